This is an optimization exercise on Yosys and OpenROAD, whose aim is a short achievable clock period and few clock cycles per item, not a production implementation. Where RTL was checked, it was by simulation tests only, not by an equivalence proof against the original. Order is by start time. A run may have started before the one above it ended, and the first run may already hold edits. Some runs may be left out. An edit can pass the tests and still lose a function that they never use. The RTL of runs 2, 4, 6 and 7 was laid out without a check of its function. The flow treats the clock pin as an ideal source, which a real chip does not have. No activity file was given, so power comes from the tool's default toggle rates.

## design/flow/run.sh

```bash
#!/bin/bash
# synth_recipe.tcl (not shown) runs the flow's synth.tcl, then flattens the netlist and writes it again
# the make line also repeats each setting of config.mk as NAME=value (left out here)
make -C /OpenROAD-flow-scripts/flow DESIGN_CONFIG=/design/flow/config.mk WORK_HOME=/design/flow/orfs CLKGATE_MAP_FILE= SYNTH_SCRIPT=/design/flow/synth_recipe.tcl finish
```

## design/flow/config.mk

```make
export PLATFORM = sky130hd
export DESIGN_NAME = cpu_top
export DESIGN_NICKNAME = cpu_top
export VERILOG_FILES = /design/flow/design.v
export SDC_FILE = /design/flow/constraint.sdc
export NUM_CORES = 4
export LEC_CHECK = 0
export CAP_MARGIN = 20
export CORE_MARGIN = 2
export CORE_UTILIZATION = 40
export SLEW_MARGIN = 20
```

## design/flow/constraint.sdc

```tcl
create_clock -name core_clock -period 4.4 [get_ports {clk}]
set_input_delay 0.8800 -clock core_clock [delete_from_list [all_inputs] [get_ports {clk}]]
set_output_delay 0.8800 -clock core_clock [all_outputs]
set_load 0.01 [all_outputs]
```

## design/flow/design.v

```verilog
`timescale 1ns/1ps
`default_nettype none
package cpu_pkg;
  localparam int DATA_W = 8;
  localparam int IMEM_AW = 8;
  localparam int DMEM_AW = 4;
  localparam int REG_AW = 2;
  localparam int IMEM_DEPTH = 1 << IMEM_AW;
  localparam int DMEM_DEPTH = 1 << DMEM_AW;
  localparam int REG_NUM = 1 << REG_AW;
  localparam logic [3:0] OP_LD   = 4'd0;
  localparam logic [3:0] OP_ST   = 4'd1;
  localparam logic [3:0] OP_LDI  = 4'd2;
  localparam logic [3:0] OP_MOV  = 4'd3;
  localparam logic [3:0] OP_ADD  = 4'd4;
  localparam logic [3:0] OP_SUB  = 4'd5;
  localparam logic [3:0] OP_AND  = 4'd6;
  localparam logic [3:0] OP_CMP  = 4'd7;
  localparam logic [3:0] OP_OR   = 4'd8;
  localparam logic [3:0] OP_ORI  = 4'd9;
  localparam logic [3:0] OP_XOR  = 4'd10;
  localparam logic [3:0] OP_XORI = 4'd11;
  localparam logic [3:0] OP_ADDI = 4'd12;
  localparam logic [3:0] OP_SUBI = 4'd13;
  localparam logic [3:0] OP_ANDI = 4'd14;
  localparam logic [3:0] OP_CMPI = 4'd15;
endpackage
`default_nettype wire
`timescale 1ns/1ps
`default_nettype none
module instr_mem (
  input  wire logic         clk,
  input  wire logic         we,
  input  wire logic [7:0]   waddr,
  input  wire logic [7:0]   wdata,
  input  wire logic [3:0]   col,
  output logic [16*8-1:0]   colword
);
  logic [255:0][7:0] mem;
  always_ff @(posedge clk) begin
    if (we) begin
      mem[waddr] <= wdata;
    end
  end
  always_comb begin
    for (int r = 0; r < 16; r++) begin
      colword[r*8 +: 8] = mem[{r[3:0], col}];
    end
  end
endmodule
`default_nettype wire
`timescale 1ns/1ps
`default_nettype none
module data_mem (
  input  wire logic         clk,
  input  wire logic         host_we,
  input  wire logic [3:0]   host_addr,
  input  wire logic [7:0]   host_wdata,
  output logic [7:0]        host_rdata,
  input  wire logic [15:0]  st_sel,       
  input  wire logic [7:0]   st_data,
  input  wire logic [15:0]  ld_sel,       
  output logic [7:0]        ld_data
);
  logic [15:0][7:0] mem;
  always_ff @(posedge clk) begin
    for (int w = 0; w < 16; w++) begin
      if (host_we && host_addr == w[3:0]) begin
        mem[w] <= host_wdata;
      end else if (st_sel[w]) begin
        mem[w] <= st_data;
      end
    end
  end
  always_comb begin
    ld_data = '0;
    for (int w = 0; w < 16; w++) begin
      ld_data = ld_data | (mem[w] & {8{ld_sel[w]}});
    end
  end
  always_ff @(posedge clk) begin
    host_rdata <= mem[host_addr];
  end
endmodule
`default_nettype wire
`timescale 1ns/1ps
`default_nettype none
module reg_file (
  input  wire logic         clk,
  input  wire logic         rst,
  input  wire logic [3:0]   sel_a,
  input  wire logic [3:0]   sel_b,
  output logic [7:0]        a,
  output logic [7:0]        b,
  output logic [7:0]        r0,
  input  wire logic [3:0]   we,
  input  wire logic [7:0]   wdata
);
  logic [3:0][7:0] regs;
  always_ff @(posedge clk) begin
    for (int i = 0; i < 4; i++) begin
      if (rst) begin
        regs[i] <= '0;
      end else if (we[i]) begin
        regs[i] <= wdata;
      end
    end
  end
  always_comb begin
    a = '0;
    b = '0;
    for (int i = 0; i < 4; i++) begin
      a = a | (regs[i] & {8{sel_a[i]}});
      b = b | (regs[i] & {8{sel_b[i]}});
    end
  end
  assign r0 = regs[0];
endmodule
`default_nettype wire
`timescale 1ns/1ps
`default_nettype none
module alu (
  input  wire logic [7:0]   a,
  input  wire logic [7:0]   b,
  input  wire logic         sub,       
  input  wire logic [5:0]   kind,      
  input  wire logic [7:0]   ld_data,
  output logic [7:0]        result,
  output logic [1:0]        cmp        
);
  logic [8:0] sum;
  logic       eq;
  assign sum = {1'b0, a} + {1'b0, b ^ {8{sub}}} + {8'd0, sub};
  assign eq  = (a == b);
  assign cmp = {sum[8] & ~eq, eq};
  assign result = ({8{kind[0]}} & sum[7:0])
                | ({8{kind[1]}} & (a & b))
                | ({8{kind[2]}} & (a | b))
                | ({8{kind[3]}} & (a ^ b))
                | ({8{kind[4]}} & b)
                | ({8{kind[5]}} & ld_data);
endmodule
`default_nettype wire
`timescale 1ns/1ps
`default_nettype none
module control_unit (
  input  wire logic         clk,
  input  wire logic         rst,
  input  wire logic         run,
  input  wire logic         flush,      
  output logic [3:0]        col,
  input  wire logic [16*8-1:0] colword,
  output logic [7:0]        pc,
  output logic              issue,
  output logic [3:0]        sel_a,
  output logic [3:0]        sel_b,
  output logic [7:0]        imm,
  output logic              sub,
  output logic [5:0]        kind,
  output logic [3:0]        wsel,
  output logic [15:0]       dsel,
  output logic              is_st,
  output logic              is_cmp
);
  logic [7:0]       fa;
  logic             b_valid;
  logic [3:0]       fb_row;
  logic [16*8-1:0]  b_word;
  logic             ir_valid;
  logic             ir_load;
  logic             b_load;
  logic             ir_valid_next;
  logic [7:0]       w;
  assign col     = fa[3:0];
  assign ir_load = issue | ~ir_valid;
  assign b_load  = ir_load | ~b_valid;
  assign w       = b_word[fb_row*8 +: 8];
  always_comb begin
    if (rst || flush) begin
      ir_valid_next = 1'b0;
    end else if (ir_load) begin
      ir_valid_next = b_valid;
    end else begin
      ir_valid_next = ir_valid;
    end
  end
  always_ff @(posedge clk) begin
    if (rst) begin
      fa      <= '0;
      b_valid <= 1'b0;
    end else if (flush) begin
      fa      <= pc;
      b_valid <= 1'b0;
    end else if (b_load) begin
      fa      <= fa + 8'd1;
      b_valid <= 1'b1;
    end
    ir_valid <= ir_valid_next;
    issue    <= run & ~rst & ir_valid_next;
    if (rst) begin
      pc <= '0;
    end else if (issue) begin
      pc <= pc + 8'd1;
    end
  end
  always_ff @(posedge clk) begin
    if (b_load) begin
      fb_row <= fa[7:4];
      b_word <= colword;
    end
  end
  logic [3:0] op;
  logic [3:0] rd_oh;
  logic [3:0] rs_oh;
  logic       d_imm;
  logic       d_rr;
  logic       d_wr;
  assign op    = w[7:4];
  assign rd_oh = 4'b0001 << w[3:2];
  assign rs_oh = 4'b0001 << w[1:0];
  always_comb begin
    case (op)
      cpu_pkg::OP_LDI, cpu_pkg::OP_ORI, cpu_pkg::OP_XORI, cpu_pkg::OP_ADDI,
      cpu_pkg::OP_SUBI, cpu_pkg::OP_ANDI, cpu_pkg::OP_CMPI: d_imm = 1'b1;
      default: d_imm = 1'b0;
    endcase
    case (op)
      cpu_pkg::OP_MOV, cpu_pkg::OP_ADD, cpu_pkg::OP_SUB, cpu_pkg::OP_AND,
      cpu_pkg::OP_CMP, cpu_pkg::OP_OR, cpu_pkg::OP_XOR: d_rr = 1'b1;
      default: d_rr = 1'b0;
    endcase
    d_wr = !(op == cpu_pkg::OP_ST || op == cpu_pkg::OP_CMP || op == cpu_pkg::OP_CMPI);
  end
  always_ff @(posedge clk) begin
    if (ir_load) begin
      sel_a  <= (op == cpu_pkg::OP_ST) ? 4'b0001 : rd_oh;
      sel_b  <= d_rr ? rs_oh : 4'b0000;
      imm    <= d_imm ? {{7{w[1]}}, w[0]} : 8'h00;
      sub    <= (op == cpu_pkg::OP_SUB) || (op == cpu_pkg::OP_SUBI) ||
                (op == cpu_pkg::OP_CMP) || (op == cpu_pkg::OP_CMPI);
      kind   <= {op == cpu_pkg::OP_LD,
                 op == cpu_pkg::OP_LDI || op == cpu_pkg::OP_MOV,
                 op == cpu_pkg::OP_XOR || op == cpu_pkg::OP_XORI,
                 op == cpu_pkg::OP_OR  || op == cpu_pkg::OP_ORI,
                 op == cpu_pkg::OP_AND || op == cpu_pkg::OP_ANDI,
                 op == cpu_pkg::OP_ADD || op == cpu_pkg::OP_ADDI ||
                 op == cpu_pkg::OP_SUB || op == cpu_pkg::OP_SUBI};
      wsel   <= !d_wr ? 4'b0000 : (op == cpu_pkg::OP_LD) ? 4'b0001 : rd_oh;
      dsel   <= 16'h0001 << w[3:0];
      is_st  <= (op == cpu_pkg::OP_ST);
      is_cmp <= (op == cpu_pkg::OP_CMP) || (op == cpu_pkg::OP_CMPI);
    end
  end
endmodule
`default_nettype wire
`timescale 1ns/1ps
`default_nettype none
module cpu_top (
  input  wire logic                        clk,
  input  wire logic                        rst,
  input  wire logic                        prog_we,
  input  wire logic [cpu_pkg::IMEM_AW-1:0] prog_addr,
  input  wire logic [cpu_pkg::DATA_W-1:0]  prog_data,
  input  wire logic                        host_we,
  input  wire logic [cpu_pkg::DMEM_AW-1:0] host_addr,
  input  wire logic [cpu_pkg::DATA_W-1:0]  host_wdata,
  output logic [cpu_pkg::DATA_W-1:0]       dmem_host_rdata,
  input  wire logic                        run,
  output logic                             busy,
  output logic                             instr_done,
  output logic [cpu_pkg::IMEM_AW-1:0]      pc,
  output logic [1:0]                       flags
);
  logic       pw_we;
  logic [7:0] pw_addr;
  logic [7:0] pw_data;
  always_ff @(posedge clk) begin
    pw_we   <= prog_we;
    pw_addr <= prog_addr;
    pw_data <= prog_data;
  end
  logic [3:0]      col;
  logic [16*8-1:0] colword;
  logic            issue;
  logic [3:0]      sel_a;
  logic [3:0]      sel_b;
  logic [7:0]      imm;
  logic            sub;
  logic [5:0]      kind;
  logic [3:0]      wsel;
  logic [15:0]     dsel;
  logic            is_st;
  logic            is_cmp;
  instr_mem u_imem (
    .clk     (clk),
    .we      (pw_we),
    .waddr   (pw_addr),
    .wdata   (pw_data),
    .col     (col),
    .colword (colword)
  );
  control_unit u_ctrl (
    .clk     (clk),
    .rst     (rst),
    .run     (run),
    .flush   (pw_we),
    .col     (col),
    .colword (colword),
    .pc      (pc),
    .issue   (issue),
    .sel_a   (sel_a),
    .sel_b   (sel_b),
    .imm     (imm),
    .sub     (sub),
    .kind    (kind),
    .wsel    (wsel),
    .dsel    (dsel),
    .is_st   (is_st),
    .is_cmp  (is_cmp)
  );
  logic [7:0] a;
  logic [7:0] b_reg;
  logic [7:0] b;
  logic [7:0] r0;
  logic [7:0] result;
  logic [1:0] cmp;
  logic [7:0] ld_data;
  reg_file u_regs (
    .clk   (clk),
    .rst   (rst),
    .sel_a (sel_a),
    .sel_b (sel_b),
    .a     (a),
    .b     (b_reg),
    .r0    (r0),
    .we    (wsel & {4{issue}}),
    .wdata (result)
  );
  assign b = b_reg | imm;
  data_mem u_dmem (
    .clk        (clk),
    .host_we    (host_we),
    .host_addr  (host_addr),
    .host_wdata (host_wdata),
    .host_rdata (dmem_host_rdata),
    .st_sel     (dsel & {16{issue & is_st}}),
    .st_data    (r0),
    .ld_sel     (dsel),
    .ld_data    (ld_data)
  );
  alu u_alu (
    .a       (a),
    .b       (b),
    .sub     (sub),
    .kind    (kind),
    .ld_data (ld_data),
    .result  (result),
    .cmp     (cmp)
  );
  logic [1:0] flags_q;
  always_ff @(posedge clk) begin
    if (rst) begin
      flags_q <= 2'b00;
    end else if (issue && is_cmp) begin
      flags_q <= cmp;
    end
  end
  assign flags      = flags_q;
  assign instr_done = issue;
  assign busy       = run | issue;
endmodule
`default_nettype wire
```

==> results.json, run 1 <==
{
  "fmax_ghz": 0.247,
  "portBuffers": 52,
  "arrival_ps": 4680,
  "wirelength_mm": 313,
  "synth_edf_count": 2347,
  "final_nets": 6901,
  "grt_pass1_vias": 65369,
  "setup_viol": 0,
  "setup_tns_ps": 0,
  "synth_cells": 6775,
  "cts_made_buffers": 278,
  "synth_top_area_share": 0.585,
  "hpwl_mm": 201,
  "maxCapViolCount": 0,
  "max_slew.worst_pin.slew_ps": 1190,
  "synth_most_common_cell": "edfxtp_1",
  "grt_usage": 0.199,
  "clk_path_buf_depth": 4,
  "critPathMostFrequentCell": "nand2_1",
  "whs_ps": 393,
  "synth_cell_type_count": 77,
  "cp-start-kind": "flip-flop",
  "utilization": 0.452,
  "crit_path_max_fanout": 12,
  "io_pins": 53,
  "routed_via_density": 5.94,
  "status": "no timing/DRC/antenna violations",
  "yosysWarnings": 5,
  "path_cells": "inv_1 -> ha_1 -> nand2b_1 -> and2_1 -> buf_4 -> nand2_1 -> nor2_1 -> nand2_1 -> mux2_2",
  "cts.hold.buffers_added": 0,
  "critPathMaxStageDelay_ps": 1010,
  "core_sq_um": 300000,
  "p_int_uw": 42300,
  "setup_ws_ps": 352,
  "place_ws_ps": 485,
  "netSwitchingFraction": 0.234,
  "period_needed_ps": 4050,
  "grt_pass1_wl_mm": 459,
  "drtAntennaViolNets": 0,
  "synth_top_flop_cell": "edfxtp_1",
  "drt_iter0_drc": 6624,
  "cts_setup_buffers": 0,
  "drv_slew": 0,
  "timing.final.crit_share": 0.920,
  "clkSlewWorstSetupHoldPaths_ps": 60,
  "skew_ps": 67.4,
  "p_clk_frac": 0.411,
  "rows": 201,
  "cts-root-buf": "clkbuf_16",
  "drc": 0,
  "synthesis.area_sq_um": 120000,
  "crit_type": "flip-flop to flip-flop",
  "die-height_um": 553,
  "drive_above_1_share": 0.516,
  "fillCellCount": 25603,
  "areaGrowthSynthToFinish_pct": 12.4,
  "final_hold_viol_count": 0,
  "wl_per_cell_um": 28.4,
  "crit_path_end_kind": "flip-flop",
  "gp_congestion": 0.859,
  "p_leak_uw": 0.0442,
  "cts_tree": "done",
  "rsz0062_at_grt": "no",
  "initial_core_util": 0.402,
  "p_per_area_nw_per_um2": 408,
  "power.switching_uw": 12900,
  "gr-total-overflow": 0,
  "dp.cells": 10516,
  "fp.dieArea_sq_um": 306000,
  "die_x_um": 553,
  "dr.pass1.iters": 8,
  "cts_sinks": 2425,
  "crit_required_ps": 5040,
  "avgSynthCellArea_sq_um": 17.8,
  "ys_seq_area_frac": 0.598,
  "synthTopCellsByCount": "edfxtp_1, mux2_2, mux4_2",
  "syn-num-nets": 6836,
  "grt_max_degree": 140,
  "synth-seq-cells": 2425,
  "relSlewSlack": 0.205,
  "cts_resized": 0,
  "instances_no_fill": 11016,
  "htree_num_levels": 5,
  "hold_class": "input pin to flip-flop",
  "antenna_found_initial": 7,
  "num_vias": 65473,
  "power.share.sequential": 0.503,
  "worst_path_max_delay_cell": "nor2_1",
  "combPwrFrac": 0.086,
  "async_flop_share": 0,
  "yosys.area.top_type": "edfxtp_1",
  "insertion_delay_ps": 920,
  "vdd.ir_drop.worst_uv": 301,
  "synth_top_cells_by_area": "edfxtp_1, mux2_2, mux4_2, clkbuf_1, dfxtp_1"
}
-- cells in the final DEF, fill, tap and decap left out, types with 34 or more instances in the layout --
cell and instances:
a21oi_1 38, a221oi_1 35, buf_12 63, buf_4 169, clkbuf_1 67, clkbuf_16 288, clkdlybuf4s50_1 50, clkinv_1 62
dfxtp_1 65, edfxtp_1 2347, inv_1 34, mux2_1 52, mux2_2 2115, mux4_2 720, nand2_1 214, nand2_2 61
nor2_1 115, nor2_2 78, o21ai_0 35
-- flip-flops by register name (all words and copies together), names as in the netlist, 6 cells and up --
name,count
u_ctrl.fa,8
u_ctrl.pc,8
u_ctrl.b_word,128
u_imem.mem,2048
u_ctrl.kind,6
u_dmem.mem,128
pw_data,8
u_ctrl.dsel,16
pw_addr,8
u_dmem.host_rdata,8
u_regs.regs,32
-- per-layer routing --
layer	vias up	wire length (um)	track usage
met4	0	7670	0.0486
met1	35163	140000	0.288
li1	27851	-	-
met3	406	19600	0.0333
met5	-	0	0
met2	2053	146000	0.313
-- final timing paths --
kind / slack (ps) / from / cells after the start / to
worst max-delay path: 350 / pw_addr[1] / 9 / u_imem.mem[28]
worst min-delay path: 390 / prog_data[5] / 1 / pw_data[5]
worst max register to register: 350 / pw_addr[1] / 9 / u_imem.mem[28]
worst min register to register: 480 / u_ctrl.fa[7] / 0 / u_ctrl.fb_row[3]
-- cells by family after synthesis --
kind of cell / Yosys count / synth area share
and+or+nand+nor: 613 / 0.0264
buffers and inverters: 535 / 0.0173
DFF: 2425 / 0.598
adders and majority gates: 28 / 0.00297
xor gates and xnor gates: 23 / 0.00167
AOI/OAI and AO/OA: 250 / 0.0154
muxes: 2901 / 0.338
-- worst max-delay path, delay by kind of cell, from the launching register on --
family | cells | cell delay (ps)
adders and majority gates | 1 | 330
muxes | 1 | 400
DFF | 1 | 520
buffers and inverters | 2 | 260
and+or+nand+nor | 5 | 2300
-- per-stage QoR --
stage                     total power (uW)  cell area (sq um)
final                                55200             135000
after global placement               32800             127000
after detailed placement             33000             127000
after floorplan                      31600             120000
after CTS                            55800             135000
after global routing                 57000             135000
-- power groups by stage --
| stage | combinational [uW] | clock [uW] | sequential [uW] |
|---|---|---|---|
| global placement | 4690 | 0 | 28100 |
| global route | 5070 | 24100 | 27900 |
| detailed placement | 4790 | 0 | 28200 |
| finish | 4770 | 22700 | 27800 |
| floorplan | 3130 | 0 | 28400 |
| CTS | 4800 | 23200 | 27700 |
-- area by class of cell --
cell class,instances,area [sq um],share of cell area
Clock buffer,357,7490,0.0553
Sequential cell,2425,72100,0.532
Inverter,35,131,0.000970
Tap cell,3958,4950,0.0366
Timing Repair Buffer,285,3070,0.0227
Antenna cell,4,10.0,0.0000739
Clock inverter,137,1270,0.00940
Multi-Input combinational cell,3815,46400,0.343
Testbench counts, summed over its fixed seeds: cycles 8,200, items 8,192.
==> run 2, diff against run 1 <==
==> design/flow/design.v (replaced) <==
`timescale 1ns/1ps
`default_nettype none
package cpu_pkg;
  localparam int DATA_W = 8;
  localparam int IMEM_AW = 8;
  localparam int DMEM_AW = 4;
  localparam int REG_AW = 2;
  localparam int IMEM_DEPTH = 1 << IMEM_AW;
  localparam int DMEM_DEPTH = 1 << DMEM_AW;
  localparam int REG_NUM = 1 << REG_AW;
  localparam logic [3:0] OP_LD   = 4'd0;
  localparam logic [3:0] OP_ST   = 4'd1;
  localparam logic [3:0] OP_LDI  = 4'd2;
  localparam logic [3:0] OP_MOV  = 4'd3;
  localparam logic [3:0] OP_ADD  = 4'd4;
  localparam logic [3:0] OP_SUB  = 4'd5;
  localparam logic [3:0] OP_AND  = 4'd6;
  localparam logic [3:0] OP_CMP  = 4'd7;
  localparam logic [3:0] OP_OR   = 4'd8;
  localparam logic [3:0] OP_ORI  = 4'd9;
  localparam logic [3:0] OP_XOR  = 4'd10;
  localparam logic [3:0] OP_XORI = 4'd11;
  localparam logic [3:0] OP_ADDI = 4'd12;
  localparam logic [3:0] OP_SUBI = 4'd13;
  localparam logic [3:0] OP_ANDI = 4'd14;
  localparam logic [3:0] OP_CMPI = 4'd15;
endpackage
`default_nettype wire
`timescale 1ns/1ps
`default_nettype none
module instr_mem (
  input  wire logic         clk,
  input  wire logic [15:0]  whi,        
  input  wire logic [15:0]  wlo,        
  input  wire logic [7:0]   wdata,
  input  wire logic         adv,
  input  wire logic [7:0]   fa,
  output logic [7:0]        word
);
  logic [255:0][7:0] mem;
  always_ff @(posedge clk) begin
    for (int w = 0; w < 256; w++) begin
      if (whi[w / 16] && wlo[w % 16]) begin
        mem[w] <= wdata;
      end
    end
  end
  logic [63:0][7:0] s1_data;
  logic [5:0]       s1_a;
  logic [15:0][7:0] s2_data;
  logic [3:0]       s2_a;
  logic [3:0][7:0]  s3_data;
  logic [1:0]       s3_a;
  always_ff @(posedge clk) begin
    if (adv) begin
      for (int g = 0; g < 64; g++) begin
        s1_data[g] <= mem[{g[5:0], fa[1:0]}];
      end
      s1_a <= fa[7:2];
      for (int h = 0; h < 16; h++) begin
        s2_data[h] <= s1_data[{h[3:0], s1_a[1:0]}];
      end
      s2_a <= s1_a[5:2];
      for (int k = 0; k < 4; k++) begin
        s3_data[k] <= s2_data[{k[1:0], s2_a[1:0]}];
      end
      s3_a <= s2_a[3:2];
    end
  end
  assign word = s3_data[s3_a];
endmodule
`default_nettype wire
`timescale 1ns/1ps
`default_nettype none
module data_mem (
  input  wire logic         clk,
  input  wire logic         host_we,
  input  wire logic [3:0]   host_addr,
  input  wire logic [7:0]   host_wdata,
  output logic [7:0]        host_rdata,
  input  wire logic [15:0]  st_sel,       
  input  wire logic [7:0]   st_data,
  input  wire logic [15:0]  sel_d,        
  input  wire logic [15:0]  sel_e,        
  output logic [7:0]        rd_d,
  output logic [7:0]        rd_e
);
  logic [15:0][7:0] mem;
  always_ff @(posedge clk) begin
    for (int w = 0; w < 16; w++) begin
      if (host_we && host_addr == w[3:0]) begin
        mem[w] <= host_wdata;
      end else if (st_sel[w]) begin
        mem[w] <= st_data;
      end
    end
  end
  always_comb begin
    rd_d = '0;
    rd_e = '0;
    for (int w = 0; w < 16; w++) begin
      rd_d = rd_d | (mem[w] & {8{sel_d[w]}});
      rd_e = rd_e | (mem[w] & {8{sel_e[w]}});
    end
  end
  always_ff @(posedge clk) begin
    host_rdata <= mem[host_addr];
  end
endmodule
`default_nettype wire
`timescale 1ns/1ps
`default_nettype none
module reg_file (
  input  wire logic         clk,
  input  wire logic         rst,
  input  wire logic [3:0]   sel_a,
  input  wire logic [3:0]   sel_b,
  output logic [7:0]        a,
  output logic [7:0]        b,
  input  wire logic [3:0]   we,
  input  wire logic [7:0]   wdata
);
  logic [3:0][7:0] regs;
  always_ff @(posedge clk) begin
    for (int i = 0; i < 4; i++) begin
      if (rst) begin
        regs[i] <= '0;
      end else if (we[i]) begin
        regs[i] <= wdata;
      end
    end
  end
  always_comb begin
    a = '0;
    b = '0;
    for (int i = 0; i < 4; i++) begin
      a = a | (regs[i] & {8{sel_a[i]}});
      b = b | (regs[i] & {8{sel_b[i]}});
    end
  end
endmodule
`default_nettype wire
`timescale 1ns/1ps
`default_nettype none
module alu (
  input  wire logic [7:0]   a,
  input  wire logic [7:0]   bx,
  input  wire logic         cin,
  output logic [7:0]        p,
  output logic [8:0]        c,         
  output logic              z          
);
  logic [7:0] g;
  logic [7:0] g1, p1;    
  logic [7:0] g2, p2;    
  logic [7:0] gg;        
  assign p = a ^ bx;
  assign g = {a[7:1] & bx[7:1], (a[0] & bx[0]) | (a[0] & cin) | (bx[0] & cin)};
  always_comb begin
    for (int i = 0; i < 8; i++) begin
      if (i % 2 == 1) begin
        g1[i] = g[i] | (p[i] & g[i-1]);
        p1[i] = p[i] & p[i-1];
      end else begin
        g1[i] = g[i];
        p1[i] = p[i];
      end
    end
    for (int i = 0; i < 8; i++) begin
      if (i % 4 >= 2) begin
        g2[i] = g1[i] | (p1[i] & g1[(i / 4) * 4 + 1]);
        p2[i] = p1[i] & p1[(i / 4) * 4 + 1];
      end else begin
        g2[i] = g1[i];
        p2[i] = p1[i];
      end
    end
    for (int i = 0; i < 8; i++) begin
      if (i >= 4) begin
        gg[i] = g2[i] | (p2[i] & g2[3]);
      end else begin
        gg[i] = g2[i];
      end
    end
  end
  assign c = {gg, cin};
  assign z = &p;
endmodule
`default_nettype wire
`timescale 1ns/1ps
`default_nettype none
module control_unit (
  input  wire logic         clk,
  input  wire logic         rst,
  input  wire logic         run,
  input  wire logic         flush,      
  output logic              adv,
  output logic [7:0]        fa,
  input  wire logic [7:0]   word,
  output logic [7:0]        pc,
  output logic              issue,
  output logic [3:0]        d_sel_a,
  output logic [3:0]        d_sel_b,
  output logic [7:0]        d_imm,
  output logic [15:0]       d_dsel,
  output logic              d_sub,
  output logic [3:0]        e_sel_a,
  output logic [3:0]        e_sel_b,
  output logic [7:0]        e_imm,
  output logic              e_sub,
  output logic [5:0]        e_kind,
  output logic [3:0]        e_wsel,
  output logic [15:0]       e_dsel,
  output logic              e_st,
  output logic              e_cmp
);
  logic [2:0] s_valid;      
  logic       d_valid;
  logic       e_valid;
  logic       e_valid_next;
  logic       issue_next;
  logic [5:0] d_kind;
  logic [3:0] d_wsel;
  logic       d_st;
  logic       d_cmp;
  always_comb begin
    if (rst || flush) begin
      e_valid_next = 1'b0;
    end else if (adv) begin
      e_valid_next = d_valid;
    end else begin
      e_valid_next = e_valid;
    end
    issue_next = run & ~rst & e_valid_next;
  end
  always_ff @(posedge clk) begin
    if (rst) begin
      fa      <= '0;
      s_valid <= '0;
      d_valid <= 1'b0;
    end else if (flush) begin
      fa      <= pc;
      s_valid <= '0;
      d_valid <= 1'b0;
    end else if (adv) begin
      fa      <= fa + 8'd1;
      s_valid <= {s_valid[1:0], 1'b1};
      d_valid <= s_valid[2];
    end
    e_valid <= e_valid_next;
    issue   <= issue_next;
    adv     <= issue_next | ~e_valid_next;
    if (rst) begin
      pc <= '0;
    end else if (issue) begin
      pc <= pc + 8'd1;
    end
  end
  logic [3:0] op;
  logic [3:0] rd_oh;
  logic [3:0] rs_oh;
  logic       n_imm;
  logic       n_rr;
  logic       n_wr;
  logic [3:0] n_sel_a;
  logic [3:0] n_sel_b;
  logic [15:0] n_dsel;
  logic       n_st;
  assign op     = word[7:4];
  assign rd_oh  = 4'b0001 << word[3:2];
  assign rs_oh  = 4'b0001 << word[1:0];
  assign n_dsel = 16'h0001 << word[3:0];
  assign n_st   = (op == cpu_pkg::OP_ST);
  always_comb begin
    case (op)
      cpu_pkg::OP_LDI, cpu_pkg::OP_ORI, cpu_pkg::OP_XORI, cpu_pkg::OP_ADDI,
      cpu_pkg::OP_SUBI, cpu_pkg::OP_ANDI, cpu_pkg::OP_CMPI: n_imm = 1'b1;
      default: n_imm = 1'b0;
    endcase
    case (op)
      cpu_pkg::OP_MOV, cpu_pkg::OP_ADD, cpu_pkg::OP_SUB, cpu_pkg::OP_AND,
      cpu_pkg::OP_CMP, cpu_pkg::OP_OR, cpu_pkg::OP_XOR: n_rr = 1'b1;
      default: n_rr = 1'b0;
    endcase
    n_wr    = !(op == cpu_pkg::OP_ST || op == cpu_pkg::OP_CMP || op == cpu_pkg::OP_CMPI);
    n_sel_a = n_st ? 4'b0001 : rd_oh;
    n_sel_b = n_rr ? rs_oh : 4'b0000;
  end
  always_ff @(posedge clk) begin
    if (adv) begin
      d_sel_a <= n_sel_a;
      d_sel_b <= n_sel_b;
      d_imm   <= n_imm ? {{7{word[1]}}, word[0]} : 8'h00;
      d_sub   <= (op == cpu_pkg::OP_SUB) || (op == cpu_pkg::OP_SUBI) ||
                 (op == cpu_pkg::OP_CMP) || (op == cpu_pkg::OP_CMPI);
      d_kind  <= {op == cpu_pkg::OP_LD,
                  op == cpu_pkg::OP_LDI || op == cpu_pkg::OP_MOV,
                  op == cpu_pkg::OP_XOR || op == cpu_pkg::OP_XORI,
                  op == cpu_pkg::OP_OR  || op == cpu_pkg::OP_ORI,
                  op == cpu_pkg::OP_AND || op == cpu_pkg::OP_ANDI,
                  op == cpu_pkg::OP_ADD || op == cpu_pkg::OP_ADDI ||
                  op == cpu_pkg::OP_SUB || op == cpu_pkg::OP_SUBI};
      d_wsel  <= !n_wr ? 4'b0000 : (op == cpu_pkg::OP_LD) ? 4'b0001 : rd_oh;
      d_dsel  <= n_dsel;
      d_st    <= n_st;
      d_cmp   <= (op == cpu_pkg::OP_CMP) || (op == cpu_pkg::OP_CMPI);
      e_sel_a <= d_sel_a;
      e_sel_b <= d_sel_b;
      e_imm   <= d_imm;
      e_sub   <= d_sub;
      e_kind  <= d_kind;
      e_wsel  <= d_wsel;
      e_dsel  <= d_dsel;
      e_st    <= d_st;
      e_cmp   <= d_cmp;
    end
  end
endmodule
`default_nettype wire
`timescale 1ns/1ps
`default_nettype none
module cpu_top (
  input  wire logic                        clk,
  input  wire logic                        rst,
  input  wire logic                        prog_we,
  input  wire logic [cpu_pkg::IMEM_AW-1:0] prog_addr,
  input  wire logic [cpu_pkg::DATA_W-1:0]  prog_data,
  input  wire logic                        host_we,
  input  wire logic [cpu_pkg::DMEM_AW-1:0] host_addr,
  input  wire logic [cpu_pkg::DATA_W-1:0]  host_wdata,
  output logic [cpu_pkg::DATA_W-1:0]       dmem_host_rdata,
  input  wire logic                        run,
  output logic                             busy,
  output logic                             instr_done,
  output logic [cpu_pkg::IMEM_AW-1:0]      pc,
  output logic [1:0]                       flags
);
  logic        pw_we;
  logic [15:0] pw_hi;
  logic [15:0] pw_lo;
  logic [7:0]  pw_data;
  always_ff @(posedge clk) begin
    pw_we   <= prog_we;
    pw_hi   <= prog_we ? (16'h0001 << prog_addr[7:4]) : 16'h0000;
    pw_lo   <= 16'h0001 << prog_addr[3:0];
    pw_data <= prog_data;
  end
  logic        adv;
  logic [7:0]  fa;
  logic [7:0]  word;
  logic        issue;
  logic [3:0]  d_sel_a;
  logic [3:0]  d_sel_b;
  logic [7:0]  d_imm;
  logic [15:0] d_dsel;
  logic        d_sub;
  logic [3:0]  e_sel_a;
  logic [3:0]  e_sel_b;
  logic [7:0]  e_imm;
  logic        e_sub;
  logic [5:0]  e_kind;
  logic [3:0]  e_wsel;
  logic [15:0] e_dsel;
  logic        e_st;
  logic        e_cmp;
  instr_mem u_imem (
    .clk   (clk),
    .whi   (pw_hi),
    .wlo   (pw_lo),
    .wdata (pw_data),
    .adv   (adv),
    .fa    (fa),
    .word  (word)
  );
  control_unit u_ctrl (
    .clk     (clk),
    .rst     (rst),
    .run     (run),
    .flush   (pw_we),
    .adv     (adv),
    .fa      (fa),
    .word    (word),
    .pc      (pc),
    .issue   (issue),
    .d_sel_a (d_sel_a),
    .d_sel_b (d_sel_b),
    .d_imm   (d_imm),
    .d_dsel  (d_dsel),
    .d_sub   (d_sub),
    .e_sel_a (e_sel_a),
    .e_sel_b (e_sel_b),
    .e_imm   (e_imm),
    .e_sub   (e_sub),
    .e_kind  (e_kind),
    .e_wsel  (e_wsel),
    .e_dsel  (e_dsel),
    .e_st    (e_st),
    .e_cmp   (e_cmp)
  );
  logic [7:0] a_q;
  logic [7:0] bx_q;
  logic [7:0] l_q;
  logic [7:0] w_q;
  logic [3:0] w_we;
  logic [3:0] sel_a;
  logic [3:0] sel_b;
  logic [7:0] imm;
  logic       sub;
  assign sel_a = adv ? d_sel_a : e_sel_a;
  assign sel_b = adv ? d_sel_b : e_sel_b;
  assign imm   = adv ? d_imm : e_imm;
  assign sub   = adv ? d_sub : e_sub;
  logic [7:0] reg_a;
  logic [7:0] reg_b;
  logic [7:0] mem_d;
  logic [7:0] mem_e;
  reg_file u_regs (
    .clk   (clk),
    .rst   (rst),
    .sel_a (sel_a),
    .sel_b (sel_b),
    .a     (reg_a),
    .b     (reg_b),
    .we    (w_we),
    .wdata (w_q)
  );
  data_mem u_dmem (
    .clk        (clk),
    .host_we    (host_we),
    .host_addr  (host_addr),
    .host_wdata (host_wdata),
    .host_rdata (dmem_host_rdata),
    .st_sel     (e_dsel & {16{issue & e_st}}),
    .st_data    (a_q),
    .sel_d      (d_dsel),
    .sel_e      (e_dsel),
    .rd_d       (mem_d),
    .rd_e       (mem_e)
  );
  logic [7:0] p;
  logic [8:0] c;
  logic       z;
  alu u_alu (
    .a   (a_q),
    .bx  (bx_q),
    .cin (e_sub),
    .p   (p),
    .c   (c),
    .z   (z)
  );
  logic [7:0] other;
  assign other = ({8{e_kind[1]}} & (a_q & bx_q))
               | ({8{e_kind[2]}} & (a_q | bx_q))
               | ({8{e_kind[3]}} & (a_q ^ bx_q))
               | ({8{e_kind[4]}} & bx_q)
               | ({8{e_kind[5]}} & l_q);
  logic [7:0] res1;
  logic [7:0] res0;
  logic [7:0] result;
  assign res1   = e_kind[0] ? ~p : other;
  assign res0   = e_kind[0] ? p : other;
  logic       fwd_a;
  logic       fwd_b;
  logic [7:0] base_a;
  logic [7:0] base_b;
  logic [7:0] a_next;
  logic [7:0] bx_next;
  assign fwd_a  = issue & |(d_sel_a & e_wsel);
  assign fwd_b  = issue & |(d_sel_b & e_wsel);
  assign base_a = |(sel_a & w_we) ? w_q : reg_a;
  assign base_b = (|(sel_b & w_we) ? w_q : reg_b) | imm;
  always_comb begin
    for (int i = 0; i < 8; i++) begin
      result[i]  = c[i] ? res1[i] : res0[i];
      a_next[i]  = c[i] ? (fwd_a ? res1[i] : base_a[i])
                        : (fwd_a ? res0[i] : base_a[i]);
      bx_next[i] = c[i] ? ((fwd_b ? res1[i] : base_b[i]) ^ sub)
                        : ((fwd_b ? res0[i] : base_b[i]) ^ sub);
    end
  end
  always_ff @(posedge clk) begin
    a_q  <= a_next;
    bx_q <= bx_next;
    w_q  <= result;
    w_we <= (issue && !rst) ? e_wsel : 4'b0000;
    if (adv) begin
      l_q <= (issue && e_st && |(d_dsel & e_dsel)) ? a_q : mem_d;
    end else begin
      l_q <= mem_e;
    end
  end
  logic [1:0] flags_q;
  always_ff @(posedge clk) begin
    if (rst) begin
      flags_q <= 2'b00;
    end else if (issue && e_cmp) begin
      flags_q <= {c[8] & ~z, z};
    end
  end
  assign flags      = flags_q;
  assign instr_done = issue;
  assign busy       = run | issue;
endmodule
`default_nettype wire
--- a/design/flow/config.mk
+++ b/design/flow/config.mk
@@ -5,7 +5,9 @@
 export SDC_FILE = /design/flow/constraint.sdc
 export NUM_CORES = 4
 export LEC_CHECK = 0
+export ABC_CLOCK_PERIOD_IN_PS = 2000
 export CAP_MARGIN = 20
 export CORE_MARGIN = 2
 export CORE_UTILIZATION = 40
+export SETUP_SLACK_MARGIN = 2.2
 export SLEW_MARGIN = 20
==> run 2 against run 1 <==
Still clean on timing, DRC and antenna. Final cell count fell by 11%. Via count fell by 16%. Worst setup slack improved by 1700 ps. Maximum frequency rose by 69%. Sequential share of layout area rose by 15 points. Largest cell class unchanged. Highest routed layer is now met5.
==> results.json, run 2 <==
{
  "synthesis.area_sq_um": 116000,
  "reg_top3": "u_imem.mem (2048), u_imem.s1_data (512)",
  "cts_made_buffers": 318,
  "drc": 0,
  "crit_path_end_kind": "primary output",
  "rrSetupSlack_ps": 2190,
  "grt_pass1_vias": 55129,
  "timing.final.crit_share": 0.544,
  "routed_via_density": 5.59,
  "wirelength_mm": 285,
  "dr.pass1.iters": 8,
  "wl_per_cell_um": 29.1,
  "whs_endpoint": "u_ctrl.e_valid",
  "synth_top_area_share": 0.756,
  "status": "no timing/DRC/antenna violations",
  "ff2ff_path_depth": 6,
  "drive_above_1_share": 0.269,
  "grt_max_degree": 181,
  "arrival_ps": 1510,
  "final_common_cell": "edfxtp_1",
  "clkSlewWorstSetupHoldPaths_ps": 50,
  "place_area_sq_um": 122000,
  "portBuffers": 52,
  "crit_family": "flip-flops",
  "largest_register": "u_imem.mem",
  "cts_sinks": 3086,
  "critPathMaxStageDelay_ps": 330,
  "p_per_area_nw_per_um2": 458,
  "syn-num-nets": 5379,
  "gr-total-overflow": 0,
  "crit_required_ps": 3520,
  "cts.hold.buffers_added": 0,
  "maxCapViolCount": 0,
  "fmax_ghz": 0.418,
  "relSlewSlack": 0.205,
  "async_flop_share": 0,
  "core_sq_um": 290000,
  "worst_path_max_delay_cell": "dfxtp_4",
  "synth_edf_count": 2927,
  "yosys.area.top_type": "edfxtp_1",
  "critPathBufInv": 1,
  "max_slew.worst_pin.slew_ps": 1190,
  "avgSynthCellArea_sq_um": 21.8,
  "setup_ws_ps": 2010,
  "crit_type": "flip-flop to primary output",
  "yosysWarnings": 6,
  "synth_top_cells_by_area": "edfxtp_1, mux4_2, dfxtp_1, and2_1, clkbuf_1",
  "synth_most_common_cell": "edfxtp_1",
  "final_hold_viol_count": 0,
  "gp_congestion": 0.964,
  "drv_slew": 0,
  "insertion_delay_ps": 900,
  "grt_pass1_wl_mm": 409,
  "rows": 198,
  "io_pins": 53,
  "instances_no_fill": 9792,
  "synth_cells": 5328,
  "grt_usage": 0.192,
  "rsz0062_at_grt": "yes",
  "cp-start-kind": "flip-flop",
  "largest_reg_flops": 2048,
  "path_cells": "or2_4 -> buf_6",
  "cts_tree": "done",
  "mostFrequentLayoutCells": "edfxtp_1, mux4_2, clkbuf_16, and2_1, buf_4",
  "die_x_um": 543,
  "vdd.ir_drop.worst_uv": 383,
  "period_needed_ps": 2390,
  "drt_iter0_drc": 6239,
  "final_cell_area_sq_um": 133000,
  "min_from": "rst",
  "whs_path_depth": 2,
  "dp.cells": 9117,
  "multiInputGateArea_sq_um": 24300,
  "crit_path_max_fanout": 2,
  "synth_top_flop_cell": "edfxtp_1",
  "setup_tns_ps": 0,
  "fillCellCount": 23906,
  "r2r_start": "u_ctrl.e_dsel[1]",
  "skew_ps": 68.7,
  "p_leak_uw": 0.0425,
  "fp.dieArea_sq_um": 295000,
  "hpwl_mm": 170,
  "antenna_found_initial": 28,
  "cts-root-buf": "clkbuf_16",
  "die-height_um": 543,
  "clk_path_buf_depth": 4,
  "rr_endpoint": "l_q[5]",
  "synthTopCellsByCount": "edfxtp_1, mux4_2, and2_1",
  "initial_core_util": 0.401,
  "htree_num_levels": 5,
  "synth-seq-cells": 3086,
  "ys_seq_area_frac": 0.783,
  "areaGrowthSynthToFinish_pct": 14.7,
  "synth_cell_type_count": 54,
  "setup_viol": 0,
  "place_ws_ps": 1220,
  "drtAntennaViolNets": 0,
  "final_nets": 5663,
  "regArea_sq_um": 91200,
  "hold_class": "input pin to flip-flop",
  "num_vias": 54729
}
[run 2: cell count changes after synthesis, moves of 33 or more]
cell	before	now
dfxtp_1	78	159
nor2_2	78	1
buf_2	27	61
edfxtp_1	2347	2927
o21ai_0	36	99
clkbuf_1	418	182
a22oi_1	23	76
nand2_2	61	0
mux2i_1	14	47
nand2_1	214	133
mux2_2	2115	56
mux2_1	52	0
and2_1	18	269
[run 2: per-stage QoR]
step / total power (uW) / hold slack (ps) / util
2_1_floorplan: 34500 / 400 / -
3_3_place_gp: 35400 / 404 / 0.421
3_5_place_dp: 35400 / 406 / 0.421
4_1_cts: 61600 / 325 / 0.458
5_1_grt: 62800 / 370 / 0.460
6_report: 61100 / 354 / 0.460
[run 2: kinds of logic after synthesis]
family,after synthesis,synth area share
DFF,3086,0.783
muxes,826,0.149
xor gates and xnor gates,22,0.00166
AOI/OAI and AO/OA,396,0.0238
buffers and inverters,329,0.0114
adders and majority gates,18,0.00194
and+or+nand+nor,651,0.0291
[run 2: power breakdown]
group | switching, uW | internal [uW]
Sequential | 429 | 32500
Clock | 11200 | 15100
Combinational | 1050 | 805
Total | 12700 | 48400
[run 2: cell type report]
cell class                      count  area share
Clock buffer                      392      0.0630
Timing Repair Buffer              254      0.0205
Antenna cell                       21    0.000394
Tap cell                         3900      0.0366
Inverter                           39     0.00124
Sequential cell                  3086       0.684
Clock inverter                    187      0.0127
Multi-Input combinational cell   1913       0.182
[run 2: routing by layer]
| layer | routed length [um] | track usage |
|---|---|---|
| met5 | 45 | 0 |
| met4 | 8560 | 0.0567 |
| met3 | 19000 | 0.0318 |
| met2 | 138000 | 0.310 |
| met1 | 119000 | 0.268 |
[run 2: worst register-to-register path, stage by stage, from the launching register on]
cell and delay, ps:
edfxtp_1 440, buf_4 250, a22o_1 280, a221oi_1 250
nand3_1 110, nor3_1 670, a21oi_1 80
[run 2: worst max path at each step]
stage                       startpoint            end  slack (ps)  depth (start not counted)
after floorplan             u_ctrl.adv        bx_q[5]       -2960                          7
after CTS                 u_ctrl.issue           busy        1940                          2
after global placement    host_addr[2]  u_dmem.mem[7]        1210                          4
final                     u_ctrl.issue           busy        2010                          2
after detailed placement  host_addr[2]  u_dmem.mem[8]        1220                          4
after global routing      u_ctrl.issue           busy        1960                          2
[run 2: what timing repair did]
item	CTS	global route
setup buffers	35	38
setup endpoints to repair	606	496
cloned	2	0
pin swaps	9	13
resized for setup	185	35
==> run 3, diff against run 2 <==
--- a/design/flow/design.v
+++ b/design/flow/design.v
@@ -144,47 +144,24 @@
 `default_nettype none
 module alu (
   input  wire logic [7:0]   a,
-  input  wire logic [7:0]   bx,
-  input  wire logic         cin,
-  output logic [7:0]        p,
-  output logic [8:0]        c,         
-  output logic              z          
+  input  wire logic [7:0]   b,
+  input  wire logic         sub,       
+  input  wire logic [5:0]   kind,      
+  input  wire logic [7:0]   ld_data,
+  output logic [7:0]        result,
+  output logic [1:0]        cmp        
 );
-  logic [7:0] g;
-  logic [7:0] g1, p1;    
-  logic [7:0] g2, p2;    
-  logic [7:0] gg;        
-  assign p = a ^ bx;
-  assign g = {a[7:1] & bx[7:1], (a[0] & bx[0]) | (a[0] & cin) | (bx[0] & cin)};
-  always_comb begin
-    for (int i = 0; i < 8; i++) begin
-      if (i % 2 == 1) begin
-        g1[i] = g[i] | (p[i] & g[i-1]);
-        p1[i] = p[i] & p[i-1];
-      end else begin
-        g1[i] = g[i];
-        p1[i] = p[i];
-      end
-    end
-    for (int i = 0; i < 8; i++) begin
-      if (i % 4 >= 2) begin
-        g2[i] = g1[i] | (p1[i] & g1[(i / 4) * 4 + 1]);
-        p2[i] = p1[i] & p1[(i / 4) * 4 + 1];
-      end else begin
-        g2[i] = g1[i];
-        p2[i] = p1[i];
-      end
-    end
-    for (int i = 0; i < 8; i++) begin
-      if (i >= 4) begin
-        gg[i] = g2[i] | (p2[i] & g2[3]);
-      end else begin
-        gg[i] = g2[i];
-      end
-    end
-  end
-  assign c = {gg, cin};
-  assign z = &p;
+  logic [8:0] sum;
+  logic       eq;
+  assign sum = {1'b0, a} + {1'b0, b ^ {8{sub}}} + {8'd0, sub};
+  assign eq  = (a == b);
+  assign cmp = {sum[8] & ~eq, eq};
+  assign result = ({8{kind[0]}} & sum[7:0])
+                | ({8{kind[1]}} & (a & b))
+                | ({8{kind[2]}} & (a | b))
+                | ({8{kind[3]}} & (a ^ b))
+                | ({8{kind[4]}} & b)
+                | ({8{kind[5]}} & ld_data);
 endmodule
 `default_nettype wire
 `timescale 1ns/1ps
@@ -203,10 +180,9 @@
   output logic [3:0]        d_sel_b,
   output logic [7:0]        d_imm,
   output logic [15:0]       d_dsel,
-  output logic              d_sub,
-  output logic [3:0]        e_sel_a,
-  output logic [3:0]        e_sel_b,
-  output logic [7:0]        e_imm,
+  output logic              d_fwd_a,    
+  output logic              d_fwd_b,
+  output logic              d_fwd_l,    
   output logic              e_sub,
   output logic [5:0]        e_kind,
   output logic [3:0]        e_wsel,
@@ -219,6 +195,7 @@
   logic       e_valid;
   logic       e_valid_next;
   logic       issue_next;
+  logic       d_sub;
   logic [5:0] d_kind;
   logic [3:0] d_wsel;
   logic       d_st;
@@ -304,9 +281,9 @@
       d_dsel  <= n_dsel;
       d_st    <= n_st;
       d_cmp   <= (op == cpu_pkg::OP_CMP) || (op == cpu_pkg::OP_CMPI);
-      e_sel_a <= d_sel_a;
-      e_sel_b <= d_sel_b;
-      e_imm   <= d_imm;
+      d_fwd_a <= |(n_sel_a & d_wsel);
+      d_fwd_b <= |(n_sel_b & d_wsel);
+      d_fwd_l <= |(n_dsel & d_dsel) & d_st;
       e_sub   <= d_sub;
       e_kind  <= d_kind;
       e_wsel  <= d_wsel;
@@ -353,10 +330,9 @@
   logic [3:0]  d_sel_b;
   logic [7:0]  d_imm;
   logic [15:0] d_dsel;
-  logic        d_sub;
-  logic [3:0]  e_sel_a;
-  logic [3:0]  e_sel_b;
-  logic [7:0]  e_imm;
+  logic        d_fwd_a;
+  logic        d_fwd_b;
+  logic        d_fwd_l;
   logic        e_sub;
   logic [5:0]  e_kind;
   logic [3:0]  e_wsel;
@@ -386,10 +362,9 @@
     .d_sel_b (d_sel_b),
     .d_imm   (d_imm),
     .d_dsel  (d_dsel),
-    .d_sub   (d_sub),
-    .e_sel_a (e_sel_a),
-    .e_sel_b (e_sel_b),
-    .e_imm   (e_imm),
+    .d_fwd_a (d_fwd_a),
+    .d_fwd_b (d_fwd_b),
+    .d_fwd_l (d_fwd_l),
     .e_sub   (e_sub),
     .e_kind  (e_kind),
     .e_wsel  (e_wsel),
@@ -398,31 +373,23 @@
     .e_cmp   (e_cmp)
   );
   logic [7:0] a_q;
-  logic [7:0] bx_q;
+  logic [7:0] b_q;
   logic [7:0] l_q;
-  logic [7:0] w_q;
-  logic [3:0] w_we;
-  logic [3:0] sel_a;
-  logic [3:0] sel_b;
-  logic [7:0] imm;
-  logic       sub;
-  assign sel_a = adv ? d_sel_a : e_sel_a;
-  assign sel_b = adv ? d_sel_b : e_sel_b;
-  assign imm   = adv ? d_imm : e_imm;
-  assign sub   = adv ? d_sub : e_sub;
   logic [7:0] reg_a;
   logic [7:0] reg_b;
   logic [7:0] mem_d;
   logic [7:0] mem_e;
+  logic [7:0] result;
+  logic [1:0] cmp;
   reg_file u_regs (
     .clk   (clk),
     .rst   (rst),
-    .sel_a (sel_a),
-    .sel_b (sel_b),
+    .sel_a (d_sel_a),
+    .sel_b (d_sel_b),
     .a     (reg_a),
     .b     (reg_b),
-    .we    (w_we),
-    .wdata (w_q)
+    .we    (e_wsel & {4{issue}}),
+    .wdata (result)
   );
   data_mem u_dmem (
     .clk        (clk),
@@ -437,54 +404,20 @@
     .rd_d       (mem_d),
     .rd_e       (mem_e)
   );
-  logic [7:0] p;
-  logic [8:0] c;
-  logic       z;
   alu u_alu (
-    .a   (a_q),
-    .bx  (bx_q),
-    .cin (e_sub),
-    .p   (p),
-    .c   (c),
-    .z   (z)
+    .a       (a_q),
+    .b       (b_q),
+    .sub     (e_sub),
+    .kind    (e_kind),
+    .ld_data (l_q),
+    .result  (result),
+    .cmp     (cmp)
   );
-  logic [7:0] other;
-  assign other = ({8{e_kind[1]}} & (a_q & bx_q))
-               | ({8{e_kind[2]}} & (a_q | bx_q))
-               | ({8{e_kind[3]}} & (a_q ^ bx_q))
-               | ({8{e_kind[4]}} & bx_q)
-               | ({8{e_kind[5]}} & l_q);
-  logic [7:0] res1;
-  logic [7:0] res0;
-  logic [7:0] result;
-  assign res1   = e_kind[0] ? ~p : other;
-  assign res0   = e_kind[0] ? p : other;
-  logic       fwd_a;
-  logic       fwd_b;
-  logic [7:0] base_a;
-  logic [7:0] base_b;
-  logic [7:0] a_next;
-  logic [7:0] bx_next;
-  assign fwd_a  = issue & |(d_sel_a & e_wsel);
-  assign fwd_b  = issue & |(d_sel_b & e_wsel);
-  assign base_a = |(sel_a & w_we) ? w_q : reg_a;
-  assign base_b = (|(sel_b & w_we) ? w_q : reg_b) | imm;
-  always_comb begin
-    for (int i = 0; i < 8; i++) begin
-      result[i]  = c[i] ? res1[i] : res0[i];
-      a_next[i]  = c[i] ? (fwd_a ? res1[i] : base_a[i])
-                        : (fwd_a ? res0[i] : base_a[i]);
-      bx_next[i] = c[i] ? ((fwd_b ? res1[i] : base_b[i]) ^ sub)
-                        : ((fwd_b ? res0[i] : base_b[i]) ^ sub);
-    end
-  end
   always_ff @(posedge clk) begin
-    a_q  <= a_next;
-    bx_q <= bx_next;
-    w_q  <= result;
-    w_we <= (issue && !rst) ? e_wsel : 4'b0000;
     if (adv) begin
-      l_q <= (issue && e_st && |(d_dsel & e_dsel)) ? a_q : mem_d;
+      a_q <= (issue && d_fwd_a) ? result : reg_a;
+      b_q <= (issue && d_fwd_b) ? result : (reg_b | d_imm);
+      l_q <= (issue && d_fwd_l) ? a_q : mem_d;
     end else begin
       l_q <= mem_e;
     end
@@ -494,7 +427,7 @@
     if (rst) begin
       flags_q <= 2'b00;
     end else if (issue && e_cmp) begin
-      flags_q <= {c[8] & ~z, z};
+      flags_q <= cmp;
     end
   end
   assign flags      = flags_q;
==> run 3 against run 2 <==
Still clean on timing, DRC and antenna. Via count down 0.14%. Clock power barely moved. Global-route usage is 0.061 points higher. Routed wire length rose by 0.62%. Critical path depth rose by 1. Combinational power barely moved. Area after synthesis down 0.56%. Worst setup slack got worse by 150 ps. Sequential share of layout area grew 0.18 points. Sequential cell count decreased by 25. Cell area is 0.63% lower.
==> results.json, run 3 <==
{
  "status": "no timing/DRC/antenna violations",
  "cp-start-kind": "flip-flop",
  "drtAntennaViolNets": 0,
  "vdd.ir_drop.worst_uv": 328,
  "drv_slew": 0,
  "yosysWarnings": 5,
  "hpwl_mm": 167,
  "rows": 197,
  "drive_above_1_share": 0.267,
  "syn-num-nets": 5322,
  "insertion_delay_ps": 910,
  "final_cell_area_sq_um": 133000,
  "largest_register": "u_imem.mem",
  "cts_made_buffers": 320,
  "final_hold_viol_count": 0,
  "p_leak_uw": 0.0421,
  "synth_cell_type_count": 62,
  "num_vias": 54650,
  "utilization": 0.461,
  "timing.final.crit_share": 0.577,
  "htree_num_levels": 5,
  "routed_via_density": 5.69,
  "cts_tree": "done",
  "dr.pass1.iters": 8,
  "crit_path_max_fanout": 2,
  "crit_path_end_kind": "primary output",
  "cts_sinks": 3061,
  "antenna_found_initial": 41,
  "skew_ps": 64.6,
  "synthesis.area_sq_um": 116000,
  "setup_tns_ps": 0,
  "synth_top_flop_cell": "edfxtp_1",
  "final_common_cell": "edfxtp_1",
  "fillCellCount": 23643,
  "crit_required_ps": 3520,
  "grt_pass1_vias": 55212,
  "fmax_ghz": 0.394,
  "clkSlewWorstSetupHoldPaths_ps": 60,
  "avgSynthCellArea_sq_um": 22.0,
  "portBuffers": 52,
  "die_x_um": 542,
  "mostFrequentLayoutCells": "edfxtp_1, mux4_2, clkbuf_16, and2_1, buf_4",
  "synth_most_common_cell": "edfxtp_1",
  "synth_cells": 5263,
  "async_flop_share": 0,
  "synth_top_cells_by_area": "edfxtp_1, mux4_2, dfxtp_1, and2_1, clkbuf_1",
  "yosys.area.top_type": "edfxtp_1",
  "clk_path_buf_depth": 4,
  "synth_edf_count": 2947,
  "place_area_sq_um": 121000,
  "fp.dieArea_sq_um": 294000,
  "arrival_ps": 1660,
  "largest_reg_flops": 2048,
  "areaGrowthSynthToFinish_pct": 14.6,
  "cts-root-buf": "clkbuf_16",
  "relSlewSlack": 0.236,
  "wl_per_cell_um": 29.8,
  "io_pins": 53,
  "die-height_um": 542,
  "grt_max_degree": 186,
  "grt_usage": 0.192,
  "wirelength_mm": 286,
  "synth-seq-cells": 3061,
  "final_nets": 5603,
  "gp_congestion": 0.932,
  "p_per_area_nw_per_um2": 456,
  "rsz0062_at_grt": "yes",
  "maxCapViolCount": 0,
  "synthTopCellsByCount": "edfxtp_1, mux4_2, and2_1",
  "crit_type": "flip-flop to primary output",
  "gr-total-overflow": 0,
  "reg_top3": "u_imem.mem (2048), u_imem.s1_data (512)",
  "whs_ps": 328,
  "ys_seq_area_frac": 0.785,
  "setup_viol": 0,
  "cts.hold.buffers_added": 0,
  "drt_iter0_drc": 6866,
  "core_sq_um": 288000,
  "grt_pass1_wl_mm": 408,
  "initial_core_util": 0.402,
  "period_needed_ps": 2540,
  "max_slew.worst_pin.slew_ps": 1140,
  "synth_top_area_share": 0.765,
  "drc": 0,
  "hold_class": "input pin to flip-flop"
}
run 3: cell types whose count changed after synthesis, sizes merged, moves of 11 or more:
cell	previous run	this run
dfxtp	159	114
mux2i	47	13
a211oi	0	25
and3	5	28
a22o	56	36
edfxtp	2927	2947
a221oi	54	35
inv	39	26
a21oi	52	64
a222oi	1	13
clkbuf	182	193
nand3	30	19
run 3: power by group:
| group | total, uW | switching (uW) | internal, uW | leakage, uW |
|---|---|---|---|---|
| combinational | 1860 | 1040 | 814 | 0.00838 |
| sequential | 32800 | 436 | 32300 | 0.0289 |
| clock | 25900 | 11200 | 14700 | 0.00486 |
| total | 60500 | 12700 | 47800 | 0.0421 |
run 3: routing by layer:
layer,track usage,part of all wire
met1,0.269,0.41
met2,0.313,0.49
met3,0.0319,0.079
met4,0.0531,0.026
met5,0,0.00022
run 3: critical path: stages (launching register included):
cell and delay [ps]:
dfxtp_4 350, buf_12 110, or2_4 220, buf_6 120
run 3: area by class of cell:
cell class	instances	area, sq um	area share
antenna	26	65.1	0.000491
clock buffer	409	8480	0.0639
clock inverter	169	1530	0.0116
inverter	26	128	0.000962
multi-input combinational	1872	23900	0.180
sequential	3061	90900	0.685
tap	3781	4730	0.0357
timing repair buffer	263	2930	0.0221
run 3: cells by family (layout without fill, tap and decap cells):
logic type	Yosys count	after routing	synth area share
flops	3061	3061	0.785
mux	783	785	0.146
simple gates	649	649	0.0297
compound gates	390	390	0.0228
buf+inv	332	867	0.0119
fa+ha+maj	26	26	0.00288
xor+xnor	22	22	0.00167
other cells	0	26	0
run 3: worst paths after layout:
check	start	to	slack, ps	cells past startpoint
worst max-delay path	u_ctrl.issue	busy	1860	3
worst min-delay path	run	u_ctrl.adv	330	2
worst max register to register	u_ctrl.e_sub	b_q[6]	1910	10
worst min register to register	u_ctrl.d_kind[1]	u_ctrl.e_kind[1]	420	0
run 3: per-stage QoR:
stage | total power, uW | setup slack (ps) | cells
floorplan | 34200 | -2310 | 5263
global placement | 35100 | 1020 | 8904
detailed placement | 35200 | 868 | 8905
CTS | 61000 | 1780 | 9550
global route | 62200 | 1800 | 9583
finish | 60500 | 1860 | 9607
run 3: timing repair:
action / in CTS / in global routing
setup buffers: 63 / 30
pin swaps: 10 / 26
setup endpoints to repair: 740 / 252
gates resized for setup: 174 / 63
gates cloned: 4 / 1
Testbench counts for the RTL of run 3, summed over its fixed seeds: cycles 8,200, items 8,192.
==> run 4, diff against run 3 <==
--- a/design/flow/design.v
+++ b/design/flow/design.v
@@ -35,6 +35,7 @@
   input  wire logic [7:0]   wdata,
   input  wire logic         adv,
   input  wire logic [7:0]   fa,
+  input  wire logic [1:0]   col,
   output logic [7:0]        word
 );
   logic [255:0][7:0] mem;
@@ -52,10 +53,12 @@
   logic [3:0][7:0]  s3_data;
   logic [1:0]       s3_a;
   always_ff @(posedge clk) begin
+    for (int g = 0; g < 64; g++) begin
+      s1_data[g] <= mem[{g[5:0], col}];
+    end
+  end
+  always_ff @(posedge clk) begin
     if (adv) begin
-      for (int g = 0; g < 64; g++) begin
-        s1_data[g] <= mem[{g[5:0], fa[1:0]}];
-      end
       s1_a <= fa[7:2];
       for (int h = 0; h < 16; h++) begin
         s2_data[h] <= s1_data[{h[3:0], s1_a[1:0]}];
@@ -144,24 +147,47 @@
 `default_nettype none
 module alu (
   input  wire logic [7:0]   a,
-  input  wire logic [7:0]   b,
-  input  wire logic         sub,       
-  input  wire logic [5:0]   kind,      
-  input  wire logic [7:0]   ld_data,
-  output logic [7:0]        result,
-  output logic [1:0]        cmp        
+  input  wire logic [7:0]   bx,
+  input  wire logic         cin,
+  output logic [7:0]        p,
+  output logic [8:0]        c,         
+  output logic              z          
 );
-  logic [8:0] sum;
-  logic       eq;
-  assign sum = {1'b0, a} + {1'b0, b ^ {8{sub}}} + {8'd0, sub};
-  assign eq  = (a == b);
-  assign cmp = {sum[8] & ~eq, eq};
-  assign result = ({8{kind[0]}} & sum[7:0])
-                | ({8{kind[1]}} & (a & b))
-                | ({8{kind[2]}} & (a | b))
-                | ({8{kind[3]}} & (a ^ b))
-                | ({8{kind[4]}} & b)
-                | ({8{kind[5]}} & ld_data);
+  logic [7:0] g;
+  logic [7:0] g1, p1;    
+  logic [7:0] g2, p2;    
+  logic [7:0] gg;        
+  assign p = a ^ bx;
+  assign g = {a[7:1] & bx[7:1], (a[0] & bx[0]) | (a[0] & cin) | (bx[0] & cin)};
+  always_comb begin
+    for (int i = 0; i < 8; i++) begin
+      if (i % 2 == 1) begin
+        g1[i] = g[i] | (p[i] & g[i-1]);
+        p1[i] = p[i] & p[i-1];
+      end else begin
+        g1[i] = g[i];
+        p1[i] = p[i];
+      end
+    end
+    for (int i = 0; i < 8; i++) begin
+      if (i % 4 >= 2) begin
+        g2[i] = g1[i] | (p1[i] & g1[(i / 4) * 4 + 1]);
+        p2[i] = p1[i] & p1[(i / 4) * 4 + 1];
+      end else begin
+        g2[i] = g1[i];
+        p2[i] = p1[i];
+      end
+    end
+    for (int i = 0; i < 8; i++) begin
+      if (i >= 4) begin
+        gg[i] = g2[i] | (p2[i] & g2[3]);
+      end else begin
+        gg[i] = g2[i];
+      end
+    end
+  end
+  assign c = {gg, cin};
+  assign z = &p;
 endmodule
 `default_nettype wire
 `timescale 1ns/1ps
@@ -173,16 +199,20 @@
   input  wire logic         flush,      
   output logic              adv,
   output logic [7:0]        fa,
+  output logic [1:0]        col,        
   input  wire logic [7:0]   word,
   output logic [7:0]        pc,
   output logic              issue,
+  output logic              iss,
   output logic [3:0]        d_sel_a,
   output logic [3:0]        d_sel_b,
   output logic [7:0]        d_imm,
   output logic [15:0]       d_dsel,
-  output logic              d_fwd_a,    
-  output logic              d_fwd_b,
-  output logic              d_fwd_l,    
+  output logic              d_sub,
+  output logic [3:0]        c_sel_a,
+  output logic [3:0]        c_sel_b,
+  output logic [7:0]        c_imm,
+  output logic              c_sub,
   output logic              e_sub,
   output logic [5:0]        e_kind,
   output logic [3:0]        e_wsel,
@@ -195,11 +225,16 @@
   logic       e_valid;
   logic       e_valid_next;
   logic       issue_next;
-  logic       d_sub;
+  logic       adv_next;
+  logic [7:0] fa_next;
+  logic [3:0] e_sel_a;
+  logic [3:0] e_sel_b;
+  logic [7:0] e_imm;
   logic [5:0] d_kind;
   logic [3:0] d_wsel;
   logic       d_st;
   logic       d_cmp;
+  assign iss = adv & e_valid;
   always_comb begin
     if (rst || flush) begin
       e_valid_next = 1'b0;
@@ -209,27 +244,35 @@
       e_valid_next = e_valid;
     end
     issue_next = run & ~rst & e_valid_next;
-  end
-  always_ff @(posedge clk) begin
+    adv_next   = issue_next | ~e_valid_next;
     if (rst) begin
-      fa      <= '0;
-      s_valid <= '0;
-      d_valid <= 1'b0;
+      fa_next = '0;
     end else if (flush) begin
-      fa      <= pc;
+      fa_next = pc;
+    end else if (adv) begin
+      fa_next = fa + 8'd1;
+    end else begin
+      fa_next = fa;
+    end
+  end
+  always_ff @(posedge clk) begin
+    if (rst || flush) begin
       s_valid <= '0;
       d_valid <= 1'b0;
     end else if (adv) begin
-      fa      <= fa + 8'd1;
       s_valid <= {s_valid[1:0], 1'b1};
       d_valid <= s_valid[2];
     end
+    fa      <= fa_next;
     e_valid <= e_valid_next;
     issue   <= issue_next;
-    adv     <= issue_next | ~e_valid_next;
+    adv     <= adv_next;
+    if (adv_next) begin
+      col <= fa_next[1:0];
+    end
     if (rst) begin
       pc <= '0;
-    end else if (issue) begin
+    end else if (iss) begin
       pc <= pc + 8'd1;
     end
   end
@@ -264,6 +307,35 @@
     n_sel_b = n_rr ? rs_oh : 4'b0000;
   end
   always_ff @(posedge clk) begin
+    case ({adv_next, adv})
+      2'b11: begin
+        c_sel_a <= n_sel_a;
+        c_sel_b <= n_sel_b;
+        c_imm   <= n_imm ? {{7{word[1]}}, word[0]} : 8'h00;
+        c_sub   <= (op == cpu_pkg::OP_SUB) || (op == cpu_pkg::OP_SUBI) ||
+                   (op == cpu_pkg::OP_CMP) || (op == cpu_pkg::OP_CMPI);
+      end
+      2'b10: begin
+        c_sel_a <= d_sel_a;
+        c_sel_b <= d_sel_b;
+        c_imm   <= d_imm;
+        c_sub   <= d_sub;
+      end
+      2'b01: begin
+        c_sel_a <= d_sel_a;
+        c_sel_b <= d_sel_b;
+        c_imm   <= d_imm;
+        c_sub   <= d_sub;
+      end
+      default: begin
+        c_sel_a <= e_sel_a;
+        c_sel_b <= e_sel_b;
+        c_imm   <= e_imm;
+        c_sub   <= e_sub;
+      end
+    endcase
+  end
+  always_ff @(posedge clk) begin
     if (adv) begin
       d_sel_a <= n_sel_a;
       d_sel_b <= n_sel_b;
@@ -281,9 +353,9 @@
       d_dsel  <= n_dsel;
       d_st    <= n_st;
       d_cmp   <= (op == cpu_pkg::OP_CMP) || (op == cpu_pkg::OP_CMPI);
-      d_fwd_a <= |(n_sel_a & d_wsel);
-      d_fwd_b <= |(n_sel_b & d_wsel);
-      d_fwd_l <= |(n_dsel & d_dsel) & d_st;
+      e_sel_a <= d_sel_a;
+      e_sel_b <= d_sel_b;
+      e_imm   <= d_imm;
       e_sub   <= d_sub;
       e_kind  <= d_kind;
       e_wsel  <= d_wsel;
@@ -324,15 +396,19 @@
   end
   logic        adv;
   logic [7:0]  fa;
+  logic [1:0]  col;
   logic [7:0]  word;
   logic        issue;
+  logic        iss;
   logic [3:0]  d_sel_a;
   logic [3:0]  d_sel_b;
   logic [7:0]  d_imm;
   logic [15:0] d_dsel;
-  logic        d_fwd_a;
-  logic        d_fwd_b;
-  logic        d_fwd_l;
+  logic        d_sub;
+  logic [3:0]  c_sel_a;
+  logic [3:0]  c_sel_b;
+  logic [7:0]  c_imm;
+  logic        c_sub;
   logic        e_sub;
   logic [5:0]  e_kind;
   logic [3:0]  e_wsel;
@@ -346,6 +422,7 @@
     .wdata (pw_data),
     .adv   (adv),
     .fa    (fa),
+    .col   (col),
     .word  (word)
   );
   control_unit u_ctrl (
@@ -355,16 +432,20 @@
     .flush   (pw_we),
     .adv     (adv),
     .fa      (fa),
+    .col     (col),
     .word    (word),
     .pc      (pc),
     .issue   (issue),
+    .iss     (iss),
     .d_sel_a (d_sel_a),
     .d_sel_b (d_sel_b),
     .d_imm   (d_imm),
     .d_dsel  (d_dsel),
-    .d_fwd_a (d_fwd_a),
-    .d_fwd_b (d_fwd_b),
-    .d_fwd_l (d_fwd_l),
+    .d_sub   (d_sub),
+    .c_sel_a (c_sel_a),
+    .c_sel_b (c_sel_b),
+    .c_imm   (c_imm),
+    .c_sub   (c_sub),
     .e_sub   (e_sub),
     .e_kind  (e_kind),
     .e_wsel  (e_wsel),
@@ -373,23 +454,31 @@
     .e_cmp   (e_cmp)
   );
   logic [7:0] a_q;
-  logic [7:0] b_q;
+  logic [7:0] bx_q;
   logic [7:0] l_q;
+  logic [7:0] w_q;
+  logic [3:0] w_we;
+  logic [3:0] sel_a;
+  logic [3:0] sel_b;
+  logic [7:0] imm;
+  logic       sub;
+  assign sel_a = c_sel_a;
+  assign sel_b = c_sel_b;
+  assign imm   = c_imm;
+  assign sub   = c_sub;
   logic [7:0] reg_a;
   logic [7:0] reg_b;
   logic [7:0] mem_d;
   logic [7:0] mem_e;
-  logic [7:0] result;
-  logic [1:0] cmp;
   reg_file u_regs (
     .clk   (clk),
     .rst   (rst),
-    .sel_a (d_sel_a),
-    .sel_b (d_sel_b),
+    .sel_a (sel_a),
+    .sel_b (sel_b),
     .a     (reg_a),
     .b     (reg_b),
-    .we    (e_wsel & {4{issue}}),
-    .wdata (result)
+    .we    (w_we),
+    .wdata (w_q)
   );
   data_mem u_dmem (
     .clk        (clk),
@@ -397,27 +486,61 @@
     .host_addr  (host_addr),
     .host_wdata (host_wdata),
     .host_rdata (dmem_host_rdata),
-    .st_sel     (e_dsel & {16{issue & e_st}}),
+    .st_sel     (e_dsel & {16{iss & e_st}}),
     .st_data    (a_q),
     .sel_d      (d_dsel),
     .sel_e      (e_dsel),
     .rd_d       (mem_d),
     .rd_e       (mem_e)
   );
+  logic [7:0] p;
+  logic [8:0] c;
+  logic       z;
   alu u_alu (
-    .a       (a_q),
-    .b       (b_q),
-    .sub     (e_sub),
-    .kind    (e_kind),
-    .ld_data (l_q),
-    .result  (result),
-    .cmp     (cmp)
+    .a   (a_q),
+    .bx  (bx_q),
+    .cin (e_sub),
+    .p   (p),
+    .c   (c),
+    .z   (z)
   );
+  logic [7:0] other;
+  assign other = ({8{e_kind[1]}} & (a_q & bx_q))
+               | ({8{e_kind[2]}} & (a_q | bx_q))
+               | ({8{e_kind[3]}} & (a_q ^ bx_q))
+               | ({8{e_kind[4]}} & bx_q)
+               | ({8{e_kind[5]}} & l_q);
+  logic [7:0] res1;
+  logic [7:0] res0;
+  logic [7:0] result;
+  assign res1   = e_kind[0] ? ~p : other;
+  assign res0   = e_kind[0] ? p : other;
+  logic       fwd_a;
+  logic       fwd_b;
+  logic [7:0] base_a;
+  logic [7:0] base_b;
+  logic [7:0] a_next;
+  logic [7:0] bx_next;
+  assign fwd_a  = iss & |(d_sel_a & e_wsel);
+  assign fwd_b  = iss & |(d_sel_b & e_wsel);
+  assign base_a = |(sel_a & w_we) ? w_q : reg_a;
+  assign base_b = (|(sel_b & w_we) ? w_q : reg_b) | imm;
+  always_comb begin
+    for (int i = 0; i < 8; i++) begin
+      result[i]  = c[i] ? res1[i] : res0[i];
+      a_next[i]  = c[i] ? (fwd_a ? res1[i] : base_a[i])
+                        : (fwd_a ? res0[i] : base_a[i]);
+      bx_next[i] = c[i] ? ((fwd_b ? res1[i] : base_b[i]) ^ sub)
+                        : ((fwd_b ? res0[i] : base_b[i]) ^ sub);
+    end
+  end
   always_ff @(posedge clk) begin
+    a_q  <= a_next;
+    bx_q <= bx_next;
+    w_q  <= result;
+    w_we <= (iss && !rst) ? e_wsel : 4'b0000;
     if (adv) begin
-      a_q <= (issue && d_fwd_a) ? result : reg_a;
-      b_q <= (issue && d_fwd_b) ? result : (reg_b | d_imm);
-      l_q <= (issue && d_fwd_l) ? a_q : mem_d;
+      l_q <= (iss && e_st && |(d_dsel & e_dsel)) ? a_q : mem_d;
     end else begin
       l_q <= mem_e;
     end
@@ -426,12 +549,16 @@
   always_ff @(posedge clk) begin
     if (rst) begin
       flags_q <= 2'b00;
-    end else if (issue && e_cmp) begin
-      flags_q <= cmp;
+    end else if (iss && e_cmp) begin
+      flags_q <= {c[8] & ~z, z};
     end
   end
   assign flags      = flags_q;
   assign instr_done = issue;
-  assign busy       = run | issue;
+  logic busy_n;
+  always_ff @(posedge clk) begin
+    busy_n <= ~(run & ~rst);
+  end
+  assign busy       = ~(~run & busy_n);
 endmodule
 `default_nettype wire
==> design/flow/flow/run.sh (new file) <==
#!/bin/bash
# The standard layout, with the resizer free to change a cell's footprint
# (the platform pins it by default) and stronger port buffers to start from.
set -euo pipefail
bash standard.sh MATCH_CELL_FOOTPRINT=0 \
  "BUFFER_PORTS_ARGS=-buffer_cell sky130_fd_sc_hd__buf_4" \
  finish > standard.log 2>&1
==> design/flow/standard.sh (new file) <==
#!/bin/bash
# synth_recipe.tcl (not shown) runs the flow's synth.tcl, then flattens the netlist and writes it again
# the make line also repeats each setting of config.mk as NAME=value (left out here)
make -C /OpenROAD-flow-scripts/flow DESIGN_CONFIG=/design/flow/config.mk WORK_HOME=/design/flow/orfs CLKGATE_MAP_FILE= SYNTH_SCRIPT=/design/flow/synth_recipe.tcl "${@:-finish}"
--- a/design/flow/config.mk
+++ b/design/flow/config.mk
@@ -8,6 +8,6 @@
 export ABC_CLOCK_PERIOD_IN_PS = 2000
 export CAP_MARGIN = 20
 export CORE_MARGIN = 2
-export CORE_UTILIZATION = 40
-export SETUP_SLACK_MARGIN = 2.2
+export CORE_UTILIZATION = 55
+export SETUP_SLACK_MARGIN = 2.4
 export SLEW_MARGIN = 20
removed: design/flow/run.sh
==> run 4 against run 3 <==
Sequential share of layout area shrank 0.80 points. Combinational power increased by 3%. Utilization rose by 17 points. Routed wire length fell by 2.8%.
==> results.json, run 4 <==
{
  "largest_register": "u_imem.mem",
  "setup_tns_ps": 0,
  "routed_via_density": 6.25,
  "rsz0062_at_grt": "yes",
  "die-height_um": 454,
  "portBuffers": 52,
  "p_per_area_nw_per_um2": 476,
  "largest_reg_flops": 2048,
  "clkSlewWorstSetupHoldPaths_ps": 60,
  "maxCapViolCount": 0,
  "async_flop_share": 0,
  "synth_top_area_share": 0.654,
  "p_leak_uw": 0.0416,
  "grt_pass1_vias": 53378,
  "final_nets": 5687,
  "place_ws_ps": 1450,
  "synthTopCellsByCount": "edfxtp_1, mux4_2, dfxtp_1",
  "setup_ws_ps": 2100,
  "utilization": 0.632,
  "skew_ps": 66.7,
  "htree_num_levels": 5,
  "period_needed_ps": 2300,
  "die_x_um": 454,
  "insertion_delay_ps": 930,
  "drc": 0,
  "synth_most_common_cell": "edfxtp_1",
  "fp.dieArea_sq_um": 206000,
  "synthesis.area_sq_um": 111000,
  "io_pins": 53,
  "final_common_cell": "edfxtp_1",
  "reg_top3": "u_imem.mem (2048), u_imem.s1_data (512)",
  "relSlewSlack": 0.282,
  "gp_congestion": 0.934,
  "crit_type": "flip-flop to primary output",
  "cts_sinks": 3094,
  "synth-seq-cells": 3094,
  "num_vias": 53586,
  "synth_cell_type_count": 57,
  "cts-root-buf": "clkbuf_16",
  "cts_made_buffers": 323,
  "wl_per_cell_um": 32.4,
  "whs_path_depth": 1,
  "ff2ff_path_depth": 6,
  "synth_top_cells_by_area": "edfxtp_1, mux4_2, dfxtp_1, and2_1, a22oi_1",
  "wirelength_mm": 278,
  "antenna_found_initial": 36,
  "cts_tree": "done",
  "grt_max_degree": 161,
  "gr-total-overflow": 0,
  "mostFrequentLayoutCells": "edfxtp_1, mux4_2, dfxtp_1, clkbuf_16, and2_1",
  "fillCellCount": 13796,
  "drt_iter0_drc": 6466,
  "drive_above_1_share": 0.282,
  "synth_cells": 5345,
  "syn-num-nets": 5398,
  "avgSynthCellArea_sq_um": 20.9,
  "fmax_ghz": 0.434,
  "setup_viol": 0,
  "vdd.ir_drop.worst_uv": 414,
  "arrival_ps": 1420,
  "yosys.area.top_type": "edfxtp_1",
  "synth_edf_count": 2428,
  "grt_pass1_wl_mm": 395,
  "status": "no timing/DRC/antenna violations",
  "cp-start-kind": "flip-flop",
  "core_sq_um": 202000,
  "rows": 165,
  "grt_usage": 0.271,
  "clk_path_buf_depth": 4,
  "initial_core_util": 0.552,
  "final_hold_viol_count": 0,
  "hold_class": "input pin to flip-flop",
  "crit_path_max_fanout": 1,
  "timing.final.crit_share": 0.524,
  "hpwl_mm": 165,
  "crit_path_end_kind": "primary output",
  "areaGrowthSynthToFinish_pct": 14.4,
  "crit_required_ps": 3520,
  "dr.pass1.iters": 6,
  "ys_seq_area_frac": 0.773,
  "max_slew.worst_pin.slew_ps": 1080,
  "drv_slew": 0,
  "synth_top_flop_cell": "edfxtp_1",
  "drtAntennaViolNets": 0,
  "yosysWarnings": 6
}
## run 4: path summary, 6_finish.rpt
path                                     endpoint          startpoint  slack [ps]
worst max-delay path                         busy              busy_n        2100
worst min-delay path                   pw_data[0]        prog_data[0]          80
worst max register to register  u_ctrl.c_sel_a[3]  u_imem.s3_data[23]        2250
worst min register to register     u_imem.s2_a[2]      u_imem.s1_a[4]         410
## run 4: logic make-up (layout without fill, tap and decap cells)
group	after synthesis	in the layout	share of synthesized area
other	0	26	0
AO/OA/AOI/OAI	418	418	0.0258
multiplexers	817	817	0.155
flip-flops	3094	3094	0.773
buffers and inverters	337	872	0.0123
XOR/XNOR	22	22	0.00173
adder cells (fa/ha/maj)	20	20	0.00224
AND/OR/NAND/NOR	637	637	0.0297
## run 4: worst max-delay path, stage by stage (launching register included)
cell and delay (ps):
dfxtp_2 320, nand2b_1 60, buf_6 120
## run 4: power breakdown
part / total, uW / switching [uW] / internal, uW
clock: 26400 / 10800 / 15600
combinational: 1920 / 1060 / 861
sequential: 32400 / 488 / 31900
total: 60800 / 12400 / 48400
## run 4: area by class of cell
| class | instances | area (sq um) | area share |
|---|---|---|---|
| clock inverter | 112 | 1170 | 0.00916 |
| tap | 2672 | 3340 | 0.0262 |
| timing repair buffer | 265 | 2920 | 0.0228 |
| sequential | 3094 | 86400 | 0.677 |
| multi-input combinational | 1914 | 24500 | 0.192 |
| antenna | 26 | 65.1 | 0.000510 |
| clock buffer | 459 | 9030 | 0.0708 |
| inverter | 36 | 169 | 0.00132 |
## run 4: stage by stage
stage | power (uW) | hold WS (ps) | cells | area, sq um
detailed placement | 34900 | 405 | 7875 | 116000
finish | 60800 | 79.1 | 8578 | 128000
floorplan | 33900 | 400 | 5345 | 112000
CTS | 61200 | 5.68 | 8516 | 127000
global placement | 34800 | 400 | 7874 | 116000
global route | 62500 | 22.9 | 8555 | 128000
## run 4: what timing repair did
action | in CTS | in global routing
setup buffers | 68 | 33
pin swaps | 26 | 32
resized for setup | 167 | 64
cloned | 2 | 3
hold buffers | 0 | 0
setup endpoints to repair | 2034 | 178
## run 4: per-layer routing
| layer | track usage | vias to the layer above | wire [um] |
|---|---|---|---|
| li1 | - | 22306 | - |
| met1 | 0.403 | 28599 | 118000 |
| met2 | 0.423 | 2168 | 133000 |
| met3 | 0.0417 | 513 | 20100 |
| met4 | 0.0751 | 0 | 7440 |
| met5 | 0 | - | 0 |
==> run 5, diff against run 4 <==
--- a/design/flow/design.v
+++ b/design/flow/design.v
@@ -203,7 +203,6 @@
   input  wire logic [7:0]   word,
   output logic [7:0]        pc,
   output logic              issue,
-  output logic              iss,
   output logic [3:0]        d_sel_a,
   output logic [3:0]        d_sel_b,
   output logic [7:0]        d_imm,
@@ -234,7 +233,6 @@
   logic [3:0] d_wsel;
   logic       d_st;
   logic       d_cmp;
-  assign iss = adv & e_valid;
   always_comb begin
     if (rst || flush) begin
       e_valid_next = 1'b0;
@@ -272,7 +270,7 @@
     end
     if (rst) begin
       pc <= '0;
-    end else if (iss) begin
+    end else if (issue) begin
       pc <= pc + 8'd1;
     end
   end
@@ -399,7 +397,6 @@
   logic [1:0]  col;
   logic [7:0]  word;
   logic        issue;
-  logic        iss;
   logic [3:0]  d_sel_a;
   logic [3:0]  d_sel_b;
   logic [7:0]  d_imm;
@@ -436,7 +433,6 @@
     .word    (word),
     .pc      (pc),
     .issue   (issue),
-    .iss     (iss),
     .d_sel_a (d_sel_a),
     .d_sel_b (d_sel_b),
     .d_imm   (d_imm),
@@ -486,7 +482,7 @@
     .host_addr  (host_addr),
     .host_wdata (host_wdata),
     .host_rdata (dmem_host_rdata),
-    .st_sel     (e_dsel & {16{iss & e_st}}),
+    .st_sel     (e_dsel & {16{issue & e_st}}),
     .st_data    (a_q),
     .sel_d      (d_dsel),
     .sel_e      (e_dsel),
@@ -521,8 +517,8 @@
   logic [7:0] base_b;
   logic [7:0] a_next;
   logic [7:0] bx_next;
-  assign fwd_a  = iss & |(d_sel_a & e_wsel);
-  assign fwd_b  = iss & |(d_sel_b & e_wsel);
+  assign fwd_a  = issue & |(d_sel_a & e_wsel);
+  assign fwd_b  = issue & |(d_sel_b & e_wsel);
   assign base_a = |(sel_a & w_we) ? w_q : reg_a;
   assign base_b = (|(sel_b & w_we) ? w_q : reg_b) | imm;
   always_comb begin
@@ -538,9 +534,9 @@
     a_q  <= a_next;
     bx_q <= bx_next;
     w_q  <= result;
-    w_we <= (iss && !rst) ? e_wsel : 4'b0000;
+    w_we <= (issue && !rst) ? e_wsel : 4'b0000;
     if (adv) begin
-      l_q <= (iss && e_st && |(d_dsel & e_dsel)) ? a_q : mem_d;
+      l_q <= (issue && e_st && |(d_dsel & e_dsel)) ? a_q : mem_d;
     end else begin
       l_q <= mem_e;
     end
@@ -549,7 +545,7 @@
   always_ff @(posedge clk) begin
     if (rst) begin
       flags_q <= 2'b00;
-    end else if (iss && e_cmp) begin
+    end else if (issue && e_cmp) begin
       flags_q <= {c[8] & ~z, z};
     end
   end
==> run 5 against run 4 <==
Routed wire length decreased by 2.6%. Combinational power about the same. Total power decreased by 0.84%. Synthesized cell count about the same. First-iteration DRC count decreased by 7.4%. Via count decreased by 1.2%. Maximum frequency decreased by 0.28%. Critical path depth unchanged. Non-clock buffer count increased by 6. Final cell count increased by 0.13%. Sequential power about the same. Critical path type unchanged. Largest cell class unchanged. Highest routed layer unchanged.
==> results.json, run 5 <==
{
  "largest_reg_flops": 2048,
  "crit_path_end_kind": "primary output",
  "cts_made_buffers": 325,
  "grt_max_degree": 144,
  "cts_tree": "done",
  "fmax_ghz": 0.433,
  "htree_num_levels": 5,
  "hpwl_mm": 164,
  "hold_class": "input pin to flip-flop",
  "cts_sinks": 3094,
  "relSlewSlack": 0.319,
  "final_nets": 5701,
  "maxCapViolCount": 0,
  "yosysWarnings": 6,
  "io_pins": 53,
  "setup_tns_ps": 0,
  "yosys.area.top_type": "edfxtp_1",
  "critPathMaxStageDelay_ps": 330,
  "path_cells": "nand2b_1 -> buf_4",
  "timing.final.crit_share": 0.525,
  "clk_path_buf_depth": 4,
  "reg_top3": "u_imem.mem (2048), u_imem.s1_data (512)",
  "fillCellCount": 13797,
  "crit_cells": 2,
  "synth_top_area_share": 0.654,
  "combPwrFrac": 0.032,
  "whs_ps": 63.5,
  "status": "no timing/DRC/antenna violations",
  "gp_congestion": 0.985,
  "grt_use_met1": 0.391,
  "synth_cells": 5349,
  "power.share.sequential": 0.537,
  "antenna_found_initial": 30,
  "crit_type": "flip-flop to primary output",
  "largest_register": "u_imem.mem",
  "areaGrowthSynthToFinish_pct": 14.0,
  "p_clk_frac": 0.431,
  "critPathBufInv": 1,
  "initial_core_util": 0.552,
  "rsz0062_at_grt": "yes",
  "drc": 0,
  "rows": 165,
  "grt_pass1_wl_mm": 389,
  "ff2ff_path_depth": 8,
  "netSwitchingFraction": 0.206,
  "instances_no_fill": 8589,
  "use_met3": 0.0441,
  "die_x_um": 454,
  "vdd.ir_drop.worst_uv": 419,
  "cts-root-buf": "clkbuf_16",
  "period_needed_ps": 2310,
  "setup_viol": 0,
  "dp.cells": 7874,
  "synth_top_flop_cell": "edfxtp_1",
  "synth_edf_count": 2428,
  "drv_slew": 0,
  "grt_usage": 0.265,
  "syn-num-nets": 5402,
  "mostFrequentLayoutCells": "edfxtp_1, mux4_2, dfxtp_1, clkbuf_16, and2_1",
  "whs_path_depth": 1,
  "cp-start-kind": "flip-flop",
  "portBuffers": 52,
  "gr-usage-met2": 0.413,
  "crit_required_ps": 3520,
  "rrSetupSlack_ps": 2220,
  "final_hold_viol_count": 0,
  "avgSynthCellArea_sq_um": 20.8,
  "synthesis.area_sq_um": 112000,
  "regArea_sq_um": 86400,
  "synthTopCellsByCount": "edfxtp_1, mux4_2, dfxtp_1",
  "wl_per_cell_um": 31.5,
  "num_vias": 52958,
  "whs_endpoint": "pw_data[6]",
  "rr_endpoint": "a_q[4]",
  "p_leak_uw": 0.0415,
  "drive_above_1_share": 0.279,
  "crit_start": "busy_n",
  "max_slew.worst_pin.slew_ps": 1020,
  "skew_ps": 52.3,
  "ys_seq_area_frac": 0.773,
  "routed_via_density": 6.17,
  "drt_iter0_drc": 5986,
  "synth-seq-cells": 3094,
  "r2r_start": "a_q[1]",
  "synth_cell_type_count": 60,
  "drtAntennaViolNets": 0,
  "power.switching_uw": 12400,
  "dr.pass1.iters": 7,
  "min_from": "prog_data[6]",
  "die-height_um": 454,
  "wirelength_mm": 271,
  "final_common_cell": "edfxtp_1",
  "arrival_ps": 1430,
  "core_sq_um": 202000,
  "p_per_area_nw_per_um2": 474,
  "fp.dieArea_sq_um": 206000,
  "async_flop_share": 0,
  "insertion_delay_ps": 950,
  "synth_top_cells_by_area": "edfxtp_1, mux4_2, dfxtp_1, and2_1, clkbuf_1",
  "crit_family": "flip-flops",
  "crit_path_max_fanout": 1,
  "top_usage_layer": "met2",
  "worst_path_max_delay_cell": "dfxtp_2",
  "synth_most_common_cell": "edfxtp_1",
  "gr-total-overflow": 0,
  "multiInputGateArea_sq_um": 24400,
  "grt_pass1_vias": 53210,
  "p_int_uw": 47900,
  "clkSlewWorstSetupHoldPaths_ps": 60
}
## run 5: cell types whose count changed in the layout (fill, tap and decap cells not counted), sizes merged, moves of 7 or more
| cell | change |
|---|---|
| a22oi | -33 |
| bufinv | -10 |
| a21oi | -27 |
| clkinv | +23 |
| nand2 | +16 |
| nand3 | +9 |
| mux2i | -11 |
| o21ai | +21 |
| clkbuf | -7 |
| a22o | +15 |
| a221oi | +10 |
## run 5: metrics by stage
step / setup slack [ps] / utilization / total power, uW / area [sq um]
5_1_grt: 2010 / 0.630 / 61900 / 127000
3_3_place_gp: 1370 / 0.571 / 34800 / 115000
6_report: 2090 / 0.630 / 60300 / 127000
4_1_cts: 2010 / 0.628 / 60700 / 127000
3_5_place_dp: 1280 / 0.571 / 34800 / 115000
2_1_floorplan: 688 / - / 33900 / 112000
## run 5: what timing repair did
action,in CTS,in global routing
gates cloned,0,1
setup buffers,98,14
setup endpoints to repair,1298,193
resized for setup,149,62
pin swaps,37,34
hold buffers,6,0
hold endpoints to repair,6,0
## run 5: metal layers
metal | wire (um) | up-vias
li1 | - | 22305
met1 | 115000 | 28205
met2 | 129000 | 1948
met3 | 18300 | 500
met4 | 7960 | 0
met5 | 0 | -
## run 5: final cells by class
cell class	instances	area share
Inverter	35	0.00127
Antenna cell	20	0.000394
Tap cell	2672	0.0263
Sequential cell	3094	0.680
Clock buffer	456	0.0713
Timing Repair Buffer	271	0.0218
Multi-Input combinational cell	1921	0.192
Clock inverter	120	0.00763
## run 5: worst max-delay path by stage
stage | endpoint | slack, ps
after floorplan | u_ctrl.c_sel_b[0] | 690
after global placement | u_dmem.mem[113] | 1370
after detailed placement | u_dmem.mem[28] | 1280
after CTS | busy | 2010
after global routing | busy | 2010
final | busy | 2090
## run 5: power by group through the flow
stage	clock network (uW)	registers, uW	logic [uW]
CTS	26500	32300	1940
finish	26000	32300	1940
detailed placement	0	33000	1810
global route	27500	32300	2080
floorplan	0	32800	1080
global placement	0	33000	1780
## run 5: logic make-up after synthesis
family                     count (synthesis)  share of synthesized area
AOI/OAI and AO/OA                        407                     0.0255
xor gates and xnor gates                  22                    0.00173
adders and majority gates                 20                    0.00224
buffers and inverters                    334                     0.0122
DFF                                     3094                      0.773
muxes                                    810                      0.154
and+or+nand+nor                          662                     0.0306
Testbench counts for the RTL of run 5, summed over its fixed seeds: cycles 8,200, items 8,192.
==> run 6, diff against run 5 <==
--- a/design/flow/design.v
+++ b/design/flow/design.v
@@ -24,6 +24,41 @@
   localparam logic [3:0] OP_SUBI = 4'd13;
   localparam logic [3:0] OP_ANDI = 4'd14;
   localparam logic [3:0] OP_CMPI = 4'd15;
+  localparam int DEC_W = 33;
+  function automatic logic [DEC_W-1:0] decode(input logic [7:0] w);
+    logic [3:0] op;
+    logic [3:0] rd_oh;
+    logic [3:0] rs_oh;
+    logic       imm_f;
+    logic       rr_f;
+    logic       wr_f;
+    op    = w[7:4];
+    rd_oh = 4'b0001 << w[3:2];
+    rs_oh = 4'b0001 << w[1:0];
+    case (op)
+      OP_LDI, OP_ORI, OP_XORI, OP_ADDI, OP_SUBI, OP_ANDI, OP_CMPI: imm_f = 1'b1;
+      default: imm_f = 1'b0;
+    endcase
+    case (op)
+      OP_MOV, OP_ADD, OP_SUB, OP_AND, OP_CMP, OP_OR, OP_XOR: rr_f = 1'b1;
+      default: rr_f = 1'b0;
+    endcase
+    wr_f = !(op == OP_ST || op == OP_CMP || op == OP_CMPI);
+    decode[32:29] = (op == OP_ST) ? 4'b0001 : rd_oh;
+    decode[28:25] = rr_f ? rs_oh : 4'b0000;
+    decode[24:17] = imm_f ? {{7{w[1]}}, w[0]} : 8'h00;
+    decode[16]    = (op == OP_SUB) || (op == OP_SUBI) || (op == OP_CMP) || (op == OP_CMPI);
+    decode[15:10] = {op == OP_LD,
+                     op == OP_LDI || op == OP_MOV,
+                     op == OP_XOR || op == OP_XORI,
+                     op == OP_OR  || op == OP_ORI,
+                     op == OP_AND || op == OP_ANDI,
+                     op == OP_ADD || op == OP_ADDI || op == OP_SUB || op == OP_SUBI};
+    decode[9:6]   = !wr_f ? 4'b0000 : (op == OP_LD) ? 4'b0001 : rd_oh;
+    decode[5:2]   = w[3:0];
+    decode[1]     = (op == OP_ST);
+    decode[0]     = (op == OP_CMP) || (op == OP_CMPI);
+  endfunction
 endpackage
 `default_nettype wire
 `timescale 1ns/1ps
@@ -36,7 +71,7 @@
   input  wire logic         adv,
   input  wire logic [7:0]   fa,
   input  wire logic [1:0]   col,
-  output logic [7:0]        word
+  output logic [cpu_pkg::DEC_W-1:0] dec
 );
   logic [255:0][7:0] mem;
   always_ff @(posedge clk) begin
@@ -50,7 +85,7 @@
   logic [5:0]       s1_a;
   logic [15:0][7:0] s2_data;
   logic [3:0]       s2_a;
-  logic [3:0][7:0]  s3_data;
+  logic [3:0][cpu_pkg::DEC_W-1:0] s3_dec;
   logic [1:0]       s3_a;
   always_ff @(posedge clk) begin
     for (int g = 0; g < 64; g++) begin
@@ -65,12 +100,12 @@
       end
       s2_a <= s1_a[5:2];
       for (int k = 0; k < 4; k++) begin
-        s3_data[k] <= s2_data[{k[1:0], s2_a[1:0]}];
+        s3_dec[k] <= cpu_pkg::decode(s2_data[{k[1:0], s2_a[1:0]}]);
       end
       s3_a <= s2_a[3:2];
     end
   end
-  assign word = s3_data[s3_a];
+  assign dec = s3_dec[s3_a];
 endmodule
 `default_nettype wire
 `timescale 1ns/1ps
@@ -200,9 +235,10 @@
   output logic              adv,
   output logic [7:0]        fa,
   output logic [1:0]        col,        
-  input  wire logic [7:0]   word,
+  input  wire logic [cpu_pkg::DEC_W-1:0] dec,
   output logic [7:0]        pc,
   output logic              issue,
+  output logic              iss,
   output logic [3:0]        d_sel_a,
   output logic [3:0]        d_sel_b,
   output logic [7:0]        d_imm,
@@ -233,6 +269,7 @@
   logic [3:0] d_wsel;
   logic       d_st;
   logic       d_cmp;
+  assign iss = adv & e_valid;
   always_comb begin
     if (rst || flush) begin
       e_valid_next = 1'b0;
@@ -270,48 +307,35 @@
     end
     if (rst) begin
       pc <= '0;
-    end else if (issue) begin
+    end else if (iss) begin
       pc <= pc + 8'd1;
     end
   end
-  logic [3:0] op;
-  logic [3:0] rd_oh;
-  logic [3:0] rs_oh;
-  logic       n_imm;
-  logic       n_rr;
-  logic       n_wr;
-  logic [3:0] n_sel_a;
-  logic [3:0] n_sel_b;
+  logic [3:0]  n_sel_a;
+  logic [3:0]  n_sel_b;
+  logic [7:0]  n_imm;
+  logic        n_sub;
+  logic [5:0]  n_kind;
+  logic [3:0]  n_wsel;
   logic [15:0] n_dsel;
-  logic       n_st;
-  assign op     = word[7:4];
-  assign rd_oh  = 4'b0001 << word[3:2];
-  assign rs_oh  = 4'b0001 << word[1:0];
-  assign n_dsel = 16'h0001 << word[3:0];
-  assign n_st   = (op == cpu_pkg::OP_ST);
-  always_comb begin
-    case (op)
-      cpu_pkg::OP_LDI, cpu_pkg::OP_ORI, cpu_pkg::OP_XORI, cpu_pkg::OP_ADDI,
-      cpu_pkg::OP_SUBI, cpu_pkg::OP_ANDI, cpu_pkg::OP_CMPI: n_imm = 1'b1;
-      default: n_imm = 1'b0;
-    endcase
-    case (op)
-      cpu_pkg::OP_MOV, cpu_pkg::OP_ADD, cpu_pkg::OP_SUB, cpu_pkg::OP_AND,
-      cpu_pkg::OP_CMP, cpu_pkg::OP_OR, cpu_pkg::OP_XOR: n_rr = 1'b1;
-      default: n_rr = 1'b0;
-    endcase
-    n_wr    = !(op == cpu_pkg::OP_ST || op == cpu_pkg::OP_CMP || op == cpu_pkg::OP_CMPI);
-    n_sel_a = n_st ? 4'b0001 : rd_oh;
-    n_sel_b = n_rr ? rs_oh : 4'b0000;
-  end
+  logic        n_st;
+  logic        n_cmp;
+  assign n_sel_a = dec[32:29];
+  assign n_sel_b = dec[28:25];
+  assign n_imm   = dec[24:17];
+  assign n_sub   = dec[16];
+  assign n_kind  = dec[15:10];
+  assign n_wsel  = dec[9:6];
+  assign n_dsel  = 16'h0001 << dec[5:2];
+  assign n_st    = dec[1];
+  assign n_cmp   = dec[0];
   always_ff @(posedge clk) begin
     case ({adv_next, adv})
       2'b11: begin
         c_sel_a <= n_sel_a;
         c_sel_b <= n_sel_b;
-        c_imm   <= n_imm ? {{7{word[1]}}, word[0]} : 8'h00;
-        c_sub   <= (op == cpu_pkg::OP_SUB) || (op == cpu_pkg::OP_SUBI) ||
-                   (op == cpu_pkg::OP_CMP) || (op == cpu_pkg::OP_CMPI);
+        c_imm   <= n_imm;
+        c_sub   <= n_sub;
       end
       2'b10: begin
         c_sel_a <= d_sel_a;
@@ -337,20 +361,13 @@
     if (adv) begin
       d_sel_a <= n_sel_a;
       d_sel_b <= n_sel_b;
-      d_imm   <= n_imm ? {{7{word[1]}}, word[0]} : 8'h00;
-      d_sub   <= (op == cpu_pkg::OP_SUB) || (op == cpu_pkg::OP_SUBI) ||
-                 (op == cpu_pkg::OP_CMP) || (op == cpu_pkg::OP_CMPI);
-      d_kind  <= {op == cpu_pkg::OP_LD,
-                  op == cpu_pkg::OP_LDI || op == cpu_pkg::OP_MOV,
-                  op == cpu_pkg::OP_XOR || op == cpu_pkg::OP_XORI,
-                  op == cpu_pkg::OP_OR  || op == cpu_pkg::OP_ORI,
-                  op == cpu_pkg::OP_AND || op == cpu_pkg::OP_ANDI,
-                  op == cpu_pkg::OP_ADD || op == cpu_pkg::OP_ADDI ||
-                  op == cpu_pkg::OP_SUB || op == cpu_pkg::OP_SUBI};
-      d_wsel  <= !n_wr ? 4'b0000 : (op == cpu_pkg::OP_LD) ? 4'b0001 : rd_oh;
+      d_imm   <= n_imm;
+      d_sub   <= n_sub;
+      d_kind  <= n_kind;
+      d_wsel  <= n_wsel;
       d_dsel  <= n_dsel;
       d_st    <= n_st;
-      d_cmp   <= (op == cpu_pkg::OP_CMP) || (op == cpu_pkg::OP_CMPI);
+      d_cmp   <= n_cmp;
       e_sel_a <= d_sel_a;
       e_sel_b <= d_sel_b;
       e_imm   <= d_imm;
@@ -395,8 +412,9 @@
   logic        adv;
   logic [7:0]  fa;
   logic [1:0]  col;
-  logic [7:0]  word;
+  logic [cpu_pkg::DEC_W-1:0] dec;
   logic        issue;
+  logic        iss;
   logic [3:0]  d_sel_a;
   logic [3:0]  d_sel_b;
   logic [7:0]  d_imm;
@@ -420,7 +438,7 @@
     .adv   (adv),
     .fa    (fa),
     .col   (col),
-    .word  (word)
+    .dec   (dec)
   );
   control_unit u_ctrl (
     .clk     (clk),
@@ -430,9 +448,10 @@
     .adv     (adv),
     .fa      (fa),
     .col     (col),
-    .word    (word),
+    .dec     (dec),
     .pc      (pc),
     .issue   (issue),
+    .iss     (iss),
     .d_sel_a (d_sel_a),
     .d_sel_b (d_sel_b),
     .d_imm   (d_imm),
@@ -482,7 +501,7 @@
     .host_addr  (host_addr),
     .host_wdata (host_wdata),
     .host_rdata (dmem_host_rdata),
-    .st_sel     (e_dsel & {16{issue & e_st}}),
+    .st_sel     (e_dsel & {16{iss & e_st}}),
     .st_data    (a_q),
     .sel_d      (d_dsel),
     .sel_e      (e_dsel),
@@ -517,8 +536,8 @@
   logic [7:0] base_b;
   logic [7:0] a_next;
   logic [7:0] bx_next;
-  assign fwd_a  = issue & |(d_sel_a & e_wsel);
-  assign fwd_b  = issue & |(d_sel_b & e_wsel);
+  assign fwd_a  = iss & |(d_sel_a & e_wsel);
+  assign fwd_b  = iss & |(d_sel_b & e_wsel);
   assign base_a = |(sel_a & w_we) ? w_q : reg_a;
   assign base_b = (|(sel_b & w_we) ? w_q : reg_b) | imm;
   always_comb begin
@@ -534,9 +553,9 @@
     a_q  <= a_next;
     bx_q <= bx_next;
     w_q  <= result;
-    w_we <= (issue && !rst) ? e_wsel : 4'b0000;
+    w_we <= (iss && !rst) ? e_wsel : 4'b0000;
     if (adv) begin
-      l_q <= (issue && e_st && |(d_dsel & e_dsel)) ? a_q : mem_d;
+      l_q <= (iss && e_st && |(d_dsel & e_dsel)) ? a_q : mem_d;
     end else begin
       l_q <= mem_e;
     end
@@ -545,7 +564,7 @@
   always_ff @(posedge clk) begin
     if (rst) begin
       flags_q <= 2'b00;
-    end else if (issue && e_cmp) begin
+    end else if (iss && e_cmp) begin
       flags_q <= {c[8] & ~z, z};
     end
   end
--- a/design/flow/config.mk
+++ b/design/flow/config.mk
@@ -9,5 +9,7 @@
 export CAP_MARGIN = 20
 export CORE_MARGIN = 2
 export CORE_UTILIZATION = 55
+export CTS_CLUSTER_DIAMETER = 100
+export CTS_CLUSTER_SIZE = 25
 export SETUP_SLACK_MARGIN = 2.4
 export SLEW_MARGIN = 20
==> run 6 against run 5 <==
Routed wire length grew 4.3%. Die area rose by 3.1%. Sequential power is 2% higher. Utilization down 1.8 points. Cell area is 0.16% lower. Clock skew shrank 22 ps. Combinational power is 13% higher. Total power shrank 15%. Largest power group unchanged.
==> results.json, run 6 <==
{
  "synth-seq-cells": 3170,
  "cts-root-buf": "clkbuf_16",
  "combPwrFrac": 0.043,
  "io_pins": 53,
  "die_x_um": 461,
  "synthesis.area_sq_um": 115000,
  "p_clk_frac": 0.307,
  "core_sq_um": 207000,
  "finalPower_uw": 50900,
  "worst_path_max_delay_cell": "mux4_2",
  "drive_above_1_share": 0.267,
  "portBuffers": 52,
  "synth-compound-area-share": 0.0263,
  "synth_top_flop_cell": "edfxtp_1",
  "ff2ff_path_depth": 7,
  "hold_class": "input pin to flip-flop",
  "critPathMaxStageDelay_ps": 560,
  "grt_pass1_vias": 54200,
  "fp.dieArea_sq_um": 213000,
  "synthAdderAreaFrac": 0.00218,
  "cp-start-kind": "flip-flop",
  "critPathMostFrequentCell": "buf_12",
  "cts_tree": "done",
  "vdd.ir_drop.worst_uv": 432,
  "path_cells": "buf_12 -> buf_6 -> buf_12 -> mux4_2 -> or3_4 -> nor2_4 -> nor2_1",
  "yosys.area.top_type": "edfxtp_1",
  "instances_no_fill": 8717,
  "place_area_sq_um": 119000,
  "synth_cells": 5575,
  "period_needed_ps": 2330,
  "largest_reg_flops": 2048,
  "skew_ps": 30.1,
  "htree_num_levels": 4,
  "utilization": 0.612,
  "dp.cells": 8229,
  "ys_seq_area_frac": 0.770,
  "cts_made_buffers": 145,
  "antenna_found_initial": 34,
  "dr.pass1.iters": 6,
  "p_int_uw": 40200,
  "drtAntennaViolNets": 0,
  "synth_top_area_share": 0.654,
  "mostFrequentLayoutCells": "edfxtp_1, mux4_2, dfxtp_1, and2_1, buf_4",
  "synth_top_cells_by_area": "edfxtp_1, mux4_2, dfxtp_1, and2_1, a22oi_1",
  "drc": 0,
  "final_cell_area_sq_um": 127000,
  "rows": 167,
  "yosysWarnings": 6,
  "initial_core_util": 0.554,
  "avgSynthCellArea_sq_um": 20.6,
  "areaGrowthSynthToFinish_pct": 10.4,
  "power.share.sequential": 0.650,
  "drv_slew": 0,
  "crit_type": "flip-flop to flip-flop",
  "wirelength_mm": 282,
  "power.switching_uw": 10800,
  "synth.mux.area_fraction": 0.154,
  "grt_usage": 0.266,
  "die-height_um": 461,
  "num_vias": 54602,
  "synth_edf_count": 2504,
  "largest_register": "u_imem.mem",
  "grt_max_degree": 152,
  "crit_path_end": "u_imem.s3_dec[65]",
  "cts.hold.buffers_added": 0,
  "synthTopCellsByCount": "edfxtp_1, mux4_2, dfxtp_1",
  "rsz0062_at_grt": "yes",
  "synth-xor-area-share": 0.00160,
  "syn-num-nets": 5628,
  "synth_cell_type_count": 62,
  "p_per_area_nw_per_um2": 401,
  "crit_start": "u_imem.s2_a[0]",
  "wl_per_cell_um": 32.4,
  "grt_pass1_wl_mm": 402,
  "rr_endpoint": "u_imem.s3_dec[65]",
  "gr-total-overflow": 0,
  "routed_via_density": 6.26,
  "reg_top3": "u_imem.mem (2048), u_imem.s1_data (512)",
  "crit_path_end_kind": "flip-flop",
  "p_leak_uw": 0.0408,
  "clk_path_buf_depth": 3,
  "rrSetupSlack_ps": 2070,
  "final_nets": 5849,
  "max_slew.worst_pin.slew_ps": 1040,
  "clkSlewWorstSetupHoldPaths_ps": 100,
  "synth_most_common_cell": "edfxtp_1",
  "crit_path_max_fanout": 5,
  "final_hold_viol_count": 0,
  "fmax_ghz": 0.430,
  "relSlewSlack": 0.309,
  "r2r_start": "u_imem.s2_a[0]",
  "setup_viol": 0,
  "insertion_delay_ps": 860,
  "crit_required_ps": 5000,
  "setup_tns_ps": 0,
  "drt_iter0_drc": 6637,
  "async_flop_share": 0,
  "cts_sinks": 3170,
  "maxCapViolCount": 0,
  "synth_comb_area_leader": "multiplexers",
  "synthSimpleGateAreaFrac": 0.0326,
  "gp_congestion": 0.940,
  "arrival_ps": 2930,
  "netSwitchingFraction": 0.211,
  "hpwl_mm": 170,
  "status": "no timing/DRC/antenna violations",
  "final_common_cell": "edfxtp_1",
  "timing.final.crit_share": 0.529
}
## run 6: how the worst min path moves through the flow
stage	start	to	slack [ps]	cells past startpoint
after floorplan	u_ctrl.d_cmp	u_ctrl.e_cmp	400	0
after global placement	u_ctrl.d_wsel[1]	u_ctrl.e_wsel[1]	400	0
after detailed placement	u_ctrl.d_kind[5]	u_ctrl.e_kind[5]	400	0
after CTS	prog_data[7]	pw_data[7]	70	1
after global routing	prog_data[7]	pw_data[7]	90	1
final	prog_data[7]	pw_data[7]	140	1
## run 6: area by class of cell
type / instances / area [sq um]
multi-input combinational: 2052 / 25900
clock buffer: 255 / 4120
fill: 14580 / 80500
timing repair buffer: 383 / 4370
antenna: 12 / 30.0
clock inverter: 13 / 170
inverter: 44 / 213
tap: 2788 / 3490
sequential: 3170 / 88700
## run 6: logic make-up (layout without fill, tap and decap cells)
family	count (synthesis)	after routing
DFF	3170	3170
xor gates and xnor gates	21	21
adders and majority gates	20	20
muxes	841	841
other	0	12
buffers and inverters	353	695
and+or+nand+nor	728	728
AOI/OAI and AO/OA	442	442
## run 6: power groups by stage
stage	clock network, uW	registers, uW	logic, uW
6_report	15600	33100	2190
4_1_cts	15900	33100	2110
2_1_floorplan	0	33600	1150
3_5_place_dp	0	33900	1900
3_3_place_gp	0	33900	1870
5_1_grt	16900	33200	2330
## run 6: critical path, delay by kind of cell (launching register included)
kind | cells | cell delay, ps
AND/OR/NAND/NOR | 3 | 650
multiplexers | 1 | 560
flip-flops | 1 | 450
buffers and inverters | 3 | 420
## run 6: layer usage
metal / track usage / share of wire
met2: 0.410 / 0.47
met5: 0 / 0
met3: 0.0408 / 0.077
met4: 0.0730 / 0.024
met1: 0.403 / 0.43
## run 6: repair_timing
| action | in CTS | in global routing |
|---|---|---|
| setup buffers | 149 | 46 |
| resized for setup | 243 | 128 |
| cloned | 8 | 4 |
| setup endpoints to repair | 1774 | 394 |
| pin swaps | 43 | 48 |
## run 6: metrics by stage
step | hold WS, ps | setup slack (ps)
after detailed placement | 405 | 1350
after global routing | 92.4 | 2030
after CTS | 73.6 | 2110
after floorplan | 400 | 198
after global placement | 404 | 1360
final | 141 | 2070
==> run 7, diff against run 6 <==
==> design/flow/flow/run.sh (replaced) <==
#!/bin/bash
# The standard layout, with three changes:
# - the resizer may change a cell's footprint (the platform pins it by default)
# - stronger port buffers to start from
# - after CTS, the clock root is split into four buffers driven by the clock
#   port (flow/split_root.tcl), so the tree's top level is four times lighter
set -euo pipefail
ARGS=(MATCH_CELL_FOOTPRINT=0 "BUFFER_PORTS_ARGS=-buffer_cell sky130_fd_sc_hd__buf_4")
bash standard.sh "${ARGS[@]}" cts > standard_cts.log 2>&1
export RESULTS="$PWD/orfs/results/$FLOW_PLATFORM/cpu_top/base"
openroad -no_init -exit flow/split_root_run.tcl > split_root.log 2>&1
bash standard.sh "${ARGS[@]}" finish > standard_finish.log 2>&1
==> design/flow/flow/split_root.tcl (new file) <==
# Split the clock root buffer into NROOT buffers driven from the clock port,
# each driving the root's loads in one region (grouped by angle around the
# root's own loads' centroid).
proc split_clock_root {nroot} {
  set db [ord::get_db]
  set block [ord::get_db_block]
  set clknet [$block findNet clk]
  set root ""
  foreach it [$clknet getITerms] {
    if {[$it isInputSignal]} { set root [$it getInst] }
  }
  if {$root eq ""} { error "no clock root" }
  set master [$root getMaster]
  set n0 [[$root findITerm X] getNet]
  set loads {}
  set sx 0; set sy 0
  foreach it [$n0 getITerms] {
    if {[$it isInputSignal]} {
      set b [[$it getInst] getBBox]
      set x [expr {([$b xMin] + [$b xMax]) / 2}]
      set y [expr {([$b yMin] + [$b yMax]) / 2}]
      lappend loads [list $it $x $y]
      set sx [expr {$sx + $x}]; set sy [expr {$sy + $y}]
    }
  }
  set n [llength $loads]
  set cx [expr {$sx / $n}]; set cy [expr {$sy / $n}]
  # sort by angle around the centroid, cut into nroot equal runs
  set keyed {}
  foreach l $loads {
    lassign $l it x y
    lappend keyed [list [expr {atan2($y - $cy, $x - $cx)}] $it $x $y]
  }
  set keyed [lsort -real -index 0 $keyed]
  set per [expr {int(ceil(double($n) / $nroot))}]
  for {set g 0} {$g < $nroot} {incr g} {
    set grp [lrange $keyed [expr {$g * $per}] [expr {($g + 1) * $per - 1}]]
    if {[llength $grp] == 0} { continue }
    set gx 0; set gy 0
    foreach l $grp { set gx [expr {$gx + [lindex $l 2]}]; set gy [expr {$gy + [lindex $l 3]}] }
    set gx [expr {$gx / [llength $grp]}]; set gy [expr {$gy / [llength $grp]}]
    if {$g == 0} {
      set buf $root
      set net $n0
    } else {
      set buf [odb::dbInst_create $block $master "clkroot_split_$g"]
      [$buf findITerm A] connect $clknet
      set net [odb::dbNet_create $block "clknet_root_split_$g"]
      $net setSigType CLOCK
      [$buf findITerm X] connect $net
      foreach l $grp {
        set it [lindex $l 1]
        $it disconnect
        $it connect $net
      }
    }
    # put the buffer near its loads, pulled a little toward the centre
    set px [expr {int(($gx * 2 + $cx) / 3)}]
    set py [expr {int(($gy * 2 + $cy) / 3)}]
    $buf setLocation $px $py
    $buf setPlacementStatus PLACED
  }
  # loads left on n0 beyond group 0 were all moved; group 0 keeps the root
}
==> design/flow/flow/split_root_run.tcl (new file) <==
set results $::env(RESULTS)
read_db $results/4_cts.odb
source [file join [file dirname [info script]] split_root.tcl]
split_clock_root 4
global_connect
detailed_placement
check_placement -verbose
write_db $results/4_cts.odb
==> run 7 against run 6 <==
Synthesized cell count stayed put. Die area did not move. Count of clock-buffer cells in the layout unchanged. Routed wire length barely moved. Combinational power hardly changed. Non-clock buffer count increased by 8. Cell area grew 0.14%. Worst hold slack better by 250 ps. Worst setup slack worse by 0.70 ps.
==> results.json, run 7 <==
{
  "power.share.sequential": 0.649,
  "grt_pass1_vias": 54228,
  "die-height_um": 461,
  "largest_register": "u_imem.mem",
  "synth_top_area_share": 0.654,
  "die_x_um": 461,
  "rrSetupSlack_ps": 2070,
  "synth_most_common_cell": "edfxtp_1",
  "timing.final.crit_share": 0.529,
  "hold_class": "input pin to flip-flop",
  "ys_seq_area_frac": 0.770,
  "vdd.ir_drop.worst_uv": 385,
  "r2r_start": "u_imem.s2_a[0]",
  "reg_top3": "u_imem.mem (2048), u_imem.s1_data (512)",
  "synthSimpleGateAreaFrac": 0.0326,
  "io_pins": 53,
  "p_per_area_nw_per_um2": 401,
  "mostFrequentLayoutCells": "edfxtp_1, mux4_2, dfxtp_1, and2_1, buf_4",
  "fmax_ghz": 0.430,
  "gr-total-overflow": 0,
  "syn-num-nets": 5628,
  "initial_core_util": 0.554,
  "hpwl_mm": 170,
  "areaGrowthSynthToFinish_pct": 10.6,
  "rr_endpoint": "u_imem.s3_dec[63]",
  "final_hold_viol_count": 0,
  "skew_ps": 30.8,
  "synth_edf_count": 2504,
  "crit_path_end_kind": "flip-flop",
  "crit_type": "flip-flop to flip-flop",
  "synth_top_flop_cell": "edfxtp_1",
  "p_clk_frac": 0.308,
  "portBuffers": 52,
  "rows": 167,
  "netSwitchingFraction": 0.210,
  "core_sq_um": 207000,
  "period_needed_ps": 2330,
  "ff2ff_path_depth": 7,
  "synthTopCellsByCount": "edfxtp_1, mux4_2, dfxtp_1",
  "synthAdderAreaFrac": 0.00218,
  "synthesis.area_sq_um": 115000,
  "drtAntennaViolNets": 0,
  "synth_cell_type_count": 62,
  "synth.mux.area_fraction": 0.154,
  "utilization": 0.613,
  "crit_path_max_fanout": 5,
  "grt_max_degree": 152,
  "whs_ps": 394,
  "synth_cells": 5575,
  "grt_usage": 0.265,
  "critPathMaxStageDelay_ps": 560,
  "yosysWarnings": 6,
  "power.switching_uw": 10700,
  "routed_via_density": 6.27,
  "instances_no_fill": 8723,
  "synth_comb_area_leader": "multiplexers",
  "cts-root-buf": "clkbuf_16",
  "arrival_ps": 2690,
  "status": "no timing/DRC/antenna violations",
  "clkSlewWorstSetupHoldPaths_ps": 100,
  "largest_reg_flops": 2048,
  "dr.pass1.iters": 8,
  "cts_sinks": 3170,
  "cts_made_buffers": 145,
  "p_leak_uw": 0.0408,
  "combPwrFrac": 0.043,
  "maxCapViolCount": 0,
  "setup_tns_ps": 0,
  "worst_path_max_delay_cell": "mux4_2",
  "cp-start-kind": "flip-flop",
  "cts.hold.buffers_added": 0,
  "insertion_delay_ps": 600,
  "gp_congestion": 0.940,
  "synth-xor-area-share": 0.00160,
  "num_vias": 54669,
  "htree_num_levels": 4,
  "drt_iter0_drc": 6665,
  "yosys.area.top_type": "edfxtp_1",
  "rsz0062_at_grt": "yes",
  "relSlewSlack": 0.241,
  "max_slew.worst_pin.slew_ps": 1140,
  "whs_path_depth": 1,
  "synth-compound-area-share": 0.0263,
  "whs_endpoint": "pw_data[7]",
  "antenna_found_initial": 32,
  "wirelength_mm": 282,
  "crit_required_ps": 4760,
  "drv_slew": 0,
  "drive_above_1_share": 0.269,
  "min_from": "prog_data[7]",
  "cts_tree": "done",
  "synth_top_cells_by_area": "edfxtp_1, mux4_2, dfxtp_1, and2_1, a22oi_1",
  "clk_path_buf_depth": 3,
  "drc": 0,
  "fp.dieArea_sq_um": 213000,
  "critPathMostFrequentCell": "buf_12",
  "grt_pass1_wl_mm": 402,
  "async_flop_share": 0,
  "p_int_uw": 40300,
  "wl_per_cell_um": 32.4,
  "setup_viol": 0,
  "synth-seq-cells": 3170,
  "final_common_cell": "edfxtp_1",
  "final_nets": 5857,
  "dp.cells": 8229,
  "path_cells": "buf_12 -> buf_6 -> buf_12 -> mux4_2 -> or3_4 -> nor2_4 -> nor2_1",
  "fillCellCount": 14564,
  "avgSynthCellArea_sq_um": 20.6
}
==> run 7: changes by cell type in the layout (fill, tap and decap cells not counted), moves of 2 or more <==
| cell | before | now |
|---|---|---|
| nand2b_4 | 3 | 5 |
| buf_8 | 6 | 8 |
| nand2b_2 | 0 | 2 |
| nand2b_1 | 29 | 25 |
| clkbuf_16 | 159 | 162 |
| or3_4 | 4 | 6 |
| or3_1 | 5 | 3 |
| buf_4 | 227 | 231 |
| nor2_2 | 18 | 9 |
| nor2_4 | 10 | 19 |
| diode_2 | 12 | 10 |
==> run 7: logic make-up after synthesis <==
group | after synthesis
flops | 3170
simple gates | 728
fa+ha+maj | 20
compound gates | 442
buf+inv | 353
mux | 841
xor+xnor | 21
==> run 7: stage by stage <==
step / power (uW) / setup slack [ps] / cell area (sq um)
after floorplan: 34800 / 198 / 115000
after global placement: 35700 / 1360 / 119000
after detailed placement: 35800 / 1350 / 119000
after CTS: 51200 / 2110 / 126000
after global routing: 52500 / 2030 / 127000
final: 51000 / 2070 / 127000
==> run 7: critical path, delay by kind of cell, from the launching register on <==
family                 cells  cell delay [ps]
flip-flops                 1              460
buffers and inverters      3              410
multiplexers               1              560
AND/OR/NAND/NOR            3              650
==> run 7: worst max path at each step <==
stage	startpoint	end	slack (ps)	cells after the start
6_report	u_imem.s2_a[0]	u_imem.s3_dec[63]	2070	7
4_1_cts	busy_n	busy	2110	2
2_1_floorplan	u_ctrl.adv	u_ctrl.c_imm[0]	200	9
5_1_grt	u_imem.s2_a[0]	u_imem.s3_dec[58]	2030	9
3_5_place_dp	host_addr[0]	u_dmem.mem[74]	1350	4
3_3_place_gp	host_addr[0]	u_dmem.mem[44]	1360	4
==> run 7: power by group through the flow <==
stage	registers [uW]	clock network (uW)	logic, uW
final	33100	15700	2190
after global routing	33200	17000	2330
after CTS	33100	15900	2110
after detailed placement	33900	0	1900
after global placement	33900	0	1870
after floorplan	33600	0	1150
==> run 7: area by class of cell <==
type,instances,area (sq um),share of cell area
Sequential cell,3170,88700,0.698
Antenna cell,10,25.0,0.000197
Buffer,3,75.1,0.000590
Inverter,44,213,0.00167
Tap cell,2788,3490,0.0274
Multi-Input combinational cell,2052,26000,0.204
Clock inverter,13,170,0.00134
Timing Repair Buffer,388,4390,0.0345
Clock buffer,255,4120,0.0324
==> run 7: metal layers <==
layer | part of all wire | vias up | GRT usage | routed length [um]
met3 | 0.070 | 403 | 0.0355 | 19800
li1 | - | 22855 | - | -
met5 | 0.000046 | - | 0 | 13
met1 | 0.43 | 29351 | 0.403 | 121000
met4 | 0.028 | 2 | 0.0699 | 7840
met2 | 0.47 | 2058 | 0.410 | 133000
==> run 7: what timing repair did <==
action                      CTS  global route
setup endpoints to repair  1774           487
setup buffers               149            52
gates resized for setup     243           151
pin swaps                    43            50
gates cloned                  8             4
==> run 8, diff against run 7 <==
--- a/design/flow/design.v
+++ b/design/flow/design.v
@@ -86,6 +86,12 @@
   logic [15:0][7:0] s2_data;
   logic [3:0]       s2_a;
   logic [3:0][cpu_pkg::DEC_W-1:0] s3_dec;
+  logic [15:0][cpu_pkg::DEC_W-1:0] s2_dec;
+  always_comb begin
+    for (int h = 0; h < 16; h++) begin
+      s2_dec[h] = cpu_pkg::decode(s2_data[h]);
+    end
+  end
   logic [1:0]       s3_a;
   always_ff @(posedge clk) begin
     for (int g = 0; g < 64; g++) begin
@@ -100,7 +106,7 @@
       end
       s2_a <= s1_a[5:2];
       for (int k = 0; k < 4; k++) begin
-        s3_dec[k] <= cpu_pkg::decode(s2_data[{k[1:0], s2_a[1:0]}]);
+        s3_dec[k] <= s2_dec[{k[1:0], s2_a[1:0]}];
       end
       s3_a <= s2_a[3:2];
     end
@@ -116,6 +122,7 @@
   input  wire logic [3:0]   host_addr,
   input  wire logic [7:0]   host_wdata,
   output logic [7:0]        host_rdata,
+  output logic              hw_we,        
   input  wire logic [15:0]  st_sel,       
   input  wire logic [7:0]   st_data,
   input  wire logic [15:0]  sel_d,        
@@ -124,10 +131,17 @@
   output logic [7:0]        rd_e
 );
   logic [15:0][7:0] mem;
+  logic [15:0]      hw_sel;
+  logic [7:0]       hw_data;
+  always_ff @(posedge clk) begin
+    hw_we   <= host_we;
+    hw_sel  <= host_we ? (16'h0001 << host_addr) : 16'h0000;
+    hw_data <= host_wdata;
+  end
   always_ff @(posedge clk) begin
     for (int w = 0; w < 16; w++) begin
-      if (host_we && host_addr == w[3:0]) begin
-        mem[w] <= host_wdata;
+      if (hw_sel[w]) begin
+        mem[w] <= hw_data;
       end else if (st_sel[w]) begin
         mem[w] <= st_data;
       end
@@ -142,7 +156,7 @@
     end
   end
   always_ff @(posedge clk) begin
-    host_rdata <= mem[host_addr];
+    host_rdata <= hw_sel[host_addr] ? hw_data : mem[host_addr];
   end
 endmodule
 `default_nettype wire
@@ -232,6 +246,7 @@
   input  wire logic         rst,
   input  wire logic         run,
   input  wire logic         flush,      
+  input  wire logic         hold,       
   output logic              adv,
   output logic [7:0]        fa,
   output logic [1:0]        col,        
@@ -278,7 +293,7 @@
     end else begin
       e_valid_next = e_valid;
     end
-    issue_next = run & ~rst & e_valid_next;
+    issue_next = run & ~rst & ~hold & e_valid_next;
     adv_next   = issue_next | ~e_valid_next;
     if (rst) begin
       fa_next = '0;
@@ -400,6 +415,7 @@
   output logic [1:0]                       flags
 );
   logic        pw_we;
+  logic        hw_we;
   logic [15:0] pw_hi;
   logic [15:0] pw_lo;
   logic [7:0]  pw_data;
@@ -445,6 +461,7 @@
     .rst     (rst),
     .run     (run),
     .flush   (pw_we),
+    .hold    (hw_we),
     .adv     (adv),
     .fa      (fa),
     .col     (col),
@@ -501,6 +518,7 @@
     .host_addr  (host_addr),
     .host_wdata (host_wdata),
     .host_rdata (dmem_host_rdata),
+    .hw_we      (hw_we),
     .st_sel     (e_dsel & {16{iss & e_st}}),
     .st_data    (a_q),
     .sel_d      (d_dsel),
==> run 8 against run 7 <==
Still clean. Routed wire length increased by 5.8%. Global-route usage increased by 0.13 points. Via count increased by 12%. Synthesized cell count increased by 14%. Count of clock-buffer cells in the layout increased by 3. Die area increased by 3.7%. Clock skew decreased by 0.96 ps. Total power increased by 2.0%. Final cell count increased by 8.8%. Cell area increased by 3.2%. Sequential share of layout area decreased by 1.8 points. Sequential cell count increased by 25. Critical endpoint is now busy.
==> results.json, run 8 <==
{
  "rsz0062_at_grt": "yes",
  "synth_cell_type_count": 68,
  "yosys.area.top_type": "edfxtp_1",
  "io_pins": 53,
  "largest_reg_flops": 2048,
  "initial_core_util": 0.555,
  "drt_iter0_drc": 7336,
  "crit_start": "run",
  "final_cell_area_sq_um": 131000,
  "clkSlewWorstSetupHoldPaths_ps": 110,
  "r2r_start": "a_q[1]",
  "gr-total-overflow": 0,
  "synth-seq-cells": 3195,
  "fp.dieArea_sq_um": 221000,
  "place_ws_ps": 1250,
  "timing.final.crit_share": 0.479,
  "hold_class": "input pin to flip-flop",
  "htree_num_levels": 4,
  "max_slew.worst_pin.slew_ps": 1010,
  "drive_above_1_share": 0.232,
  "setup_tns_ps": 0,
  "grt_pass1_wl_mm": 427,
  "synthTopCellsByCount": "edfxtp_1, mux4_2, dfxtp_1",
  "insertion_delay_ps": 610,
  "maxCapViolCount": 0,
  "synthAdderAreaFrac": 0.00210,
  "synth_comb_area_leader": "multiplexers",
  "crit_type": "input pin to primary output",
  "crit_path_end_kind": "primary output",
  "die_x_um": 470,
  "synth.mux.area_fraction": 0.144,
  "cts.hold.buffers_added": 0,
  "routed_via_density": 6.45,
  "rows": 170,
  "yosysWarnings": 6,
  "cts-root-buf": "clkbuf_16",
  "drc": 0,
  "vdd.ir_drop.worst_uv": 327,
  "synth_edf_count": 2504,
  "setup_ws_ps": 2290,
  "fmax_ghz": 0.475,
  "synth_cells": 6373,
  "synth_top_cells_by_area": "edfxtp_1, mux4_2, dfxtp_1, and2_1, clkbuf_1",
  "portBuffers": 52,
  "final_hold_viol_count": 0,
  "wl_per_cell_um": 31.5,
  "place_area_sq_um": 123000,
  "cts_tree": "done",
  "skew_ps": 29.9,
  "cts_made_buffers": 148,
  "synth-xor-area-share": 0.00162,
  "status": "no timing/DRC/antenna violations",
  "grt_usage": 0.266,
  "syn-num-nets": 6426,
  "core_sq_um": 215000,
  "drv_slew": 0,
  "synth_top_flop_cell": "edfxtp_1",
  "p_leak_uw": 0.0422,
  "num_vias": 61211,
  "die-height_um": 470,
  "ys_seq_area_frac": 0.747,
  "antenna_found_initial": 27,
  "relSlewSlack": 0.325,
  "clk_path_buf_depth": 3,
  "avgSynthCellArea_sq_um": 18.7,
  "crit_path_max_fanout": 2,
  "period_needed_ps": 2110,
  "gp_congestion": 0.923,
  "cts_sinks": 3195,
  "synth_top_area_share": 0.631,
  "setup_viol": 0,
  "cp-start-kind": "input pin",
  "arrival_ps": 1230,
  "crit_path_end": "busy",
  "rrSetupSlack_ps": 2320,
  "grt_max_degree": 141,
  "crit_required_ps": 3520,
  "dr.pass1.iters": 9,
  "hpwl_mm": 180,
  "async_flop_share": 0,
  "mostFrequentLayoutCells": "edfxtp_1, mux4_2, dfxtp_1, buf_4, nand2_1",
  "final_nets": 6578,
  "final_common_cell": "edfxtp_1",
  "grt_pass1_vias": 59615,
  "synthesis.area_sq_um": 119000,
  "reg_top3": "u_imem.mem (2048), u_imem.s1_data (512)",
  "rr_endpoint": "bx_q[2]",
  "areaGrowthSynthToFinish_pct": 10.0,
  "utilization": 0.610,
  "drtAntennaViolNets": 0,
  "synth-compound-area-share": 0.0431,
  "synthSimpleGateAreaFrac": 0.0464,
  "ff2ff_path_depth": 8,
  "synth_most_common_cell": "edfxtp_1",
  "p_per_area_nw_per_um2": 397,
  "wirelength_mm": 299,
  "largest_register": "u_imem.mem"
}
[run 8: cell count changes in the layout (fill, tap and decap cells not counted), sizes merged, moves of 29 or more]
cell and change:
nor3 +46, nor2 +59, mux2 -40, a221oi +32
a21oi +84, buf +29, nand2 +124, a31oi +40
nand3 +35, o21ai +91
[run 8: worst min path at each step]
stage                     start  cells after the start  slack [ps]                end
2_1_floorplan      u_ctrl.d_cmp                      0         400       u_ctrl.e_cmp
3_3_place_gp     u_imem.s1_a[5]                      0         410     u_imem.s2_a[3]
3_5_place_dp   u_ctrl.d_kind[1]                      0         410   u_ctrl.e_kind[1]
4_1_cts            prog_data[5]                      1          80         pw_data[5]
5_1_grt            prog_data[7]                      1         360         pw_data[7]
6_report          host_wdata[0]                      1         360  u_dmem.hw_data[0]
[run 8: kinds of logic (layout without fill, tap and decap cells)]
logic type / Yosys count / after routing
AND/OR/NAND/NOR: 1092 / 1092
AO/OA/AOI/OAI: 774 / 774
multiplexers: 795 / 795
other: 0 / 4
XOR/XNOR: 22 / 22
adder cells (fa/ha/maj): 20 / 20
flip-flops: 3195 / 3195
buffers and inverters: 475 / 750
[run 8: cell type report]
cell class | count | area (sq um)
diodes | 4 | 10.0
plain buffers | 3 | 75.1
clock buffers | 258 | 4300
clock inverters | 15 | 198
fillers | 15397 | 83800
inverters | 59 | 269
multi-input cells | 2703 | 29000
flip-flops and latches | 3195 | 89200
well taps | 2838 | 3550
repair buffers | 414 | 4540
repair inverters | 1 | 8.76
[run 8: metrics by stage]
step | std cells | hold WS, ps | total power, uW
global route | 9486 | 362 | 53600
finish | 9490 | 362 | 52000
global placement | 8973 | 405 | 36300
detailed placement | 8977 | 408 | 36300
floorplan | 6373 | 400 | 35300
CTS | 9415 | 79.2 | 52200
[run 8: where the power goes]
part	internal, uW	switching [uW]
logic	1070	1310
clock network	6960	9190
registers	32900	579
total	41000	11100
[run 8: critical path, cell delays in order]
cell and delay [ps]:
buf_8 100, nand2b_4 130, buf_6 120
[run 8: what timing repair did]
item / CTS / global route
gates resized for setup: 201 / 95
cloned: 4 / 7
setup endpoints to repair: 982 / 170
setup buffers: 161 / 61
pin swaps: 17 / 30
[run 8: routing by layer]
layer  track usage  wire [um]
met1         0.400     127000
met2         0.417     141000
met3        0.0381      22800
met4        0.0661       8460
met5             0         44
Testbench counts for the RTL of run 8, summed over its fixed seeds: cycles 8,200, items 8,192.

==> static timing again, ports no longer ideal <==
Ports are ideal in the flow. The routed layouts listed here were re-timed in OpenROAD.
Step 1 (the two cells are an assumption about what drives the block):
set clk [get_ports {clk}]
set_driving_cell -lib_cell sky130_fd_sc_hd__clkbuf_16 $clk
set_driving_cell -lib_cell sky130_fd_sc_hd__buf_2 [delete_from_list [all_inputs] $clk]
Step 2 adds t to the input delays and takes it off the output delays; t is the mean of the earliest and latest rising clock arrival at the registers after step 1. Input paths then give back, and output paths get back, about the clock's delay inside the block.
a / b / c = no drivers / after step 1 / after step 2; a / b = the first two.
run | t, ns | setup WS [ns] | worst setup path at the end | clock arrival spread, ns | worst register clock-pin slew, ns
run 1 | 0.980 | 0.352 / 0.352 / 0.352 | register to register | 0.072 / 0.072 | 0.07 / 0.07
run 2 | 0.964 | 2.005 / 1.912 / 1.309 | input to register | 0.077 / 0.077 | 0.07 / 0.07
run 3 | 0.960 | 1.859 / 1.769 / 1.335 | input to register | 0.079 / 0.079 | 0.07 / 0.07
run 4 | 0.984 | 2.095 / 2.008 / 1.471 | input to register | 0.069 / 0.069 | 0.07 / 0.07
run 5 | 1.004 | 2.089 / 2.002 / 1.459 | input to register | 0.072 / 0.071 | 0.06 / 0.06
run 6 | 0.922 | 2.074 / 2.074 / 1.560 | input to register | 0.042 / 0.042 | 0.11 / 0.11
run 7 | 0.754 | 2.073 / 2.073 / 1.705 | input to register | 0.040 / 0.040 | 0.11 / 0.11
run 8 | 0.755 | 2.294 / 2.217 / 1.623 | input to register | 0.042 / 0.042 | 0.11 / 0.11
After both steps every run listed still meets setup and hold. For run 2, which loses most, drivers alone change the setup slack by -0.093 ns; drivers and shift together by -0.696 ns.
